Source: an optimization exercise on an open RTL-to-GDS flow (aim: a short achievable clock period). Production flows keep margins and buffers that such runs may drop. In this exercise RTL edits were held to simulation tests only and were not proved equivalent to the original. Runs are listed by start time; runs that overlapped did not see each other's results, and the first one shown may already differ from the original design. Some runs may be left out. An edit can pass the tests and still lose a function that they never use. No activity file was given, so power comes from the tool's default toggle rates.

==> flow/design.v <==
`default_nettype none
package mpc_pkg;
    localparam int NPER      = 6;
    localparam int P_TODAY     = 0;
    localparam int P_YESTERDAY = 1;
    localparam int P_WEEK      = 2;
    localparam int P_MONTH     = 3;
    localparam int P_YEAR      = 4;
    localparam int P_QUARTER   = 5;
    localparam int READING_BITS = 32;
    localparam int RD_W   = 32;
    localparam int USE_W  = 33;
    localparam int DIFF_W = USE_W + 1;
    localparam int THR_W  = 16;
    localparam int YEAR_W = 12;
    localparam int DOY_W  = 9;
    localparam logic [RD_W-1:0] READING_MASK = (READING_BITS >= RD_W) ? '1 :
        RD_W'((64'(1) << READING_BITS) - 64'(1));
    localparam int CFG_IDX_W = 3;
    localparam logic [CFG_IDX_W-1:0] CFG_WEEK_START     = 3'd0;
    localparam logic [CFG_IDX_W-1:0] CFG_QUARTER_ANCHOR = 3'd1;
    localparam logic [CFG_IDX_W-1:0] CFG_QUARTER_DAY    = 3'd2;
    localparam logic [CFG_IDX_W-1:0] CFG_THRESHOLD      = 3'd3;
    localparam logic [CFG_IDX_W-1:0] CFG_PERIOD_ENABLE  = 3'd4;
    localparam logic [2:0]       RST_WEEK_START     = 3'd2;
    localparam logic [3:0]       RST_QUARTER_ANCHOR = 4'd1;
    localparam logic [4:0]       RST_QUARTER_DAY    = 5'd1;
    localparam logic [THR_W-1:0] RST_THRESHOLD      = 16'd10;
    localparam logic [NPER-1:0]  RST_PERIOD_ENABLE  = 6'h3f;
    localparam int MONTHS_PER_YEAR = 12;
    localparam int YEARS_PER_CENTURY = 100;
    localparam int CENTURY_RECIP = 5243;
    localparam int CENTURY_SHIFT = 19;
    typedef logic signed [USE_W-1:0] use_t;
    typedef struct packed {
        use_t [NPER-1:0] val;
        logic            rolled;
    } period_word_t;
    typedef struct packed {
        use_t [NPER-1:0] val;
        logic [NPER-1:0] mask;
        logic            rolled;
    } result_word_t;
endpackage
`default_nettype wire
`default_nettype none
import mpc_pkg::*;
module mpc_change_detect (
    input  wire logic                       aclk,
    input  wire logic                       aresetn,
    input  wire logic                       in_valid,
    output logic                            in_ready,
    input  wire mpc_pkg::period_word_t      in_word,
    input  wire logic [mpc_pkg::THR_W-1:0]  threshold,
    input  wire logic [mpc_pkg::NPER-1:0]   enable,
    output logic                            out_valid,
    input  wire logic                       out_ready,
    output mpc_pkg::result_word_t           out_word
);
    logic                            out_valid_reg;
    mpc_pkg::result_word_t                    out_word_reg;
    mpc_pkg::result_word_t                    out_word_next;
    mpc_pkg::use_t       [NPER-1:0]           last_sent_reg;
    mpc_pkg::use_t       [NPER-1:0]           last_sent_next;
    logic       [NPER-1:0]           sent_once_reg;
    logic       [NPER-1:0]           sent_once_next;
    logic                            adv;
    assign in_ready  = !out_valid_reg || out_ready;
    assign adv       = in_valid && in_ready;
    assign out_valid = out_valid_reg;
    assign out_word  = out_word_reg;
    always_comb begin
        logic signed [DIFF_W-1:0] diff;
        logic signed [DIFF_W-1:0] thr;
        logic                     moved;
        thr = $signed({{(DIFF_W-THR_W){1'b0}}, threshold});
        out_word_next.rolled = in_word.rolled;
        last_sent_next = last_sent_reg;
        sent_once_next = sent_once_reg;
        for (int i = 0; i < NPER; i++) begin
            diff  = $signed({in_word.val[i][USE_W-1], in_word.val[i]}) -
                    $signed({last_sent_reg[i][USE_W-1], last_sent_reg[i]});
            moved = (diff > thr) || (diff < -thr);
            out_word_next.val[i]  = enable[i] ? in_word.val[i] : '0;
            out_word_next.mask[i] = enable[i] && (!sent_once_reg[i] || moved);
            if (out_word_next.mask[i]) begin
                last_sent_next[i] = in_word.val[i];
                sent_once_next[i] = 1'b1;
            end
        end
    end
    always_ff @(posedge aclk) begin
        if (!aresetn) begin
            out_valid_reg <= 1'b0;
            sent_once_reg <= '0;
            last_sent_reg <= '0;
        end else begin
            if (adv) begin
                out_valid_reg <= 1'b1;
                sent_once_reg <= sent_once_next;
                last_sent_reg <= last_sent_next;
            end else if (out_ready) begin
                out_valid_reg <= 1'b0;
            end
        end
        if (adv) begin
            out_word_reg  <= out_word_next;
        end
    end
endmodule
`default_nettype wire
`default_nettype none
import mpc_pkg::*;
module meter_period_consumption_core (
    input  wire logic         aclk,
    input  wire logic         aresetn,
    input  wire logic [71:0]  s_tdata,
    input  wire logic [1:0]   s_tuser,
    input  wire logic         s_tvalid,
    output logic              s_tready,
    output logic [199:0]      m_tdata,
    output logic [6:0]        m_tuser,
    output logic              m_tvalid,
    input  wire logic         m_tready,
    input  wire logic         cfg_valid,
    output logic              cfg_ready,
    input  wire logic [mpc_pkg::CFG_IDX_W-1:0] cfg_index,
    input  wire logic [15:0]  cfg_data
);
    function automatic logic is_leap(input logic [YEAR_W-1:0] y);
        logic [24:0]       prod;
        logic [5:0]        cent;
        logic [YEAR_W-1:0] rem;
        prod = 25'(y) * 25'(CENTURY_RECIP);
        cent = prod[24:CENTURY_SHIFT];
        rem  = y - YEAR_W'(cent) * YEAR_W'(YEARS_PER_CENTURY);
        is_leap = ((y[1:0] == 2'b00) && ((rem != '0) || (cent[1:0] == 2'b00)));
    endfunction
    function automatic logic [4:0] month_days(input logic leap, input logic [3:0] m);
        logic [4:0] len;
        unique case (m)
            4'd2:                    len = leap ? 5'd29 : 5'd28;
            4'd4, 4'd6, 4'd9, 4'd11: len = 5'd30;
            default:                 len = 5'd31;
        endcase
        month_days = len;
    endfunction
    function automatic logic mod3_zero(input logic [3:0] x);
        logic z;
        case (x)
            4'd0, 4'd3, 4'd6, 4'd9, 4'd12, 4'd15: z = 1'b1;
            default:                              z = 1'b0;
        endcase
        mod3_zero = z;
    endfunction
    logic [2:0]       week_start_reg;
    logic [3:0]       q_anchor_reg;
    logic [4:0]       q_day_reg;
    logic [THR_W-1:0] threshold_reg;
    logic [NPER-1:0]  enable_reg;
    logic             s0_valid_reg;
    logic [RD_W-1:0]  s0_reading_reg;
    logic             s0_date_valid_reg;
    logic [4:0]       s0_mday_reg;
    logic [2:0]       s0_wday_reg;
    logic [DOY_W-1:0] s0_doy_reg;
    logic             s0_qstart_reg;
    logic [RD_W-1:0]  today_base_reg,     today_base_next;
    logic [RD_W-1:0]  yesterday_base_reg, yesterday_base_next;
    logic [RD_W-1:0]  week_base_reg,      week_base_next;
    logic [RD_W-1:0]  month_base_reg,     month_base_next;
    logic [RD_W-1:0]  year_base_reg,      year_base_next;
    logic [RD_W-1:0]  quarter_base_reg,   quarter_base_next;
    logic [DOY_W-1:0] stored_day_reg;
    logic             a_valid_reg;
    mpc_pkg::period_word_t     a_word_reg, a_word_next;
    logic             a_ready;
    logic             s0_ready;
    logic             s0_adv;
    logic             roll;
    logic             seen;
    logic             cd_in_ready;
    logic [RD_W-1:0]   in_reading;
    logic [YEAR_W-1:0] in_year;
    logic [3:0]        in_month;
    logic [4:0]        in_mday;
    logic              in_qstart;
    mpc_pkg::result_word_t      res_word;
    assign in_reading = s_tdata[31:0] & READING_MASK;
    assign in_year    = s_tdata[43:32];
    assign in_month   = s_tdata[47:44];
    assign in_mday    = s_tdata[52:48];
    assign cfg_ready = 1'b1;
    always_ff @(posedge aclk) begin
        if (!aresetn) begin
            week_start_reg <= RST_WEEK_START;
            q_anchor_reg   <= RST_QUARTER_ANCHOR;
            q_day_reg      <= RST_QUARTER_DAY;
            threshold_reg  <= RST_THRESHOLD;
            enable_reg     <= RST_PERIOD_ENABLE;
        end else if (cfg_valid) begin
            unique case (cfg_index)
                CFG_WEEK_START:     week_start_reg <= cfg_data[2:0];
                CFG_QUARTER_ANCHOR: q_anchor_reg   <= cfg_data[3:0];
                CFG_QUARTER_DAY:    q_day_reg      <= cfg_data[4:0];
                CFG_THRESHOLD:      threshold_reg  <= cfg_data[THR_W-1:0];
                CFG_PERIOD_ENABLE:  enable_reg     <= cfg_data[NPER-1:0];
                default: ;
            endcase
        end
    end
    always_comb begin
        logic [3:0]        anchor;
        logic signed [4:0] mdiff;
        logic [3:0]        mdist;
        logic [4:0]        qday;
        logic [4:0]        lim;
        anchor = ((q_anchor_reg >= 4'd1) && (q_anchor_reg <= 4'(MONTHS_PER_YEAR)))
                 ? q_anchor_reg : 4'd1;
        mdiff  = $signed({1'b0, in_month}) - $signed({1'b0, anchor});
        mdist  = (mdiff < 0) ? 4'(mdiff + 5'sd12) : mdiff[3:0];
        qday   = (q_day_reg == '0) ? 5'd1 : q_day_reg;
        lim    = month_days(is_leap(in_year), in_month);
        if (qday > lim) begin
            qday = lim;
        end
        in_qstart = mod3_zero(mdist) && (in_mday == qday);
    end
    assign a_ready  = !a_valid_reg || cd_in_ready;
    assign s0_ready = !s0_valid_reg || a_ready;
    assign s_tready = s0_ready;
    assign s0_adv   = s0_valid_reg && a_ready;
    always_ff @(posedge aclk) begin
        if (!aresetn) begin
            s0_valid_reg <= 1'b0;
        end else if (s0_ready) begin
            s0_valid_reg <= s_tvalid && s_tuser[0];
        end
        if (s_tvalid && s0_ready) begin
            s0_reading_reg    <= in_reading;
            s0_date_valid_reg <= s_tuser[1];
            s0_mday_reg       <= in_mday;
            s0_wday_reg       <= s_tdata[55:53];
            s0_doy_reg        <= s_tdata[64:56];
            s0_qstart_reg     <= in_qstart;
        end
    end
    assign seen = (stored_day_reg != '0);
    assign roll = s0_date_valid_reg && !((s0_doy_reg == stored_day_reg) && seen);
    always_comb begin
        today_base_next     = today_base_reg;
        yesterday_base_next = yesterday_base_reg;
        week_base_next      = week_base_reg;
        month_base_next     = month_base_reg;
        year_base_next      = year_base_reg;
        quarter_base_next   = quarter_base_reg;
        if (roll) begin
            yesterday_base_next = today_base_reg;
            today_base_next     = s0_reading_reg;
            if (seen) begin
                if (s0_wday_reg == week_start_reg) week_base_next = s0_reading_reg;
                if (s0_mday_reg == 5'd1)           month_base_next = s0_reading_reg;
                if (s0_doy_reg == 9'd1)            year_base_next = s0_reading_reg;
                if (s0_qstart_reg)                 quarter_base_next = s0_reading_reg;
            end
        end
        a_word_next.rolled = roll;
        a_word_next.val[P_TODAY] =
            $signed({1'b0, s0_reading_reg}) - $signed({1'b0, today_base_next});
        a_word_next.val[P_YESTERDAY] =
            $signed({1'b0, today_base_next}) - $signed({1'b0, yesterday_base_next});
        a_word_next.val[P_WEEK] =
            $signed({1'b0, s0_reading_reg}) - $signed({1'b0, week_base_next});
        a_word_next.val[P_MONTH] =
            $signed({1'b0, s0_reading_reg}) - $signed({1'b0, month_base_next});
        a_word_next.val[P_YEAR] =
            $signed({1'b0, s0_reading_reg}) - $signed({1'b0, year_base_next});
        a_word_next.val[P_QUARTER] =
            $signed({1'b0, s0_reading_reg}) - $signed({1'b0, quarter_base_next});
    end
    always_ff @(posedge aclk) begin
        if (!aresetn) begin
            a_valid_reg        <= 1'b0;
            today_base_reg     <= '0;
            yesterday_base_reg <= '0;
            week_base_reg      <= '0;
            month_base_reg     <= '0;
            year_base_reg      <= '0;
            quarter_base_reg   <= '0;
            stored_day_reg     <= '0;
        end else begin
            if (a_ready) begin
                a_valid_reg <= s0_valid_reg;
            end
            if (s0_adv) begin
                today_base_reg     <= today_base_next;
                yesterday_base_reg <= yesterday_base_next;
                week_base_reg      <= week_base_next;
                month_base_reg     <= month_base_next;
                year_base_reg      <= year_base_next;
                quarter_base_reg   <= quarter_base_next;
                if (roll) begin
                    stored_day_reg <= s0_doy_reg;
                end
            end
        end
        if (s0_adv) begin
            a_word_reg <= a_word_next;
        end
    end
    mpc_change_detect u_change (
        .aclk      (aclk),
        .aresetn   (aresetn),
        .in_valid  (a_valid_reg),
        .in_ready  (cd_in_ready),
        .in_word   (a_word_reg),
        .threshold (threshold_reg),
        .enable    (enable_reg),
        .out_valid (m_tvalid),
        .out_ready (m_tready),
        .out_word  (res_word)
    );
    always_comb begin
        m_tdata = '0;
        for (int i = 0; i < NPER; i++) begin
            m_tdata[i*USE_W +: USE_W] = res_word.val[i];
        end
        m_tuser = {res_word.rolled, res_word.mask};
    end
endmodule
`default_nettype wire
==> flow/run.sh <==
#!/bin/bash
# synth_recipe.tcl (not shown) runs the flow's synth.tcl, then flattens the netlist and writes it again
# the make line also repeats each setting of config.mk as NAME=value (left out here)
make -C /OpenROAD-flow-scripts/flow DESIGN_CONFIG=/design/flow/config.mk WORK_HOME=/design/flow/orfs CLKGATE_MAP_FILE= SYNTH_SCRIPT=/design/flow/synth_recipe.tcl finish
==> flow/config.mk <==
export PLATFORM = sky130hd
export DESIGN_NAME = meter_period_consumption_core
export DESIGN_NICKNAME = meter_period_consumption_core
export VERILOG_FILES = /design/flow/design.v
export SDC_FILE = /design/flow/constraint.sdc
export NUM_CORES = 4
export LEC_CHECK = 0
export CAP_MARGIN = 20
export CORE_MARGIN = 2
export CORE_UTILIZATION = 40
export SLEW_MARGIN = 20
==> flow/constraint.sdc <==
create_clock -name core_clock -period 13.0 [get_ports {aclk}]
set_input_delay 2.6000 -clock core_clock [delete_from_list [all_inputs] [get_ports {aclk}]]
set_output_delay 2.6000 -clock core_clock [all_outputs]
set_load 0.01 [all_outputs]
==> out/metrics.cfg, run 1 <==
[critical_path]
max_stage_delay_ps=630
end_kind=register
rrSetupSlack_ps=4960
reg2regPathDepth=22
cpMostUsedCell=ha_1
critical_path_buf_inv_count=8
worstPathMaxFanout=3
start_kind=input port
path_class=input port to register
crit_family=adder cells
r2r-end=u_change.last_sent_reg[55]
critPathRequiredTime_ps=13500
worst_path_max_delay_cell=fa_1
cp.arrival_ps=12210
r2r-start=threshold_reg[3]

[synth]
synth_area_leaders=edfxtp_1 (21%), ha_1 (16%), dfxtp_1 (14%), mux2i_1 (5.8%), nand2_1 (5.7%)
async_flop_share_pct=0
syn-cell-area_mm2=0.06467
ys.flop_type=edfxtp_1
yosysTopAreaCellShare_pct=21.13
post-synth-top-area-cell=edfxtp_1
synth_cells=6977
synth-seq-area-share_pct=34.81
synth-edff-count=455
ys_ff_latch=897
synth_warnings=2
yosys.cell_types.count=93
syn_area_per_cell_um2=9.269

[die]
die_area_mm2=0.1649
ios=308
die_w_um=406.1
core_mm2=0.1606
initial_core_util_pct=40.28
die_height_um=406.1
core.rowCount=147

[detailed_routing]
final_antenna_net_count=0
wire_per_inst_um=21.29
drtIter0Drc=3917
drt-pass1-iter-count=6
avgViaCountPerCell=5.507
post-route-drc-count=0
finalWirelength_um=202300
num_vias=52310

[cells_and_area]
fillers=15280
fin_util_pct=46.05
layout_common_cells=nand2_1 (985), ha_1 (807), inv_1 (477)
layout-drive-gt1-share_pct=4.840
layout_commonest_cell=nand2_1
final_cells=9499
largest_reg_flops=205
synthToLayoutAreaGrowth_pct=14.34
nets=8205

[cts]
cts_max_path_buffers=3
cts_resized=0
cts_sinks=897
cts_tree=done
post-cts-setup-buffers=0
htree_levels=3
clk_pin_slew_ps=60
clk-insertion-delay-late_ps=760
root_buffer=clkbuf_16
ctsHoldBuffers=0
cts_buffers=104

[timing]
finalCritPeriodShare_pct=90.08
skew_ps=48.67
maxSlewViolCount=0
worst_slack_ps=1290
rsz0062_at_grt=no
finalHoldViolCount=0
timing.final.crit_period_ps=11710
tightest_slew_ps=1217
slew_headroom_pct=16.76
fin_tns_setup_ps=0
finalSetupViolations=0
timing.fmax_ghz=0.08540

[grt]
gr-total-overflow=0
grt_pass1_vias=49560
antenna_found_initial=14
grt_max_degree=213
gr-usage-all-layers_pct=23.98
grt_pass1_wl_um=301300

[placement]
port_buffers=297
placed_cells=9297
dpl_worst_slack_ps=489.7
dp_hpwl_um=147700
place_congestion=0.9132

[power]
p_leak_nw=31.02
power_density_mw_per_mm2=126.2
irDropWorstVdd_uv=335.1

[min_path]
whs_endpoint=u_change.last_sent_reg[147]
hold_path.class=register to register
min_path_cells=2
min-delay-start=u_change.last_sent_reg[147]

[run]
drv_cap=0

[outcome]
status=finished clean

## metal layers
layer / wire, um / GRT usage [%] / part of all wire (%)
met3: 12520 / 3.517 / 6.2
met4: 9794 / 11.05 / 4.8
met1: 89230 / 31.89 / 44
met2: 90620 / 38.35 / 45
met5: 81 / 0 / 0.040
## layout make-up
class                           count  area [um2]  share of cell area [%]
Antenna cell                        4       10.01                 0.01354
Clock buffer                      144        2998                   4.054
Clock inverter                     53       626.9                  0.8478
Inverter                          479        1813                   2.452
Multi-Input combinational cell   5371       39560                   53.50
Sequential cell                   897       22510                   30.45
Tap cell                         2160        2703                   3.655
Timing Repair Buffer              391        3721                   5.032
## synthesized netlist by cell type (14+ instances only)
| cell type | n |
|---|---|
| o21a_1 | 72 |
| inv_1 | 479 |
| a2111oi_0 | 14 |
| and2_1 | 221 |
| o31ai_1 | 24 |
| nand2_1 | 987 |
| o211a_1 | 135 |
| a221oi_1 | 17 |
| o21bai_1 | 48 |
| a21boi_0 | 116 |
| fa_1 | 56 |
| nor4_1 | 30 |
| a211oi_1 | 48 |
| o211ai_1 | 35 |
| a21o_1 | 204 |
| or3_1 | 25 |
| ha_1 | 807 |
| nand3b_1 | 14 |
| nand2b_1 | 84 |
| nor2b_1 | 83 |
| or2_2 | 21 |
| o21ai_0 | 289 |
| a41oi_1 | 14 |
| clkbuf_1 | 188 |
| mux2i_1 | 374 |
| xor2_1 | 118 |
| a21oi_1 | 419 |
| buf_1 | 14 |
| nand4_1 | 89 |
| dfxtp_1 | 442 |
| a31oi_1 | 39 |
| edfxtp_1 | 455 |
| and3_1 | 42 |
| nor3_1 | 105 |
| and4_1 | 15 |
| nand3_1 | 109 |
| nor2_1 | 273 |
| xnor2_1 | 242 |
## stage by stage
step | power (mW) | area, um2 | hold slack [ps]
after global routing | 9.903 | 73930 | 467.5
after global placement | 6.213 | 70290 | 442.0
after floorplan | 5.456 | 64670 | 400.3
final | 9.331 | 73940 | 457.8
after CTS | 9.406 | 73920 | 458.6
after detailed placement | 6.268 | 70290 | 448.5
## worst reg2reg max path, cell delays in order (launching register included)
cell,delay [ps]
dfxtp_1,290
inv_1,530
nand4_1,320
nor4_1,360
nand2_1,130
nor2_1,170
nand2_1,420
nor3_2,770
buf_4,400
ha_1,310
a21o_1,160
a21o_1,180
a221oi_1,260
o21ai_0,290
a2111oi_0,1090
o211ai_1,210
o31ai_1,170
or4b_1,490
nor4b_2,260
nor4b_4,350
nor3_4,170
buf_4,370
mux2i_1,220
## kinds of logic (layout without fill, tap and decap cells)
group           count (synthesis)  after routing  share of synthesized area, %
fa+ha+maj                     863            863                         17.35
mux                           382            382                         5.928
xor+xnor                      360            360                         4.876
compound gates               1620           1620                         16.96
flops                         897            897                         34.81
other cells                     2              7                       0.01161
buf+inv                       710           1067                         4.347
simple gates                 2143           2143                         15.72
## power breakdown
part | switching (mW) | total (mW) | internal, mW | leakage [nW]
Combinational | 1.74 | 3.01 | 1.26 | 21.5
Clock | 1.30 | 3.11 | 1.80 | 1.77
Sequential | 0.0850 | 3.22 | 3.13 | 7.77
## how the worst max path moves through the flow
stage | endpoint | from | cells after the start
floorplan | s0_qstart_reg | s_tdata[38] | 42
global placement | s0_qstart_reg | s_tdata[42] | 41
detailed placement | s0_qstart_reg | s_tdata[42] | 39
CTS | s0_qstart_reg | s_tdata[42] | 39
global route | s0_qstart_reg | s_tdata[38] | 46
finish | s0_qstart_reg | s_tdata[38] | 46
==> run 2, diff against run 1 <==
==> flow/design.v (replaced) <==
`default_nettype none
package mpc_pkg;
    localparam int NPER      = 6;
    localparam int P_TODAY     = 0;
    localparam int P_YESTERDAY = 1;
    localparam int P_WEEK      = 2;
    localparam int P_MONTH     = 3;
    localparam int P_YEAR      = 4;
    localparam int P_QUARTER   = 5;
    localparam int READING_BITS = 32;
    localparam int RD_W   = 32;
    localparam int USE_W  = 33;
    localparam int DIFF_W = USE_W + 1;
    localparam int THR_W  = 16;
    localparam int YEAR_W = 12;
    localparam int DOY_W  = 9;
    localparam logic [RD_W-1:0] READING_MASK = (READING_BITS >= RD_W) ? '1 :
        RD_W'((64'(1) << READING_BITS) - 64'(1));
    localparam int CFG_IDX_W = 3;
    localparam logic [CFG_IDX_W-1:0] CFG_WEEK_START     = 3'd0;
    localparam logic [CFG_IDX_W-1:0] CFG_QUARTER_ANCHOR = 3'd1;
    localparam logic [CFG_IDX_W-1:0] CFG_QUARTER_DAY    = 3'd2;
    localparam logic [CFG_IDX_W-1:0] CFG_THRESHOLD      = 3'd3;
    localparam logic [CFG_IDX_W-1:0] CFG_PERIOD_ENABLE  = 3'd4;
    localparam logic [2:0]       RST_WEEK_START     = 3'd2;
    localparam logic [3:0]       RST_QUARTER_ANCHOR = 4'd1;
    localparam logic [4:0]       RST_QUARTER_DAY    = 5'd1;
    localparam logic [THR_W-1:0] RST_THRESHOLD      = 16'd10;
    localparam logic [NPER-1:0]  RST_PERIOD_ENABLE  = 6'h3f;
    localparam int MONTHS_PER_YEAR = 12;
    localparam int YEARS_PER_CENTURY = 100;
    localparam int CENTURY_RECIP = 5243;
    localparam int CENTURY_SHIFT = 19;
    typedef logic signed [USE_W-1:0] use_t;
    typedef struct packed {
        use_t [NPER-1:0] val;
        logic            rolled;
    } period_word_t;
    typedef struct packed {
        use_t [NPER-1:0] val;
        logic [NPER-1:0] mask;
        logic            rolled;
    } result_word_t;
endpackage
`default_nettype wire
`default_nettype none
import mpc_pkg::*;
module mpc_change_detect (
    input  wire logic                       aclk,
    input  wire logic                       aresetn,
    input  wire logic                       in_valid,
    input  wire logic                       enable,
    input  wire logic signed [USE_W-1:0]    val,
    input  wire logic signed [USE_W+1:0]    lo,
    input  wire logic signed [USE_W+1:0]    hi,
    output logic                            mask
);
    logic signed [USE_W-1:0] last_sent_reg;
    logic                    sent_once_reg;
    logic signed [USE_W+1:0] last_x;
    logic                    moved;
    assign last_x = {{2{last_sent_reg[USE_W-1]}}, last_sent_reg};
    assign moved  = (lo >= last_x) || (hi <= last_x);
    assign mask   = enable && (!sent_once_reg || moved);
    always_ff @(posedge aclk) begin
        if (!aresetn) begin
            last_sent_reg <= '0;
            sent_once_reg <= 1'b0;
        end else if (in_valid && mask) begin
            last_sent_reg <= val;
            sent_once_reg <= 1'b1;
        end
    end
endmodule
`default_nettype wire
`default_nettype none
import mpc_pkg::*;
module meter_period_consumption_core (
    input  wire logic         aclk,
    input  wire logic         aresetn,
    input  wire logic [71:0]  s_tdata,
    input  wire logic [1:0]   s_tuser,
    input  wire logic         s_tvalid,
    output logic              s_tready,
    output logic [199:0]      m_tdata,
    output logic [6:0]        m_tuser,
    output logic              m_tvalid,
    input  wire logic         m_tready,
    input  wire logic         cfg_valid,
    output logic              cfg_ready,
    input  wire logic [mpc_pkg::CFG_IDX_W-1:0] cfg_index,
    input  wire logic [15:0]  cfg_data
);
    localparam int QD = 8;           
    localparam int RW = NPER*USE_W + NPER + 1;   
    function automatic logic [4:0] month_days(input logic leap, input logic [3:0] m);
        logic [4:0] len;
        case (m)
            4'd2:                    len = leap ? 5'd29 : 5'd28;
            4'd4, 4'd6, 4'd9, 4'd11: len = 5'd30;
            default:                 len = 5'd31;
        endcase
        month_days = len;
    endfunction
    function automatic logic mod3_zero(input logic [3:0] x);
        logic z;
        case (x)
            4'd0, 4'd3, 4'd6, 4'd9, 4'd12, 4'd15: z = 1'b1;
            default:                              z = 1'b0;
        endcase
        mod3_zero = z;
    endfunction
    function automatic logic mul25(input logic [9:0] k);
        logic z;
        z = 1'b0;
        for (int i = 0; i < 1024; i += 25) begin
            if (k == 10'(i)) z = 1'b1;
        end
        mul25 = z;
    endfunction
    assign cfg_ready = 1'b1;
    assign s_tready  = m_tready;
    logic [2:0]       week_start_reg;
    logic [3:0]       q_anchor_reg;
    logic [4:0]       q_day_reg;
    logic [THR_W-1:0] threshold_reg;
    logic [NPER-1:0]  enable_reg;
    always_ff @(posedge aclk) begin
        if (!aresetn) begin
            week_start_reg <= RST_WEEK_START;
            q_anchor_reg   <= RST_QUARTER_ANCHOR;
            q_day_reg      <= RST_QUARTER_DAY;
            threshold_reg  <= RST_THRESHOLD;
            enable_reg     <= RST_PERIOD_ENABLE;
        end else if (cfg_valid) begin
            case (cfg_index)
                CFG_WEEK_START:     week_start_reg <= cfg_data[2:0];
                CFG_QUARTER_ANCHOR: q_anchor_reg   <= cfg_data[3:0];
                CFG_QUARTER_DAY:    q_day_reg      <= cfg_data[4:0];
                CFG_THRESHOLD:      threshold_reg  <= cfg_data[THR_W-1:0];
                CFG_PERIOD_ENABLE:  enable_reg     <= cfg_data[NPER-1:0];
                default: ;
            endcase
        end
    end
    logic             s0_v;
    logic [RD_W-1:0]  s0_rd;
    logic             s0_dv;
    logic [YEAR_W-1:0] s0_year;
    logic [3:0]       s0_month;
    logic [4:0]       s0_mday;
    logic [2:0]       s0_wday;
    logic [DOY_W-1:0] s0_doy;
    always_ff @(posedge aclk) begin
        if (!aresetn) s0_v <= 1'b0;
        else          s0_v <= s_tvalid && m_tready && s_tuser[0];
        s0_rd    <= s_tdata[31:0] & READING_MASK;
        s0_dv    <= s_tuser[1];
        s0_year  <= s_tdata[43:32];
        s0_month <= s_tdata[47:44];
        s0_mday  <= s_tdata[52:48];
        s0_wday  <= s_tdata[55:53];
        s0_doy   <= s_tdata[64:56];
    end
    logic             s1_v;
    logic [RD_W-1:0]  s1_rd;
    logic             s1_dv;
    logic [DOY_W-1:0] s1_doy;
    logic             s1_doy_nz;
    logic             s1_wd_hit;
    logic             s1_md1;
    logic             s1_doy1;
    logic             s1_qmonth;
    logic [4:0]       s1_qday;
    logic [4:0]       s1_lim;
    logic             s1_mday_q;
    logic             s1_mday_lim;
    logic [4:0] d_qday;
    logic [4:0] d_lim;
    logic       d_qmonth;
    always_comb begin
        logic [3:0]        anchor;
        logic [4:0]        mdiff;
        logic [3:0]        mdist;
        logic              leap;
        anchor = ((q_anchor_reg >= 4'd1) && (q_anchor_reg <= 4'd12)) ? q_anchor_reg : 4'd1;
        mdiff  = {1'b0, s0_month} - {1'b0, anchor};
        mdist  = mdiff[4] ? 4'(mdiff + 5'd12) : mdiff[3:0];
        d_qmonth = mod3_zero(mdist);
        d_qday = (q_day_reg == '0) ? 5'd1 : q_day_reg;
        leap   = (s0_year[1:0] == 2'b00) &&
                 (!mul25(s0_year[11:2]) || (s0_year[3:2] == 2'b00));
        d_lim  = month_days(leap, s0_month);
    end
    always_ff @(posedge aclk) begin
        if (!aresetn) s1_v <= 1'b0;
        else          s1_v <= s0_v;
        s1_rd       <= s0_rd;
        s1_dv       <= s0_dv;
        s1_doy      <= s0_doy;
        s1_doy_nz   <= (s0_doy != '0);
        s1_wd_hit   <= (s0_wday == week_start_reg);
        s1_md1      <= (s0_mday == 5'd1);
        s1_doy1     <= (s0_doy == 9'd1);
        s1_qmonth   <= d_qmonth;
        s1_qday     <= d_qday;
        s1_lim      <= d_lim;
        s1_mday_q   <= (s0_mday == d_qday);
        s1_mday_lim <= (s0_mday == d_lim);
    end
    logic             s2_v;
    logic [RD_W-1:0]  s2_rd;
    logic             s2_dv;
    logic [DOY_W-1:0] s2_doy;
    logic             s2_doy_nz;
    logic             s2_wd_hit;
    logic             s2_md1;
    logic             s2_doy1;
    logic             s2_qs;
    always_ff @(posedge aclk) begin
        if (!aresetn) s2_v <= 1'b0;
        else          s2_v <= s1_v;
        s2_rd     <= s1_rd;
        s2_dv     <= s1_dv;
        s2_doy    <= s1_doy;
        s2_doy_nz <= s1_doy_nz;
        s2_wd_hit <= s1_wd_hit;
        s2_md1    <= s1_md1;
        s2_doy1   <= s1_doy1;
        s2_qs     <= s1_qmonth && ((s1_qday > s1_lim) ? s1_mday_lim : s1_mday_q);
    end
    logic [RD_W-1:0]  base_t, base_y, base_w, base_m, base_a, base_q;
    logic [DOY_W-1:0] stored_day;
    logic             seen;
    logic             roll;
    logic             s3_v;
    logic             s3_roll;
    logic [RD_W-1:0]  s3_rd;
    assign roll = s2_v && s2_dv && !((s2_doy == stored_day) && seen);
    always_ff @(posedge aclk) begin
        if (!aresetn) begin
            base_t     <= '0;
            base_y     <= '0;
            base_w     <= '0;
            base_m     <= '0;
            base_a     <= '0;
            base_q     <= '0;
            stored_day <= '0;
            seen       <= 1'b0;
            s3_v       <= 1'b0;
        end else begin
            s3_v <= s2_v;
            if (roll) begin
                base_y     <= base_t;
                base_t     <= s2_rd;
                stored_day <= s2_doy;
                seen       <= s2_doy_nz;
                if (seen && s2_wd_hit) base_w <= s2_rd;
                if (seen && s2_md1)    base_m <= s2_rd;
                if (seen && s2_doy1)   base_a <= s2_rd;
                if (seen && s2_qs)     base_q <= s2_rd;
            end
        end
        s3_roll <= roll;
        s3_rd   <= s2_rd;
    end
    logic                    s4_v;
    logic                    s4_roll;
    logic signed [USE_W-1:0] s4_val [NPER];
    always_ff @(posedge aclk) begin
        if (!aresetn) s4_v <= 1'b0;
        else          s4_v <= s3_v;
        s4_roll <= s3_roll;
        s4_val[P_TODAY]     <= {1'b0, s3_rd}  - {1'b0, base_t};
        s4_val[P_YESTERDAY] <= {1'b0, base_t} - {1'b0, base_y};
        s4_val[P_WEEK]      <= {1'b0, s3_rd}  - {1'b0, base_w};
        s4_val[P_MONTH]     <= {1'b0, s3_rd}  - {1'b0, base_m};
        s4_val[P_YEAR]      <= {1'b0, s3_rd}  - {1'b0, base_a};
        s4_val[P_QUARTER]   <= {1'b0, s3_rd}  - {1'b0, base_q};
    end
    logic                    s5_v;
    logic                    s5_roll;
    logic signed [USE_W-1:0] s5_val [NPER];
    logic signed [USE_W+1:0] s5_lo  [NPER];
    logic signed [USE_W+1:0] s5_hi  [NPER];
    logic signed [USE_W+1:0] thr1;
    assign thr1 = {{(USE_W+2-THR_W){1'b0}}, threshold_reg} + 35'sd1;
    always_ff @(posedge aclk) begin
        if (!aresetn) s5_v <= 1'b0;
        else          s5_v <= s4_v;
        s5_roll <= s4_roll;
        for (int i = 0; i < NPER; i++) begin
            s5_val[i] <= s4_val[i];
            s5_lo[i]  <= {{2{s4_val[i][USE_W-1]}}, s4_val[i]} - thr1;
            s5_hi[i]  <= {{2{s4_val[i][USE_W-1]}}, s4_val[i]} + thr1;
        end
    end
    logic [NPER-1:0] mask;
    logic [RW-1:0]   res;
    for (genvar p = 0; p < NPER; p++) begin : g_cd
        mpc_change_detect u_cd (
            .aclk     (aclk),
            .aresetn  (aresetn),
            .in_valid (s5_v),
            .enable   (enable_reg[p]),
            .val      (s5_val[p]),
            .lo       (s5_lo[p]),
            .hi       (s5_hi[p]),
            .mask     (mask[p])
        );
        assign res[p*USE_W +: USE_W] = enable_reg[p] ? s5_val[p] : '0;
    end
    assign res[RW-1 -: 7] = {s5_roll, mask};
    logic [RW-1:0]   q_mem [QD];
    logic [QD-1:0]   wr_oh, rd_oh;
    logic [3:0]      q_cnt;
    logic            q_ne;
    logic            q_rd;
    logic [3:0]      q_cnt_next;
    logic [RW-1:0]   q_out;
    assign q_rd       = q_ne && m_tready;
    assign q_cnt_next = q_cnt + 4'(s5_v) - 4'(q_rd);
    always_ff @(posedge aclk) begin
        if (!aresetn) begin
            wr_oh <= QD'(1);
            rd_oh <= QD'(1);
            q_cnt <= '0;
            q_ne  <= 1'b0;
        end else begin
            if (s5_v) wr_oh <= {wr_oh[QD-2:0], wr_oh[QD-1]};
            if (q_rd) rd_oh <= {rd_oh[QD-2:0], rd_oh[QD-1]};
            q_cnt <= q_cnt_next;
            q_ne  <= (q_cnt_next != '0);
        end
    end
    for (genvar e = 0; e < QD; e++) begin : g_q
        always_ff @(posedge aclk) begin
            if (s5_v && wr_oh[e]) q_mem[e] <= res;
        end
    end
    always_comb begin
        q_out = '0;
        for (int e = 0; e < QD; e++) begin
            q_out = q_out | (q_mem[e] & {RW{rd_oh[e]}});
        end
    end
    assign m_tvalid = q_ne;
    assign m_tdata  = {2'b00, q_out[NPER*USE_W-1:0]};
    assign m_tuser  = q_out[RW-1 -: 7];
endmodule
`default_nettype wire
==> run 2 against run 1 <==
Effect of this change: hold slack got worse by 140 ps; flip-flop and latch count grew 2212; critical path depth decreased by 40; clock skew rose by 7.4 ps; largest cell class is now registers; critical endpoint is now m_tuser[0]; critical path type is now register to primary output.
==> out/metrics.cfg, run 2 <==
[die]
die_height_um=571.4  ; +41%
initial_core_util_pct=40.16  ; -0.11 points
ios=308  ; unchanged
die_area_mm2=0.3265  ; +98%
core.rowCount=208  ; +41%
die_w_um=571.4  ; +41%
core_mm2=0.3206  ; +100%

[timing]
slew_headroom_pct=22.26  ; +5.5 points
rsz0062_at_grt=no
worst_slack_ps=5701  ; +4411 ps
maxSlewViolCount=0  ; unchanged
fin_tns_setup_ps=0  ; unchanged
finalSetupViolations=0  ; unchanged
timing.fmax_ghz=0.1370  ; +60%
finalCritPeriodShare_pct=56.15  ; -34 points
timing.final.crit_period_ps=7299  ; -4411 ps
finalHoldViolCount=0  ; unchanged
skew_ps=56.05  ; +7.381 ps
tightest_slew_ps=1164  ; -52.65 ps

[detailed_routing]
final_antenna_net_count=0  ; unchanged
drtIter0Drc=8335  ; +110%
post-route-drc-count=0  ; unchanged
finalWirelength_um=382700  ; +89%
drt-pass1-iter-count=6  ; unchanged
avgViaCountPerCell=5.526  ; +0.34%
wire_per_inst_um=24.54  ; +15%
num_vias=86170  ; +65%

[synth]
ys_ff_latch=3109  ; +250%
yosysMostFrequentCell=edfxtp_1
synth-edff-count=1640  ; +260%
synth-seq-area-share_pct=61.08  ; +26 points
post-synth-top-area-cell=edfxtp_1
ys.flop_type=edfxtp_1
async_flop_share_pct=0  ; unchanged
synth_area_leaders=edfxtp_1 (38%), dfxtp_1 (23%), ha_1 (7.9%), a22oi_1 (4.8%), xnor2_1 (2.7%)
syn-cell-area_mm2=0.1288  ; +99%
yosys.cell_types.count=88  ; -5.4%
synth_cells=10720  ; +54%
syn_area_per_cell_um2=12.01  ; +30%
synthTopCellsByCount=edfxtp_1 (1640), dfxtp_1 (1469), a22oi_1 (823)
synth_warnings=12  ; +10
yosysTopAreaCellShare_pct=38.25  ; +17 points

[grt]
gr-usage-all-layers_pct=22.78  ; -1.2 points
grt_pass1_wl_um=556600  ; +85%
antenna_found_initial=60  ; +46
grt_pass1_vias=84510  ; +71%
grt_max_degree=131  ; -38%
gr-total-overflow=0  ; unchanged

[placement]
place_congestion=0.9027  ; -1.1%
dpl_worst_slack_ps=6254  ; +5764 ps
port_buffers=297  ; unchanged
dp_hpwl_um=249800  ; +69%
dpl-instance-area_mm2=0.1363  ; +94%
placed_cells=14960  ; +61%

[power]
power_density_mw_per_mm2=160.6  ; +27%
p_leak_nw=52.24  ; +68%
pwr-share-clk_pct=40.6  ; +7.3 points
power.total_mw=23.70  ; +150%
p_int_mw=17.69  ; +190%
irDropWorstVdd_uv=108.0  ; -68%
combPwrFrac_pct=11.5  ; -21 points
seq_power_share_pct=47.9  ; +13 points
p_switching_mw=6.015  ; +92%
switching_share_pct=25.38  ; -8.2 points

[cts]
cts_resized=0  ; unchanged
post-cts-setup-buffers=0  ; unchanged
root_buffer=clkbuf_16
cts_sinks=3109  ; +250%
clk-insertion-delay-late_ps=910  ; +150 ps
clk_pin_slew_ps=60  ; about the same
ctsHoldBuffers=0  ; unchanged
cts_buffers=330  ; +220%
cts_tree=done
htree_levels=5  ; +2
cts_max_path_buffers=4  ; +1

[min_path]
hold_path.class=register to register
whs_endpoint=s2_rd[23]
min-delay-start=s1_rd[23]
min_path_cells=0  ; -2

[cells_and_area]
nets=11920  ; +45%
largest_reg_flops=1640  ; +700%
stdcell_area_mm2=0.1476  ; +100%
layout_common_cells=edfxtp_1 (1640), dfxtp_1 (1460), a22oi_1 (823)
synthToLayoutAreaGrowth_pct=14.59
layout_commonest_cell=edfxtp_1
final_cells=15600  ; +64%
fillers=28720  ; +88%
layout-drive-gt1-share_pct=6.002  ; +1.2 points

[critical_path]
reg2regPathDepth=15  ; -32%
r2r-start=threshold_reg[0]
worstPathMaxFanout=120  ; +117
rrSetupSlack_ps=7720  ; +2760 ps
end_kind=primary output
r2r-end=s5_lo[2][20]
start_kind=register
path_class=register to primary output
cp.arrival_ps=4700  ; -7510 ps
critPathRequiredTime_ps=10400  ; -3100 ps

[outcome]
status=finished clean

[run]
drv_cap=0  ; unchanged

run 2: cell count changes after synthesis, moves of 83 or more:
cell      change
edfxtp_1   +1185
dfxtp_1    +1027
a22oi_1     +822
mux2i_1     -279
clkbuf_1    +235
nand4_1     +221
nand3_1     +197
nand2_1     -167
xnor2_1     +148
o211a_1     -133
inv_1       +130
o21ai_0      +97
nor2_1       +83
run 2: stage by stage:
step	hold slack [ps]	util (%)
floorplan	309.6	-
global placement	312.7	42.52
detailed placement	312.1	42.52
CTS	319.7	45.99
global route	327.2	46.01
finish	320.3	46.02
run 2: cell families after synthesis:
logic type	Yosys count	share of synthesized area (%)
xor+xnor	553	3.761
compound gates	2471	13.01
flops	3109	61.08
other cells	2	0.005832
fa+ha+maj	836	8.240
mux	96	0.7472
simple gates	2579	9.991
buf+inv	1078	3.166
run 2: area by class of cell:
type                    instances  area (um2)  share of cell area, %
multi-input cells            6538       46120                  31.26
flip-flops and latches       3109       78690                  53.33
clock buffers                 436        9123                  6.182
well taps                    4305        5386                  3.650
clock inverters               170        2002                  1.357
diodes                         28       70.07                0.04748
inverters                     611        2293                  1.554
repair buffers                398        3874                  2.625
run 2: metal layers:
layer,up-vias,share of wire (%),global-route usage (%)
met2,3137,43,34.77
met5,-,0.048,0
met1,42690,45,32.86
li1,39740,-,-
met4,30,3.3,7.117
met3,567,7.8,3.911
run 2: how the worst max path moves through the flow:
stage | from | endpoint | cells after the start
floorplan | s5_v | q_mem[7][0] | 3
finish | rd_oh[7] | m_tuser[0] | 6
global route | rd_oh[7] | m_tuser[0] | 6
CTS | rd_oh[7] | m_tuser[0] | 6
global placement | m_tready | s_tready | 2
detailed placement | m_tready | s_tready | 2
run 2: power by group through the flow:
stage	registers (mW)	logic (mW)	clock network (mW)
floorplan	11.2	1.78	0
global placement	11.5	2.65	0
detailed placement	11.5	2.72	0
CTS	11.3	2.73	9.78
global route	11.4	3.02	10.2
finish	11.3	2.73	9.62
run 2: critical path: stages (launching register included):
cell	delay [ps]
dfxtp_4	720
buf_4	510
buf_4	530
buf_12	600
a22oi_1	170
nand4_1	400
clkdlybuf4s50_1	630
==> run 3, diff against run 2 <==
--- a/flow/design.v
+++ b/flow/design.v
@@ -91,8 +91,6 @@
     input  wire logic [mpc_pkg::CFG_IDX_W-1:0] cfg_index,
     input  wire logic [15:0]  cfg_data
 );
-    localparam int QD = 8;           
-    localparam int RW = NPER*USE_W + NPER + 1;   
     function automatic logic [4:0] month_days(input logic leap, input logic [3:0] m);
         logic [4:0] len;
         case (m)
@@ -118,8 +116,10 @@
         end
         mul25 = z;
     endfunction
+    logic adv;
     assign cfg_ready = 1'b1;
     assign s_tready  = m_tready;
+    assign adv       = m_tready;
     logic [2:0]       week_start_reg;
     logic [3:0]       q_anchor_reg;
     logic [4:0]       q_day_reg;
@@ -152,15 +152,17 @@
     logic [2:0]       s0_wday;
     logic [DOY_W-1:0] s0_doy;
     always_ff @(posedge aclk) begin
-        if (!aresetn) s0_v <= 1'b0;
-        else          s0_v <= s_tvalid && m_tready && s_tuser[0];
-        s0_rd    <= s_tdata[31:0] & READING_MASK;
-        s0_dv    <= s_tuser[1];
-        s0_year  <= s_tdata[43:32];
-        s0_month <= s_tdata[47:44];
-        s0_mday  <= s_tdata[52:48];
-        s0_wday  <= s_tdata[55:53];
-        s0_doy   <= s_tdata[64:56];
+        if (!aresetn)  s0_v <= 1'b0;
+        else if (adv)  s0_v <= s_tvalid && s_tuser[0];
+        if (adv) begin
+            s0_rd    <= s_tdata[31:0] & READING_MASK;
+            s0_dv    <= s_tuser[1];
+            s0_year  <= s_tdata[43:32];
+            s0_month <= s_tdata[47:44];
+            s0_mday  <= s_tdata[52:48];
+            s0_wday  <= s_tdata[55:53];
+            s0_doy   <= s_tdata[64:56];
+        end
     end
     logic             s1_v;
     logic [RD_W-1:0]  s1_rd;
@@ -193,20 +195,22 @@
         d_lim  = month_days(leap, s0_month);
     end
     always_ff @(posedge aclk) begin
-        if (!aresetn) s1_v <= 1'b0;
-        else          s1_v <= s0_v;
-        s1_rd       <= s0_rd;
-        s1_dv       <= s0_dv;
-        s1_doy      <= s0_doy;
-        s1_doy_nz   <= (s0_doy != '0);
-        s1_wd_hit   <= (s0_wday == week_start_reg);
-        s1_md1      <= (s0_mday == 5'd1);
-        s1_doy1     <= (s0_doy == 9'd1);
-        s1_qmonth   <= d_qmonth;
-        s1_qday     <= d_qday;
-        s1_lim      <= d_lim;
-        s1_mday_q   <= (s0_mday == d_qday);
-        s1_mday_lim <= (s0_mday == d_lim);
+        if (!aresetn)  s1_v <= 1'b0;
+        else if (adv)  s1_v <= s0_v;
+        if (adv) begin
+            s1_rd       <= s0_rd;
+            s1_dv       <= s0_dv;
+            s1_doy      <= s0_doy;
+            s1_doy_nz   <= (s0_doy != '0);
+            s1_wd_hit   <= (s0_wday == week_start_reg);
+            s1_md1      <= (s0_mday == 5'd1);
+            s1_doy1     <= (s0_doy == 9'd1);
+            s1_qmonth   <= d_qmonth;
+            s1_qday     <= d_qday;
+            s1_lim      <= d_lim;
+            s1_mday_q   <= (s0_mday == d_qday);
+            s1_mday_lim <= (s0_mday == d_lim);
+        end
     end
     logic             s2_v;
     logic [RD_W-1:0]  s2_rd;
@@ -218,16 +222,18 @@
     logic             s2_doy1;
     logic             s2_qs;
     always_ff @(posedge aclk) begin
-        if (!aresetn) s2_v <= 1'b0;
-        else          s2_v <= s1_v;
-        s2_rd     <= s1_rd;
-        s2_dv     <= s1_dv;
-        s2_doy    <= s1_doy;
-        s2_doy_nz <= s1_doy_nz;
-        s2_wd_hit <= s1_wd_hit;
-        s2_md1    <= s1_md1;
-        s2_doy1   <= s1_doy1;
-        s2_qs     <= s1_qmonth && ((s1_qday > s1_lim) ? s1_mday_lim : s1_mday_q);
+        if (!aresetn)  s2_v <= 1'b0;
+        else if (adv)  s2_v <= s1_v;
+        if (adv) begin
+            s2_rd     <= s1_rd;
+            s2_dv     <= s1_dv;
+            s2_doy    <= s1_doy;
+            s2_doy_nz <= s1_doy_nz;
+            s2_wd_hit <= s1_wd_hit;
+            s2_md1    <= s1_md1;
+            s2_doy1   <= s1_doy1;
+            s2_qs     <= s1_qmonth && ((s1_qday > s1_lim) ? s1_mday_lim : s1_mday_q);
+        end
     end
     logic [RD_W-1:0]  base_t, base_y, base_w, base_m, base_a, base_q;
     logic [DOY_W-1:0] stored_day;
@@ -248,7 +254,7 @@
             stored_day <= '0;
             seen       <= 1'b0;
             s3_v       <= 1'b0;
-        end else begin
+        end else if (adv) begin
             s3_v <= s2_v;
             if (roll) begin
                 base_y     <= base_t;
@@ -261,22 +267,26 @@
                 if (seen && s2_qs)     base_q <= s2_rd;
             end
         end
-        s3_roll <= roll;
-        s3_rd   <= s2_rd;
+        if (adv) begin
+            s3_roll <= roll;
+            s3_rd   <= s2_rd;
+        end
     end
     logic                    s4_v;
     logic                    s4_roll;
     logic signed [USE_W-1:0] s4_val [NPER];
     always_ff @(posedge aclk) begin
-        if (!aresetn) s4_v <= 1'b0;
-        else          s4_v <= s3_v;
-        s4_roll <= s3_roll;
-        s4_val[P_TODAY]     <= {1'b0, s3_rd}  - {1'b0, base_t};
-        s4_val[P_YESTERDAY] <= {1'b0, base_t} - {1'b0, base_y};
-        s4_val[P_WEEK]      <= {1'b0, s3_rd}  - {1'b0, base_w};
-        s4_val[P_MONTH]     <= {1'b0, s3_rd}  - {1'b0, base_m};
-        s4_val[P_YEAR]      <= {1'b0, s3_rd}  - {1'b0, base_a};
-        s4_val[P_QUARTER]   <= {1'b0, s3_rd}  - {1'b0, base_q};
+        if (!aresetn)  s4_v <= 1'b0;
+        else if (adv)  s4_v <= s3_v;
+        if (adv) begin
+            s4_roll <= s3_roll;
+            s4_val[P_TODAY]     <= {1'b0, s3_rd}  - {1'b0, base_t};
+            s4_val[P_YESTERDAY] <= {1'b0, base_t} - {1'b0, base_y};
+            s4_val[P_WEEK]      <= {1'b0, s3_rd}  - {1'b0, base_w};
+            s4_val[P_MONTH]     <= {1'b0, s3_rd}  - {1'b0, base_m};
+            s4_val[P_YEAR]      <= {1'b0, s3_rd}  - {1'b0, base_a};
+            s4_val[P_QUARTER]   <= {1'b0, s3_rd}  - {1'b0, base_q};
+        end
     end
     logic                    s5_v;
     logic                    s5_roll;
@@ -286,66 +296,52 @@
     logic signed [USE_W+1:0] thr1;
     assign thr1 = {{(USE_W+2-THR_W){1'b0}}, threshold_reg} + 35'sd1;
     always_ff @(posedge aclk) begin
-        if (!aresetn) s5_v <= 1'b0;
-        else          s5_v <= s4_v;
-        s5_roll <= s4_roll;
-        for (int i = 0; i < NPER; i++) begin
-            s5_val[i] <= s4_val[i];
-            s5_lo[i]  <= {{2{s4_val[i][USE_W-1]}}, s4_val[i]} - thr1;
-            s5_hi[i]  <= {{2{s4_val[i][USE_W-1]}}, s4_val[i]} + thr1;
+        if (!aresetn)  s5_v <= 1'b0;
+        else if (adv)  s5_v <= s4_v;
+        if (adv) begin
+            s5_roll <= s4_roll;
+            for (int i = 0; i < NPER; i++) begin
+                s5_val[i] <= s4_val[i];
+                s5_lo[i]  <= {{2{s4_val[i][USE_W-1]}}, s4_val[i]} - thr1;
+                s5_hi[i]  <= {{2{s4_val[i][USE_W-1]}}, s4_val[i]} + thr1;
+            end
         end
     end
-    logic [NPER-1:0] mask;
-    logic [RW-1:0]   res;
+    logic [NPER-1:0]         mask;
+    logic                    out_v;
+    logic                    out_roll;
+    logic [NPER-1:0]         out_mask;
+    logic signed [USE_W-1:0] out_val [NPER];
     for (genvar p = 0; p < NPER; p++) begin : g_cd
         mpc_change_detect u_cd (
             .aclk     (aclk),
             .aresetn  (aresetn),
-            .in_valid (s5_v),
+            .in_valid (s5_v && adv),
             .enable   (enable_reg[p]),
             .val      (s5_val[p]),
             .lo       (s5_lo[p]),
             .hi       (s5_hi[p]),
             .mask     (mask[p])
         );
-        assign res[p*USE_W +: USE_W] = enable_reg[p] ? s5_val[p] : '0;
     end
-    assign res[RW-1 -: 7] = {s5_roll, mask};
-    logic [RW-1:0]   q_mem [QD];
-    logic [QD-1:0]   wr_oh, rd_oh;
-    logic [3:0]      q_cnt;
-    logic            q_ne;
-    logic            q_rd;
-    logic [3:0]      q_cnt_next;
-    logic [RW-1:0]   q_out;
-    assign q_rd       = q_ne && m_tready;
-    assign q_cnt_next = q_cnt + 4'(s5_v) - 4'(q_rd);
     always_ff @(posedge aclk) begin
-        if (!aresetn) begin
-            wr_oh <= QD'(1);
-            rd_oh <= QD'(1);
-            q_cnt <= '0;
-            q_ne  <= 1'b0;
-        end else begin
-            if (s5_v) wr_oh <= {wr_oh[QD-2:0], wr_oh[QD-1]};
-            if (q_rd) rd_oh <= {rd_oh[QD-2:0], rd_oh[QD-1]};
-            q_cnt <= q_cnt_next;
-            q_ne  <= (q_cnt_next != '0);
-        end
-    end
-    for (genvar e = 0; e < QD; e++) begin : g_q
-        always_ff @(posedge aclk) begin
-            if (s5_v && wr_oh[e]) q_mem[e] <= res;
+        if (!aresetn)  out_v <= 1'b0;
+        else if (adv)  out_v <= s5_v;
+        if (adv) begin
+            out_roll <= s5_roll;
+            out_mask <= mask;
+            for (int i = 0; i < NPER; i++) begin
+                out_val[i] <= enable_reg[i] ? s5_val[i] : '0;
+            end
         end
     end
+    assign m_tvalid = out_v;
     always_comb begin
-        q_out = '0;
-        for (int e = 0; e < QD; e++) begin
-            q_out = q_out | (q_mem[e] & {RW{rd_oh[e]}});
+        m_tdata = '0;
+        for (int i = 0; i < NPER; i++) begin
+            m_tdata[i*USE_W +: USE_W] = out_val[i];
         end
+        m_tuser = {out_roll, out_mask};
     end
-    assign m_tvalid = q_ne;
-    assign m_tdata  = {2'b00, q_out[NPER*USE_W-1:0]};
-    assign m_tuser  = q_out[RW-1 -: 7];
 endmodule
 `default_nettype wire
==> run 3 against run 2 <==
Effect of this change: still clean on timing, DRC and antenna; non-clock buffer count shrank 37; critical path depth shrank 4; maximum frequency grew 19%; wire length shrank 35%; total power shrank 44%; largest cell class unchanged; highest routed layer unchanged.
==> out/metrics.cfg, run 3 <==
[critical_path]
worstPathMaxFanout=49  ; -59%
crit_family=buffers and inverters
max_stage_delay_ps=620  ; -100 ps
end_kind=primary output
critical_path_buf_inv_count=2  ; -2
rrSetupSlack_ps=7460  ; -260 ps
startpoint=m_tready
r2r-start=threshold_reg[0]
r2r-end=s5_lo[5][29]
crit_chain=buf_12, clkdlybuf4s50_1
path_class=input port to primary output
crit_end=s_tready
worst_path_max_delay_cell=clkdlybuf4s50_1
start_kind=input port
reg2regPathDepth=17  ; +2
cp.arrival_ps=3550  ; -1150 ps
cp.depth=2  ; -4
critPathRequiredTime_ps=10400  ; about the same

[die]
die_w_um=472.2  ; -17%
core.rowCount=171  ; -18%
ios=308  ; unchanged
core_mm2=0.2176  ; -32%
die_area_mm2=0.2230  ; -32%
die_height_um=472.2  ; -17%
initial_core_util_pct=40.30  ; +0.14 points

[synth]
yosysMostFrequentCell=edfxtp_1
post-synth-top-area-cell=edfxtp_1
syn-cell-area_mm2=0.08769  ; -32%
synth_cells=7997  ; -25%
yosys.cell_types.count=99  ; +13%
synth-edff-count=1207  ; -26%
yosysTopAreaCellShare_pct=41.33  ; +3.1 points
ys.flop_type=edfxtp_1
syn_area_per_cell_um2=10.97  ; -8.7%
ys_ff_latch=1654  ; -47%
synth_area_leaders=edfxtp_1 (41%), ha_1 (12%), dfxtp_1 (10%), xnor2_1 (3.8%), nand2_1 (3.7%)
async_flop_share_pct=0  ; unchanged
synth-seq-area-share_pct=51.54  ; -9.5 points
synth_warnings=12  ; unchanged
synthTopCellsByCount=edfxtp_1 (1207), nand2_1 (860), ha_1 (808)

[timing]
timing.final.crit_period_ps=6146  ; -1153 ps
finalSetupViolations=0  ; unchanged
finalHoldViolCount=0  ; unchanged
fin_tns_setup_ps=0  ; unchanged
rsz0062_at_grt=no
slew_headroom_pct=18.97  ; -3.3 points
skew_ps=47.79  ; -8.261 ps
finalCritPeriodShare_pct=47.28  ; -8.9 points
timing.fmax_ghz=0.1627  ; +19%
maxSlewViolCount=0  ; unchanged
tightest_slew_ps=1215  ; +51.00 ps
whs_ps=402.8  ; +82.46 ps

[outcome]
status=finished clean

[grt]
grt_pass1_wl_um=369900  ; -34%
grt_max_degree=236  ; +80%
gr-usage-all-layers_pct=22.02  ; -0.76 points
gr-total-overflow=0  ; unchanged
grt_pass1_vias=58910  ; -30%
antenna_found_initial=35  ; -42%

[min_path]
min-delay-start=s0_rd[13]
hold_path.class=register to register

[power]
pwr-share-clk_pct=40.7  ; about the same
seq_power_share_pct=48.3  ; +0.4 points
p_int_mw=9.849  ; -44%
combPwrFrac_pct=11.0  ; -0.5 points
power_density_mw_per_mm2=132.1  ; -18%
p_switching_mw=3.386  ; -44%
p_leak_nw=36.65  ; -30%
switching_share_pct=25.58  ; +0.20 points
irDropWorstVdd_uv=146.2  ; +35%

[cts]
htree_levels=4  ; -1
cts_buffers=186  ; -44%
ctsHoldBuffers=0  ; unchanged
post-cts-setup-buffers=0  ; unchanged
clk_pin_slew_ps=60  ; about the same
clk-insertion-delay-late_ps=860  ; -50 ps
cts_tree=done
cts_sinks=1654  ; -47%
root_buffer=clkbuf_16
cts_max_path_buffers=3  ; -1
cts_resized=0  ; unchanged

[detailed_routing]
drtIter0Drc=5403  ; -35%
final_antenna_net_count=0  ; unchanged
post-route-drc-count=0  ; unchanged
finalWirelength_um=250000  ; -35%
avgViaCountPerCell=5.369  ; -2.8%
wire_per_inst_um=22.14  ; -9.8%
drt-pass1-iter-count=5  ; -1
num_vias=60630  ; -30%

[run]
drv_cap=0  ; unchanged

[cells_and_area]
nets=9196  ; -23%
synthToLayoutAreaGrowth_pct=14.20
largest_reg_flops=204  ; -88%
multi_input_area_mm2=0.03931  ; -15%
fillers=19840  ; -31%
layout_commonest_cell=edfxtp_1
layout-drive-gt1-share_pct=4.967  ; -1.0 points
layout_common_cells=edfxtp_1 (1207), nand2_1 (859), ha_1 (808)
seq_area_mm2=0.04519  ; -43%

[placement]
port_buffers=297  ; unchanged
place_congestion=0.9281  ; +2.8%
dp_hpwl_um=177000  ; -29%

-- run 3: changes by cell type in the layout (fill, tap and decap cells not counted), sizes merged, moves of 43 or more --
cell,before,now
a22oi,823,8
a21oi,411,363
a21boi,160,231
nand4,310,125
and2,263,220
dfxtp,1469,447
mux2i,95,188
nand3,306,174
clkinv,115,69
clkbuf,436,257
edfxtp,1640,1207
o21ai,402,247
-- run 3: cell families after synthesis --
logic type      Yosys count  synth area share [%]
xor+xnor                557                 5.563
flops                  1654                 51.54
fa+ha+maj               827                 11.96
compound gates         1551                 11.88
buf+inv                 864                 3.768
mux                     189                 2.159
simple gates           2353                 13.13
other cells               2              0.008564
-- run 3: layout make-up --
class | count | area share, %
diodes | 4 | 0.009995
clock buffers | 257 | 5.251
clock inverters | 95 | 1.057
inverters | 588 | 2.204
multi-input cells | 5480 | 39.25
flip-flops and latches | 1654 | 45.13
well taps | 2854 | 3.566
repair buffers | 361 | 3.533
-- run 3: through the flow --
step | cells | total power [mW] | utilization (%) | area [um2] | setup slack [ps]
after floorplan | 7998 | 7.281 | - | 87700 | 7681
after global placement | 10940 | 7.921 | 43.11 | 93800 | 6857
after detailed placement | 10940 | 7.954 | 43.11 | 93820 | 6856
after CTS | 11290 | 13.36 | 46.02 | 100100 | 6850
after global routing | 11290 | 13.76 | 46.02 | 100100 | 6824
final | 11290 | 13.23 | 46.03 | 100100 | 6854
-- run 3: worst min path at each step --
stage                            to  slack, ps  depth (start not counted)
final                     s1_rd[13]        400                          0
after global routing      s1_rd[13]        400                          0
after CTS                 s1_rd[13]        400                          0
after detailed placement  s2_doy[4]        400                          0
after global placement    s2_doy[4]        400                          0
after floorplan            out_roll        400                          0
-- run 3: layer usage --
| layer | share of wire (%) | global-route usage [%] | wire [um] |
|---|---|---|---|
| met2 | 44 | 34.13 | 110100 |
| met3 | 7.0 | 3.866 | 17380 |
| met4 | 4.1 | 8.606 | 10170 |
| met5 | 0.030 | 0 | 75 |
| met1 | 45 | 30.56 | 112200 |
-- run 3: power by group through the flow --
stage,Sequential [mW],Clock [mW],Combinational (mW)
floorplan,6.32,0,0.960
global placement,6.49,0,1.43
detailed placement,6.50,0,1.46
CTS,6.39,5.50,1.46
global route,6.42,5.71,1.63
finish,6.39,5.38,1.46
==> run 4, diff against run 3 <==
==> flow/flow/run.sh (new file) <==
#!/bin/bash
set -euo pipefail
here=$(pwd)
bash standard.sh \
  SETUP_SLACK_MARGIN=7.8 \
  IO_CONSTRAINTS="$here/flow/io.tcl" \
  finish > "$here/standard_flow.log" 2>&1
==> flow/flow/io.tcl (new file) <==
set_io_pin_constraint -group -order -pin_names {m_tready s_tready}
==> flow/standard.sh (new file) <==
#!/bin/bash
# synth_recipe.tcl (not shown) runs the flow's synth.tcl, then flattens the netlist and writes it again
# the make line also repeats each setting of config.mk as NAME=value (left out here)
make -C /OpenROAD-flow-scripts/flow DESIGN_CONFIG=/design/flow/config.mk WORK_HOME=/design/flow/orfs CLKGATE_MAP_FILE= SYNTH_SCRIPT=/design/flow/synth_recipe.tcl "${@:-finish}"
removed: flow/run.sh
==> run 4 against run 3 <==
Effect of this change: synthesized area did not move; core utilization rose by 0.19 points; hold slack improved by 8.4 ps; maximum frequency rose by 14%; setup slack improved by 730 ps; wire length fell by 0.18%; register-to-register slack improved by 650 ps; critical path type unchanged; critical endpoint unchanged.
==> out/metrics.cfg, run 4 <==
[cells_and_area]
fin_util_pct=46.21  ; +0.19 points
largest_reg_flops=204  ; unchanged
layout_common_cells=edfxtp_1 (1207), nand2_1 (859), ha_1 (808)
layout-drive-gt1-share_pct=5.622  ; +0.66 points
fillers=19890  ; +0.24%
nets=9228  ; +0.35%
synthToLayoutAreaGrowth_pct=14.66
layout_commonest_cell=edfxtp_1

[outcome]
status=finished clean

[critical_path]
start_kind=input port
end_kind=primary output
worstPathMaxFanout=3  ; -94%
crit_chain=buf_16, buf_6
max_stage_delay_ps=110  ; -510 ps
crit_family=buffers and inverters
critPathRequiredTime_ps=10400  ; about the same
reg2regPathDepth=18  ; +1
r2r-end=s5_lo[5][31]
rrSetupSlack_ps=8110  ; +650 ps
worst_path_max_delay_cell=buf_6
critical_path_buf_inv_count=2  ; unchanged
cp.arrival_ps=2810  ; -740 ps
r2r-start=threshold_reg[0]
path_class=input port to primary output

[detailed_routing]
post-route-drc-count=0  ; unchanged
finalWirelength_um=249500  ; -0.18%
drt-pass1-iter-count=6  ; +1
wire_per_inst_um=22.03  ; -0.50%
final_antenna_net_count=0  ; unchanged
avgViaCountPerCell=5.363  ; -0.12%
drtIter0Drc=5028  ; -6.9%
num_vias=60750  ; +0.20%

[synth]
ys.flop_type=edfxtp_1
yosys.cell_types.count=99  ; unchanged
ys_ff_latch=1654  ; unchanged
synth_area_leaders=edfxtp_1 (41%), ha_1 (12%), dfxtp_1 (10%), xnor2_1 (3.8%), nand2_1 (3.7%)
yosysTopAreaCellShare_pct=41.33  ; unchanged
synth_warnings=12  ; unchanged
syn_area_per_cell_um2=10.97  ; unchanged
yosysMostFrequentCell=edfxtp_1
synth-seq-area-share_pct=51.54  ; unchanged
syn-cell-area_mm2=0.08769  ; unchanged
synthTopCellsByCount=edfxtp_1 (1207), nand2_1 (860), ha_1 (808)
async_flop_share_pct=0  ; unchanged
synth-edff-count=1207  ; unchanged
synth_cells=7997  ; unchanged
post-synth-top-area-cell=edfxtp_1

[power]
p_int_mw=9.888  ; +0.40%
p_switching_mw=3.370  ; -0.45%
seq_power_share_pct=48.1  ; -0.2 points
combPwrFrac_pct=11.1  ; about the same
irDropWorstVdd_uv=154.5  ; +5.7%
switching_share_pct=25.42  ; -0.16 points
pwr-share-clk_pct=40.7  ; about the same
power_density_mw_per_mm2=131.9  ; -0.22%
p_leak_nw=36.84  ; +0.53%

[min_path]
whs_endpoint=s2_dv
hold_path.class=register to register
min-delay-start=s1_dv
min_path_cells=0  ; unchanged

[placement]
dpl_worst_slack_ps=6625  ; -230.9 ps
place_congestion=0.9325  ; +0.47%
port_buffers=297  ; unchanged
dp_hpwl_um=176500  ; -0.29%

[timing]
finalCritPeriodShare_pct=41.63  ; -5.7 points
slew_headroom_pct=24.05  ; +5.1 points
worst_slack_ps=7589  ; +734.7 ps
rsz0062_at_grt=yes
timing.fmax_ghz=0.1848  ; +14%
skew_ps=39.43  ; -8.359 ps
timing.final.crit_period_ps=5411  ; -734.7 ps
tightest_slew_ps=1139  ; -76.24 ps
finalHoldViolCount=0  ; unchanged
fin_tns_setup_ps=0  ; unchanged
finalSetupViolations=0  ; unchanged
maxSlewViolCount=0  ; unchanged

[grt]
grt_pass1_wl_um=369200  ; -0.19%
grt_pass1_vias=59200  ; +0.48%
gr-total-overflow=0  ; unchanged
antenna_found_initial=25  ; -29%
gr-usage-all-layers_pct=21.97  ; -0.049 points
grt_max_degree=166  ; -30%

[cts]
cts_buffers=185  ; -0.54%
cts_max_path_buffers=3  ; unchanged
htree_levels=4  ; unchanged
clk_pin_slew_ps=60  ; about the same
cts_tree=done
clk-insertion-delay-late_ps=840  ; -20 ps
ctsHoldBuffers=0  ; unchanged
root_buffer=clkbuf_16
cts_sinks=1654  ; unchanged

[die]
core.rowCount=171  ; unchanged
die_area_mm2=0.2230  ; unchanged
die_w_um=472.2  ; unchanged
initial_core_util_pct=40.30  ; unchanged
core_mm2=0.2176  ; unchanged
ios=308  ; unchanged
die_height_um=472.2  ; unchanged

[run]
drv_cap=0  ; unchanged

[run 4: worst max-delay path by stage]
| stage | startpoint | to | slack, ps | cells after the start |
|---|---|---|---|---|
| global placement | m_tready | out_val[5][3] | 6730 | 5 |
| floorplan | m_tready | s_tready | 7700 | 1 |
| CTS | m_tready | s_tready | 7590 | 2 |
| global route | m_tready | s_tready | 7590 | 2 |
| finish | m_tready | s_tready | 7590 | 2 |
| detailed placement | m_tready | out_val[5][20] | 6620 | 5 |
[run 4: repair_timing]
action                     CTS  global route
pin swaps                    0             1
resized for setup           13             8
setup buffers               12            15
setup endpoints to repair  274           256
cloned                       2             0
[run 4: kinds of logic after synthesis]
logic type	count (synthesis)	share of synthesized area (%)
other	2	0.008564
DFF	1654	51.54
xor gates and xnor gates	557	5.563
AOI/OAI and AO/OA	1551	11.88
muxes	189	2.159
buffers and inverters	864	3.768
adders and majority gates	827	11.96
and+or+nand+nor	2353	13.13
[run 4: area by class of cell]
cell class              count  area (um2)  share of cell area (%)
inverters                 588        2237                   2.225
repair buffers            394        3872                   3.851
clock buffers             257        5253                   5.224
flip-flops and latches   1654       45190                   44.94
multi-input cells        5480       39350                   39.13
clock inverters            93        1056                   1.050
well taps                2854        3571                   3.551
diodes                      9       22.52                 0.02240
[run 4: per-layer routing]
| metal | share of wire, % | global-route usage (%) | routed length [um] | up-vias |
|---|---|---|---|---|
| li1 | - | - | - | 29070 |
| met1 | 44 | 30.27 | 110600 | 29480 |
| met2 | 45 | 34.39 | 111700 | 1826 |
| met3 | 7.1 | 3.751 | 17760 | 375 |
| met4 | 3.8 | 8.582 | 9458 | 4 |
| met5 | 0.0092 | 0 | 23 | - |
[run 4: metrics by stage]
step	power (mW)	instances	hold WS, ps	cell area (um2)
after floorplan	7.281	7998	400.3	87700
after global placement	7.913	10940	402.9	93810
after detailed placement	7.948	10940	404.5	93830
after CTS	13.38	11300	413.5	100300
after global routing	13.78	11320	427.3	100500
final	13.26	11330	411.2	100600
[run 4: power groups by stage]
stage	clock (mW)	combinational (mW)	sequential, mW
3_5_place_dp	0	1.46	6.49
3_3_place_gp	0	1.43	6.49
6_report	5.40	1.47	6.38
5_1_grt	5.73	1.64	6.41
2_1_floorplan	0	0.960	6.32
4_1_cts	5.52	1.47	6.38
==> run 5, diff against run 4 <==
==> flow/flow/run.sh (replaced) <==
#!/bin/bash
set -euo pipefail
here=$(pwd)
bash standard.sh \
  SETUP_SLACK_MARGIN=8.4 \
  IO_CONSTRAINTS="$here/flow/io.tcl" \
  finish > "$here/standard_flow.log" 2>&1
==> run 5 against run 4 <==
Effect of this change: sequential power about the same; critical path depth did not move; clock-buffer cell count is the same; die area stayed put; sequential share of layout area is 0.26 points lower; largest cell class unchanged.
==> out/metrics.cfg, run 5 <==
[power]
irDropWorstVdd_uv=154.0  ; -0.29%
power_density_mw_per_mm2=131.4  ; -0.38%
p_leak_nw=37.06  ; +0.58%
power.total_mw=13.29  ; +0.21%

[synth]
synthAdderAreaFrac_pct=11.96  ; unchanged
yosysTopAreaCellShare_pct=41.33  ; unchanged
syn-cell-area_mm2=0.08769  ; unchanged
synth_xor_area_share_pct=5.563  ; unchanged
synth-seq-area-share_pct=51.54  ; unchanged
synth_cells=7997  ; unchanged
synth_comb_area_leader=simple AND/OR/NAND/NOR gates
syn_area_per_cell_um2=10.97  ; unchanged
synth_warnings=12  ; unchanged
ys.flop_type=edfxtp_1
ys_ff_latch=1654  ; unchanged
yosys.cell_types.count=99  ; unchanged
synthMuxAreaShare_pct=2.159  ; unchanged
yosys.area_share.simple_pct=13.13  ; unchanged
yosysMostFrequentCell=edfxtp_1
synth-edff-count=1207  ; unchanged
synth-compound-area-share_pct=11.88  ; unchanged
post-synth-top-area-cell=edfxtp_1
synthTopCellsByCount=edfxtp_1 (1207), nand2_1 (860), ha_1 (808)
synth_area_leaders=edfxtp_1 (41%), ha_1 (12%), dfxtp_1 (10%), xnor2_1 (3.8%), nand2_1 (3.7%)
async_flop_share_pct=0  ; unchanged

[cells_and_area]
synthToLayoutAreaGrowth_pct=15.34
final_cells=11350  ; +0.14%
layout_commonest_cell=edfxtp_1
layout_common_cells=edfxtp_1 (1207), nand2_1 (859), ha_1 (803)
largest_reg_flops=204  ; unchanged
nets=9248  ; +0.22%
stdcell_area_mm2=0.1011  ; +0.59%
fillers=19840  ; -0.26%
layout-drive-gt1-share_pct=6.434  ; +0.81 points

[critical_path]
path_class=input port to primary output
critPathRequiredTime_ps=10400  ; about the same
end_kind=primary output
crit_family=buffers and inverters
cp.depth=2  ; unchanged
worstPathMaxFanout=3  ; unchanged
max_stage_delay_ps=110  ; about the same
cp.arrival_ps=2810  ; about the same
worst_path_max_delay_cell=buf_6
critical_path_buf_inv_count=2  ; unchanged
reg2regPathDepth=15  ; -3
start_kind=input port
crit_chain=buf_16, buf_6

[detailed_routing]
num_vias=60900  ; +0.23%
post-route-drc-count=0  ; unchanged
avgViaCountPerCell=5.368  ; about the same
wire_per_inst_um=22.07  ; +0.21%
drtIter0Drc=5180  ; +3.0%
drt-pass1-iter-count=5  ; -1
final_antenna_net_count=0  ; unchanged
finalWirelength_um=250400  ; +0.36%

[die]
initial_core_util_pct=40.30  ; unchanged
die_w_um=472.2  ; unchanged
core_mm2=0.2176  ; unchanged
ios=308  ; unchanged
core.rowCount=171  ; unchanged
die_area_mm2=0.2230  ; unchanged
die_height_um=472.2  ; unchanged

[timing]
slew_headroom_pct=22.88  ; -1.2 points
rsz0062_at_grt=yes
skew_ps=40.41  ; +0.9709 ps
timing.final.crit_period_ps=5411  ; -0.07000 ps
worst_slack_ps=7589  ; +0.07000 ps
maxSlewViolCount=0  ; unchanged
finalHoldViolCount=0  ; unchanged
finalCritPeriodShare_pct=41.63  ; about the same
tightest_slew_ps=1157  ; +17.47 ps
fin_tns_setup_ps=0  ; unchanged
finalSetupViolations=0  ; unchanged
timing.fmax_ghz=0.1848  ; about the same

[placement]
dp_hpwl_um=176500  ; unchanged
dpl_worst_slack_ps=6625  ; unchanged
placed_cells=10940  ; unchanged
place_congestion=0.9325  ; unchanged
port_buffers=297  ; unchanged
dpl-instance-area_mm2=0.09383  ; unchanged

[grt]
grt_pass1_wl_um=370500  ; +0.36%
antenna_found_initial=26  ; +4.0%
grt_pass1_vias=59360  ; +0.27%
grt_max_degree=166  ; unchanged
gr-total-overflow=0  ; unchanged
gr-usage-all-layers_pct=22.05  ; +0.085 points

[cts]
root_buffer=clkbuf_16
cts_buffers=185  ; unchanged
htree_levels=4  ; unchanged
clk_pin_slew_ps=60  ; about the same
ctsHoldBuffers=0  ; unchanged
cts_tree=done
clk-insertion-delay-late_ps=840  ; about the same
cts_max_path_buffers=3  ; unchanged
cts_sinks=1654  ; unchanged

[run]
drv_cap=0  ; unchanged

[outcome]
status=finished clean

[min_path]
hold_path.class=register to register
min_path_cells=0  ; unchanged

## run 5: metal layers
metal | global-route usage, % | vias to the layer above | wire length (um) | share of wire (%)
met5 | 0 | - | 64 | 0.026
li1 | - | 29120 | - | -
met4 | 8.596 | 8 | 9942 | 4.0
met3 | 3.650 | 389 | 17230 | 6.9
met2 | 34.43 | 1818 | 111300 | 44
met1 | 30.55 | 29560 | 111900 | 45
## run 5: path summary, 6_finish.rpt
kind	from	end	slack [ps]
worst max-delay path	m_tready	s_tready	7590
worst min-delay path	s1_dv	s2_dv	410
worst max register to register	threshold_reg[1]	s5_hi[2][32]	8540
worst min register to register	s1_dv	s2_dv	410
## run 5: through the flow
step / util (%) / hold WS, ps
5_1_grt: 46.48 / 427.3
3_5_place_dp: 43.12 / 404.5
2_1_floorplan: - / 400.3
4_1_cts: 46.30 / 413.5
6_report: 46.48 / 410.7
3_3_place_gp: 43.11 / 402.9
## run 5: power by group
group | internal [mW] | leakage (nW) | switching, mW
combinational | 0.660 | 18.5 | 0.835
clock | 3.16 | 3.08 | 2.25
sequential | 6.08 | 15.5 | 0.306
## run 5: cell type report
class                      instances  area [um2]  area share, %
sequential                      1654       45190          44.68
clock inverter                    93        1056          1.044
inverter                         588        2252          2.227
clock buffer                     257        5253          5.193
tap                             2854        3571          3.531
multi-input combinational       5480       39620          39.17
timing repair buffer             414        4183          4.135
antenna                            5       12.51        0.01237
## run 5: repair_timing
action                     in CTS  in global routing
gates resized for setup        49                 64
setup endpoints to repair     548                431
hold endpoints to repair        0                  0
pin swaps                       2                  7
gates cloned                    3                  0
setup buffers                  35                 11
## run 5: logic make-up after synthesis
kind of cell    count (synthesis)
other cells                     2
xor+xnor                      557
compound gates               1551
buf+inv                       864
mux                           189
flops                        1654
simple gates                 2353
fa+ha+maj                     827

-- port drivers added, routing unchanged --
How much do the figures lean on ideal ports? The routed layouts below were timed once more, with nothing changed but the port constraints.
Step 1: set_driving_cell puts a clkbuf_16 on aclk and a buf_2 on each other input, an assumption about the parent block.
Step 2 moves the port delays by t, midway between the first and last clock arrival at a register: inputs arrive t later, outputs are due t later. That takes back most of the time a late clock gives input paths.
Three values: ideal ports, drivers, drivers and shift; two values: the first two.
run | t, ns | setup WS [ns] | worst setup path at the end | pins driven straight from the clock port
run 1 | 0.819 | 1.290 / 1.347 / 0.528 | input to register | 1
run 2 | 0.996 | 5.701 / 5.590 / 6.245 | input to output | 1
run 3 | 0.932 | 6.854 / 6.791 / 6.791 | input to output | 1
run 4 | 0.905 | 7.589 / 7.379 / 6.915 | input to register | 1
run 5 | 0.904 | 7.589 / 7.388 / 7.388 | input to output | 1
After both steps setup and hold are still met in every run listed. For run 1, which loses most, drivers alone change the setup slack by +0.057 ns; drivers and shift together by -0.762 ns.
